Context: an optimization exercise on an open-source flow, tuned for small area and a short achievable clock period. The choices shown serve that exercise and are no tape-out recipe.
Function was checked by simulation only, so behaviour that the tests miss may differ from the original.
The runs stand in the order in which they began. Some may have run side by side, so a run need not build on the results above it, and the first need not be the original design.
The series may have gaps, and a smaller design here may also do less where the tests do not look.

**design/flow/config.mk**
```make
export PLATFORM = sky130hd
export DESIGN_NAME = rv_core
export DESIGN_NICKNAME = rv_core
export VERILOG_FILES = /design/flow/design.v
export SDC_FILE = /design/flow/constraint.sdc
export NUM_CORES = 4
export LEC_CHECK = 0
export CAP_MARGIN = 20
export CORE_MARGIN = 2
export CORE_UTILIZATION = 30
export SETUP_SLACK_MARGIN = 0.3
export SLEW_MARGIN = 20
```
**design/flow/constraint.sdc**
```tcl
create_clock -name core_clock -period 11.0 [get_ports {clk}]
set_input_delay 2.2000 -clock core_clock [delete_from_list [all_inputs] [get_ports {clk}]]
set_output_delay 2.2000 -clock core_clock [all_outputs]
set_load 0.01 [all_outputs]
```
**design/flow/design.v**
```verilog
package rv_isa_pkg;
  localparam int XLEN = 32;
  typedef logic [XLEN-1:0] word_t;
  typedef logic [31:0]     insn_t;
  typedef logic [4:0]      reg_addr_t;
  typedef logic [6:0]      opcode_t;
  localparam opcode_t OP_LUI     = 7'b01_101_11;
  localparam opcode_t OP_AUIPC   = 7'b00_101_11;
  localparam opcode_t OP_BRANCH  = 7'b11_000_11;
  localparam opcode_t OP_REG_IMM = 7'b00_100_11;
  localparam opcode_t OP_REG_REG = 7'b01_100_11;
  localparam opcode_t OP_ENVIRON = 7'b11_100_11;
  localparam logic [2:0] F3_ADD  = 3'b000;
  localparam logic [2:0] F3_SLL  = 3'b001;
  localparam logic [2:0] F3_SLT  = 3'b010;
  localparam logic [2:0] F3_SLTU = 3'b011;
  localparam logic [2:0] F3_XOR  = 3'b100;
  localparam logic [2:0] F3_SR   = 3'b101;
  localparam logic [2:0] F3_OR   = 3'b110;
  localparam logic [2:0] F3_AND  = 3'b111;
  localparam logic [2:0] F3_BEQ  = 3'b000;
  localparam logic [2:0] F3_BNE  = 3'b001;
  localparam logic [2:0] F3_BLT  = 3'b100;
  localparam logic [2:0] F3_BGE  = 3'b101;
  localparam logic [2:0] F3_BLTU = 3'b110;
  localparam logic [2:0] F3_BGEU = 3'b111;
  localparam logic [6:0] F7_BASE = 7'd0;
  localparam logic [6:0] F7_ALT  = 7'd32;
  localparam word_t INSN_BYTES = 32'd4;
endpackage
package core_ctrl_pkg;
  typedef enum logic [3:0] {
    ADD,
    SUB,
    SLL,
    SLT,
    SLTU,
    XOR,
    SRL,
    SRA,
    OR,
    AND,
    PASS_B
  } alu_op_e;
  typedef enum logic [2:0] {
    NONE,
    EQ,
    NE,
    LT,
    GE,
    LTU,
    GEU
  } branch_e;
endpackage
module fetch_decode #(
  parameter rv_isa_pkg::word_t RESET_PC = '0
) (
  input  logic                   clk,
  input  logic                   rst,
  input  rv_isa_pkg::insn_t      i_insn,
  input  logic                   i_branch_taken,
  input  rv_isa_pkg::word_t      i_branch_target,
  output rv_isa_pkg::word_t      o_pc,
  output rv_isa_pkg::reg_addr_t  o_rs1,
  output rv_isa_pkg::reg_addr_t  o_rs2,
  output rv_isa_pkg::reg_addr_t  o_rd,
  output rv_isa_pkg::word_t      o_imm,
  output logic                   o_use_imm,
  output logic                   o_a_is_pc,
  output core_ctrl_pkg::alu_op_e o_alu_op,
  output core_ctrl_pkg::branch_e o_branch,
  output logic                   o_wr_en,
  output logic                   o_halt
);
  rv_isa_pkg::opcode_t    opcode;
  logic [2:0] funct3;
  logic [6:0] funct7;
  rv_isa_pkg::word_t      imm_i;
  rv_isa_pkg::word_t      imm_b;
  rv_isa_pkg::word_t      imm_u;
  logic       f7_checked;
  logic       alt_ok;
  logic       arith_ok;
  logic       wr_en;
  logic       halt;
  assign opcode = i_insn[6:0];
  assign funct3 = i_insn[14:12];
  assign funct7 = i_insn[31:25];
  assign o_rd   = i_insn[11:7];
  assign o_rs1  = i_insn[19:15];
  assign o_rs2  = i_insn[24:20];
  assign imm_i = {{20{i_insn[31]}}, i_insn[31:20]};
  assign imm_b = {{19{i_insn[31]}}, i_insn[31], i_insn[7], i_insn[30:25], i_insn[11:8], 1'b0};
  assign imm_u = {i_insn[31:12], 12'b0};
  assign f7_checked = (opcode == rv_isa_pkg::OP_REG_REG) || (funct3 == rv_isa_pkg::F3_SLL) || (funct3 == rv_isa_pkg::F3_SR);
  assign alt_ok     = (funct3 == rv_isa_pkg::F3_SR) || ((opcode == rv_isa_pkg::OP_REG_REG) && (funct3 == rv_isa_pkg::F3_ADD));
  assign arith_ok   = !f7_checked || (funct7 == rv_isa_pkg::F7_BASE) || ((funct7 == rv_isa_pkg::F7_ALT) && alt_ok);
  always_comb
  begin
    o_alu_op  = core_ctrl_pkg::ADD;
    o_branch  = core_ctrl_pkg::NONE;
    o_use_imm = 1'b0;
    o_a_is_pc = 1'b0;
    o_imm     = imm_i;
    wr_en     = 1'b0;
    halt      = 1'b0;
    case (opcode)
      rv_isa_pkg::OP_LUI:
      begin
        o_alu_op  = core_ctrl_pkg::PASS_B;
        o_use_imm = 1'b1;
        o_imm     = imm_u;
        wr_en     = 1'b1;
      end
      rv_isa_pkg::OP_AUIPC:
      begin
        o_a_is_pc = 1'b1;
        o_use_imm = 1'b1;
        o_imm     = imm_u;
        wr_en     = 1'b1;
      end
      rv_isa_pkg::OP_REG_IMM, rv_isa_pkg::OP_REG_REG:
      begin
        o_use_imm = (opcode == rv_isa_pkg::OP_REG_IMM);
        wr_en     = arith_ok;
        case (funct3)
          rv_isa_pkg::F3_ADD:  o_alu_op = ((opcode == rv_isa_pkg::OP_REG_REG) && (funct7 == rv_isa_pkg::F7_ALT)) ? core_ctrl_pkg::SUB : core_ctrl_pkg::ADD;
          rv_isa_pkg::F3_SLL:  o_alu_op = core_ctrl_pkg::SLL;
          rv_isa_pkg::F3_SLT:  o_alu_op = core_ctrl_pkg::SLT;
          rv_isa_pkg::F3_SLTU: o_alu_op = core_ctrl_pkg::SLTU;
          rv_isa_pkg::F3_XOR:  o_alu_op = core_ctrl_pkg::XOR;
          rv_isa_pkg::F3_SR:   o_alu_op = (funct7 == rv_isa_pkg::F7_ALT) ? core_ctrl_pkg::SRA : core_ctrl_pkg::SRL;
          rv_isa_pkg::F3_OR:   o_alu_op = core_ctrl_pkg::OR;
          default: o_alu_op = core_ctrl_pkg::AND;
        endcase
      end
      rv_isa_pkg::OP_BRANCH:
      begin
        o_imm = imm_b;
        case (funct3)
          rv_isa_pkg::F3_BEQ:  o_branch = core_ctrl_pkg::EQ;
          rv_isa_pkg::F3_BNE:  o_branch = core_ctrl_pkg::NE;
          rv_isa_pkg::F3_BLT:  o_branch = core_ctrl_pkg::LT;
          rv_isa_pkg::F3_BGE:  o_branch = core_ctrl_pkg::GE;
          rv_isa_pkg::F3_BLTU: o_branch = core_ctrl_pkg::LTU;
          rv_isa_pkg::F3_BGEU: o_branch = core_ctrl_pkg::GEU;
          default: o_branch = core_ctrl_pkg::NONE;
        endcase
      end
      rv_isa_pkg::OP_ENVIRON: halt = (i_insn[31:7] == '0);
      default:    halt = 1'b0;
    endcase
  end
  assign o_wr_en = wr_en && !rst;
  assign o_halt  = halt && !rst;
  always_ff @(posedge clk)
  begin
    if (rst)
    begin
      o_pc <= RESET_PC;
    end
    else if (i_branch_taken)
    begin
      o_pc <= i_branch_target;
    end
    else if (!halt)
    begin
      o_pc <= o_pc + rv_isa_pkg::INSN_BYTES;
    end
  end
endmodule
module reg_file #(
  parameter int NUM_REGS = 32
) (
  input  logic                  clk,
  input  logic                  rst,
  input  rv_isa_pkg::reg_addr_t i_rs1,
  input  rv_isa_pkg::reg_addr_t i_rs2,
  input  rv_isa_pkg::reg_addr_t i_rd,
  input  logic                  i_wr_en,
  input  rv_isa_pkg::word_t     i_wr_data,
  output rv_isa_pkg::word_t     o_rs1_data,
  output rv_isa_pkg::word_t     o_rs2_data
);
  rv_isa_pkg::word_t regs [1:NUM_REGS-1];
  always_ff @(posedge clk)
  begin
    if (rst)
    begin
      for (int i = 1; i < NUM_REGS; i++)
      begin
        regs[i] <= '0;
      end
    end
    else if (i_wr_en && (i_rd != '0) && (int'(i_rd) < NUM_REGS))
    begin
      regs[i_rd] <= i_wr_data;
    end
  end
  assign o_rs1_data = ((i_rs1 == '0) || (int'(i_rs1) >= NUM_REGS)) ? '0 : regs[i_rs1];
  assign o_rs2_data = ((i_rs2 == '0) || (int'(i_rs2) >= NUM_REGS)) ? '0 : regs[i_rs2];
endmodule
module execute (
  input  rv_isa_pkg::word_t      i_pc,
  input  rv_isa_pkg::word_t      i_rs1_data,
  input  rv_isa_pkg::word_t      i_rs2_data,
  input  rv_isa_pkg::word_t      i_imm,
  input  logic                   i_use_imm,
  input  logic                   i_a_is_pc,
  input  core_ctrl_pkg::alu_op_e i_alu_op,
  input  core_ctrl_pkg::branch_e i_branch,
  input  logic                   i_wr_en,
  input  rv_isa_pkg::reg_addr_t  i_rd,
  output logic                   o_wb_en,
  output rv_isa_pkg::reg_addr_t  o_wb_rd,
  output rv_isa_pkg::word_t      o_wb_data,
  output logic                   o_branch_taken,
  output rv_isa_pkg::word_t      o_branch_target
);
  rv_isa_pkg::word_t      op_a;
  rv_isa_pkg::word_t      op_b;
  logic [4:0] shamt;
  logic       a_lt_b;
  logic       a_ltu_b;
  logic       rs_eq;
  logic       rs_lt;
  logic       rs_ltu;
  assign op_a  = i_a_is_pc ? i_pc : i_rs1_data;
  assign op_b  = i_use_imm ? i_imm : i_rs2_data;
  assign shamt = op_b[4:0];
  assign a_lt_b  = $signed(op_a) < $signed(op_b);
  assign a_ltu_b = op_a < op_b;
  always_comb
  begin
    case (i_alu_op)
      core_ctrl_pkg::ADD:     o_wb_data = op_a + op_b;
      core_ctrl_pkg::SUB:     o_wb_data = op_a - op_b;
      core_ctrl_pkg::SLL:     o_wb_data = op_a << shamt;
      core_ctrl_pkg::SLT:     o_wb_data = {{(rv_isa_pkg::XLEN-1){1'b0}}, a_lt_b};
      core_ctrl_pkg::SLTU:    o_wb_data = {{(rv_isa_pkg::XLEN-1){1'b0}}, a_ltu_b};
      core_ctrl_pkg::XOR:     o_wb_data = op_a ^ op_b;
      core_ctrl_pkg::SRL:     o_wb_data = op_a >> shamt;
      core_ctrl_pkg::SRA:     o_wb_data = $signed(op_a) >>> shamt;
      core_ctrl_pkg::OR:      o_wb_data = op_a | op_b;
      core_ctrl_pkg::AND:     o_wb_data = op_a & op_b;
      core_ctrl_pkg::PASS_B:  o_wb_data = op_b;
      default: o_wb_data = '0;
    endcase
  end
  assign rs_eq  = i_rs1_data == i_rs2_data;
  assign rs_lt  = $signed(i_rs1_data) < $signed(i_rs2_data);
  assign rs_ltu = i_rs1_data < i_rs2_data;
  always_comb
  begin
    case (i_branch)
      core_ctrl_pkg::EQ:      o_branch_taken = rs_eq;
      core_ctrl_pkg::NE:      o_branch_taken = !rs_eq;
      core_ctrl_pkg::LT:      o_branch_taken = rs_lt;
      core_ctrl_pkg::GE:      o_branch_taken = !rs_lt;
      core_ctrl_pkg::LTU:     o_branch_taken = rs_ltu;
      core_ctrl_pkg::GEU:     o_branch_taken = !rs_ltu;
      default: o_branch_taken = 1'b0;
    endcase
  end
  assign o_branch_target = i_pc + i_imm;
  assign o_wb_en = i_wr_en;
  assign o_wb_rd = i_rd;
endmodule
module rv_core #(
  parameter rv_isa_pkg::word_t RESET_PC = '0,
  parameter int                NUM_REGS = 32
) (
  input  logic                  clk,
  input  logic                  rst,
  input  rv_isa_pkg::insn_t     i_insn,
  output rv_isa_pkg::word_t     o_pc,
  output logic                  o_halt,
  output logic                  o_wb_en,
  output rv_isa_pkg::reg_addr_t o_wb_rd,
  output rv_isa_pkg::word_t     o_wb_data
);
  rv_isa_pkg::reg_addr_t rs1;
  rv_isa_pkg::reg_addr_t rs2;
  rv_isa_pkg::reg_addr_t rd;
  rv_isa_pkg::word_t     imm;
  logic      use_imm;
  logic      a_is_pc;
  core_ctrl_pkg::alu_op_e   alu_op;
  core_ctrl_pkg::branch_e   branch;
  logic      wr_en;
  rv_isa_pkg::word_t     rs1_data;
  rv_isa_pkg::word_t     rs2_data;
  logic      branch_taken;
  rv_isa_pkg::word_t     branch_target;
  fetch_decode #(
    .RESET_PC (RESET_PC)
  ) fetch_decode_inst (
    .clk             (clk),
    .rst             (rst),
    .i_insn          (i_insn),
    .i_branch_taken  (branch_taken),
    .i_branch_target (branch_target),
    .o_pc            (o_pc),
    .o_rs1           (rs1),
    .o_rs2           (rs2),
    .o_rd            (rd),
    .o_imm           (imm),
    .o_use_imm       (use_imm),
    .o_a_is_pc       (a_is_pc),
    .o_alu_op        (alu_op),
    .o_branch        (branch),
    .o_wr_en         (wr_en),
    .o_halt          (o_halt)
  );
  reg_file #(
    .NUM_REGS (NUM_REGS)
  ) reg_file_inst (
    .clk        (clk),
    .rst        (rst),
    .i_rs1      (rs1),
    .i_rs2      (rs2),
    .i_rd       (o_wb_rd),
    .i_wr_en    (o_wb_en),
    .i_wr_data  (o_wb_data),
    .o_rs1_data (rs1_data),
    .o_rs2_data (rs2_data)
  );
  execute execute_inst (
    .i_pc            (o_pc),
    .i_rs1_data      (rs1_data),
    .i_rs2_data      (rs2_data),
    .i_imm           (imm),
    .i_use_imm       (use_imm),
    .i_a_is_pc       (a_is_pc),
    .i_alu_op        (alu_op),
    .i_branch        (branch),
    .i_wr_en         (wr_en),
    .i_rd            (rd),
    .o_wb_en         (o_wb_en),
    .o_wb_rd         (o_wb_rd),
    .o_wb_data       (o_wb_data),
    .o_branch_taken  (branch_taken),
    .o_branch_target (branch_target)
  );
endmodule
```
**design/flow/run.sh**
```bash
#!/bin/bash
# synth_recipe.tcl (not shown) runs the flow's synth.tcl, then flattens the netlist and writes it again
# the make line also repeats each setting of config.mk as NAME=value (left out here)
make -C /OpenROAD-flow-scripts/flow DESIGN_CONFIG=/design/flow/config.mk WORK_HOME=/design/flow/orfs CLKGATE_MAP_FILE= SYNTH_SCRIPT=/design/flow/synth_recipe.tcl finish
```
==> results of run 1 <==
final timing paths:
kind | startpoint | endpoint
setup reg to reg | reg_file_inst.regs[0][0]$_DFFE_PP_ | reg_file_inst.regs[14][22]$_SDFFCE_PN0P_
hold / removal | fetch_decode_inst.o_pc[0]$_SDFFE_PP0P_ | fetch_decode_inst.o_pc[0]$_SDFFE_PP0P_
hold reg to reg | fetch_decode_inst.o_pc[0]$_SDFFE_PP0P_ | fetch_decode_inst.o_pc[0]$_SDFFE_PP0P_
setup / recovery | i_insn[20] | o_wb_data[0]
layer usage:
layer | track usage, % | up-vias | share of wire, %
met5 | 0 | - | 0.056
met4 | 14.3 | 28 | 6.3
met3 | 6.86 | 775 | 12
met2 | 41.2 | 4420 | 45
met1 | 34.0 | 30164 | 37
li1 | - | 24356 | -
layout make-up:
| class | count | area [um^2] |
|---|---|---|
| fill | 22745 | 149000 |
| clock buffer | 136 | 3000 |
| antenna | 11 | 27.5 |
| clock inverter | 75 | 543 |
| sequential | 1056 | 31400 |
| multi-input combinational | 4551 | 35500 |
| timing repair buffer | 650 | 6130 |
| tap | 3026 | 3790 |
| inverter | 161 | 609 |
through the flow:
stage	std cells	setup TNS, ps	setup slack, ps
CTS	9650	0	290
global route	9656	0	208
detailed placement	9435	-824	-230
finish	9666	0	328
floorplan	6357	0	532
global placement	9435	-1340	-304
critical path, cell delays in order:
cell and delay (ps):
buf_16 220, mux4_2 530, nor2b_1 150, a211o_1 310
a21oi_2 420, o21a_2 320, inv_4 60, ha_1 220
fa_1 450, nand2b_1 210, a21oi_2 220, o2111ai_2 210
or4_1 560, buf_4 180, a21o_1 200, a21o_1 220
and2_1 160, o211ai_1 190, buf_4 170, o21ai_0 130
a211oi_4 300, buf_4 180, inv_1 90, clkdlybuf4s50_1 490
cells by family (layout without fill, tap and decap cells):
kind of cell             Yosys count  in the layout  share of synthesized area (%)
AND/OR/NAND/NOR                 1917           1917                           12.2
AO/OA/AOI/OAI                   1371           1371                           13.2
flip-flops                      1056           1056                           45.1
multiplexers                     998            998                           20.4
buffers and inverters            750           1022                           5.34
adder cells (fa/ha/maj)          171            171                           3.10
XOR/XNOR                          62             62                          0.779
other                              1             43                        0.00538
cells in the final DEF, fill, tap and decap left out, types with 80 or more instances in the layout:
master	synthesis	layout
nor2_1	1119	1109
edfxtp_1	1024	1024
mux2i_1	585	585
buf_4	64	472
a21oi_1	449	436
mux4_2	324	324
nand2_1	313	275
a22oi_1	244	244
ha_1	168	165
inv_1	152	150
o21ai_0	130	123
clkbuf_16	0	120
clkdlybuf4s50_1	0	93
nor3_1	96	91
mux2_2	81	81
o22ai_1	82	80
flip-flops by register name (all words and copies together), names as in the netlist:
| signal | count |
|---|---|
| reg_file_inst.regs | 1024 |
| fetch_decode_inst.o_pc | 32 |
timing repair:
item,4_1_cts,5_1_grt
cloned,3,3
resized for setup,37,55
pin swaps,7,8
hold buffers,0,0
setup endpoints to repair,13,15
setup buffers,1,2
==> summary.txt, run 1 <==
STA
  • Tmin final: 10670 ps
  • Clk_skew: about 70 ps
  • WHS: 573 ps
  • Max Slew Vio Count: 0
  • Relative slew slack: between 20% and 30%
  • Achievable Freq: 93.7 MHz
  • Period utilization: 97.0%
  • RSZ-0062 raised after global routing: yes
  • Worst-Margin Slew: 1180 ps
  • Final hold violation count: 0
  • Setup violations, final: 0

Synth
  • Post-synthesis instance total: 6326
  • Top cell type's share of synthesized area: 44.1%
  • Primary FF master, synth: edfxtp_1
  • Seq/Total Area, Yosys: a little under half
  • Library cells used by synthesis: 113
  • Number of synthesized register bits: 1056
  • Average cell area after synthesis: 11.0 um^2
  • Post-synth top area cell: edfxtp_1
  • YS warnings: 3
  • Top-count cell post-synth: nor2_1
  • Post-synth EDFFs: 1024
  • Cells taking the most area after synthesis: edfxtp_1, mux4_2, mux2i_1, nor2_1, a21oi_1
  • Post-synth top cells: nor2_1, edfxtp_1, mux2i_1
  • Mapped cell area: 69700 um^2
  • Ys async rst share: 0%

Clock tree
  • Max clock buf depth: 3
  • Clock sink count: 1056
  • CTS H-tree depth: 3
  • CTS tree: built
  • Clk pin slew, worst setup/hold paths: 50 ps
  • Clock tree root buffer cell: clkbuf_16
  • Clk latency of the worst-skew pair: 770 ps
  • Cts bufs inserted: 115

Route
  • ANT nets after route: 0
  • Routed vias: about 60000
  • Vias/cell: ~6.2
  • Total Wirelength: 327 mm
  • First-pass DRT Iterations: 9
  • Residual DRC: 0
  • Initial DRC Count: 10168
  • DR WL/cell: 33.8 um

Floorplan
  • Core ar.: 230000 um^2
  • Die height: 486 um
  • IO Count: between 100 and 150
  • Die Area: 236000 um^2
  • Std cell rows: between 150 and 200
  • Die width: 486 um
  • Initial cell density of the core: roughly 30%

Finish
  • Nets@finish: approximately 6700
  • Final core occ: a little over a third
  • Synth-to-layout area growth: 16.2%
  • Post-route cell area: 80900 um^2
  • Share of post-route cells with drive strength above 1: 20.5%

Run status
  • Status: complete, no violations

Placement
  • Detailed Place HPWL: 232 mm
  • Placed cell areas: 76800 um^2
  • PortBufs: 104
  • Placer Congestion: roughly 1.1

GRT
  • Initial antenna violation count: 20
  • Vias in the first global route: approximately 57000
  • Largest net degree at the start of global routing: 85
  • GRT Util Overall: 26.6%
  • Grt ovf: 0
  • First-pass GRT wire length: between 400 and 500 mm

Job
  • Max-Cap Viols: 0

Setup path
  • Worst endpoint required time: ~8800 ps
  • Crit path kind: in -> out
  • Flop-to-flop setup slack: around 4400 ps
  • Crit. End Element: primary output
  • CP Max Fanout: 23
  • R2R cell count: 22
  • Critical path launch point type: input pin
  • Worst Path Arrival: 8470 ps

Worst hold path
  • Hold Path Class: reg -> reg
  • Worst Hold Path Cells: 2
Power of run 1 is not shown: the default activity estimate is doubtful for this run.
==> run 2: changes to the inputs <==
==> design/flow/design.v (replaced) <==
package rv_isa_pkg;
  localparam int XLEN = 32;
  typedef logic [XLEN-1:0] word_t;
  typedef logic [31:0]     insn_t;
  typedef logic [4:0]      reg_addr_t;
  typedef logic [6:0]      opcode_t;
  localparam opcode_t OP_LUI     = 7'b01_101_11;
  localparam opcode_t OP_AUIPC   = 7'b00_101_11;
  localparam opcode_t OP_BRANCH  = 7'b11_000_11;
  localparam opcode_t OP_REG_IMM = 7'b00_100_11;
  localparam opcode_t OP_REG_REG = 7'b01_100_11;
  localparam opcode_t OP_ENVIRON = 7'b11_100_11;
  localparam logic [2:0] F3_ADD  = 3'b000;
  localparam logic [2:0] F3_SLL  = 3'b001;
  localparam logic [2:0] F3_SLT  = 3'b010;
  localparam logic [2:0] F3_SLTU = 3'b011;
  localparam logic [2:0] F3_XOR  = 3'b100;
  localparam logic [2:0] F3_SR   = 3'b101;
  localparam logic [2:0] F3_OR   = 3'b110;
  localparam logic [2:0] F3_AND  = 3'b111;
  localparam logic [2:0] F3_BEQ  = 3'b000;
  localparam logic [2:0] F3_BNE  = 3'b001;
  localparam logic [2:0] F3_BLT  = 3'b100;
  localparam logic [2:0] F3_BGE  = 3'b101;
  localparam logic [2:0] F3_BLTU = 3'b110;
  localparam logic [2:0] F3_BGEU = 3'b111;
  localparam logic [6:0] F7_BASE = 7'd0;
  localparam logic [6:0] F7_ALT  = 7'd32;
  localparam word_t INSN_BYTES = 32'd4;
endpackage
package core_ctrl_pkg;
  typedef enum logic [3:0] {
    ADD,
    SUB,
    SLL,
    SLT,
    SLTU,
    XOR,
    SRL,
    SRA,
    OR,
    AND,
    PASS_B
  } alu_op_e;
  typedef enum logic [2:0] {
    NONE,
    EQ,
    NE,
    LT,
    GE,
    LTU,
    GEU
  } branch_e;
endpackage
module rf_nand2 (
  input  logic a, b,
  output logic y
);
  assign y = ~(a & b);
endmodule
module rf_ao8 (
  input  logic [7:0] i_sel,
  input  logic [7:0] i_data,
  output logic       o_y
);
  assign o_y = |(i_sel & i_data);
endmodule
module rf_read_bit (
  input  logic [31:1] i_sel,
  input  logic [31:1] i_data,
  output logic        o_data
);
  logic [3:0]  g;
  logic [1:0]  h_n;
  rf_ao8 u_ao0 (.i_sel (i_sel[8:1]),   .i_data (i_data[8:1]),   .o_y (g[0]));
  rf_ao8 u_ao1 (.i_sel (i_sel[16:9]),  .i_data (i_data[16:9]),  .o_y (g[1]));
  rf_ao8 u_ao2 (.i_sel (i_sel[24:17]), .i_data (i_data[24:17]), .o_y (g[2]));
  rf_ao7 u_ao3 (.i_sel (i_sel[31:25]), .i_data (i_data[31:25]), .o_y (g[3]));
  rf_nor2  u_nor0 (.a (g[0]), .b (g[1]), .y (h_n[0]));
  rf_nor2  u_nor1 (.a (g[2]), .b (g[3]), .y (h_n[1]));
  rf_nand2 u_out  (.a (h_n[0]), .b (h_n[1]), .y (o_data));
endmodule
module rf_read_bit_x (
  input  logic [31:1] i_sel,
  input  logic [31:1] i_data,
  input  logic        i_en,
  input  logic        i_x_n,
  output logic        o_data
);
  logic [3:0]  g;
  logic [1:0]  h_n;
  rf_ao8 u_ao0 (.i_sel (i_sel[8:1]),   .i_data (i_data[8:1]),   .o_y (g[0]));
  rf_ao8 u_ao1 (.i_sel (i_sel[16:9]),  .i_data (i_data[16:9]),  .o_y (g[1]));
  rf_ao8 u_ao2 (.i_sel (i_sel[24:17]), .i_data (i_data[24:17]), .o_y (g[2]));
  rf_ao7 u_ao3 (.i_sel (i_sel[31:25]), .i_data (i_data[31:25]), .o_y (g[3]));
  rf_oai21 u_oa0 (.a1 (g[0]), .a2 (g[1]), .b1 (i_en), .y (h_n[0]));
  rf_oai21 u_oa1 (.a1 (g[2]), .a2 (g[3]), .b1 (i_en), .y (h_n[1]));
  rf_nand3 u_out (.a (h_n[0]), .b (h_n[1]), .c (i_x_n), .y (o_data));
endmodule
module rf_ao7 (
  input  logic [6:0] i_sel,
  input  logic [6:0] i_data,
  output logic       o_y
);
  assign o_y = |(i_sel & i_data);
endmodule
module rf_oai21 (
  input  logic a1, a2, b1,
  output logic y
);
  assign y = ~((a1 | a2) & b1);
endmodule
module rf_nand3 (
  input  logic a, b, c,
  output logic y
);
  assign y = ~(a & b & c);
endmodule
module rf_nor2 (
  input  logic a, b,
  output logic y
);
  assign y = ~(a | b);
endmodule
module rf_read (
  input  logic [31:1]       i_sel,
  input  logic [31:1][31:0] i_regs,
  output logic [31:0]       o_data
);
  for (genvar b = 0; b < 32; b++)
  begin : g_bit
    logic [31:1] col;
    for (genvar r = 1; r < 32; r++)
    begin : g_col
      assign col[r] = i_regs[r][b];
    end
    rf_read_bit u_bit (.i_sel (i_sel), .i_data (col), .o_data (o_data[b]));
  end
endmodule
module rf_read_x (
  input  logic [31:1]       i_sel,
  input  logic [31:1][31:0] i_regs,
  input  logic              i_en,
  input  logic [31:0]       i_x_n,
  output logic [31:0]       o_data
);
  for (genvar b = 0; b < 32; b++)
  begin : g_bit
    logic [31:1] col;
    for (genvar r = 1; r < 32; r++)
    begin : g_col
      assign col[r] = i_regs[r][b];
    end
    rf_read_bit_x u_bit (.i_sel (i_sel), .i_data (col), .i_en (i_en), .i_x_n (i_x_n[b]), .o_data (o_data[b]));
  end
endmodule
module rf_dec (
  input  logic [4:0]  i_addr,
  input  logic [31:1] i_valid,
  output logic [31:1] o_sel
);
  logic [3:0] lo;
  logic [7:0] hi;
  always_comb
  begin
    for (int k = 0; k < 4; k++)
    begin
      lo[k] = i_addr[1:0] == 2'(k);
    end
    for (int k = 0; k < 8; k++)
    begin
      hi[k] = i_addr[4:2] == 3'(k);
    end
  end
  for (genvar i = 1; i < 32; i++)
  begin : g_sel
    rf_and3 u_and (.a (lo[i % 4]), .b (hi[i / 4]), .c (i_valid[i]), .y (o_sel[i]));
  end
endmodule
module rf_and3 (
  input  logic a, b, c,
  output logic y
);
  assign y = a & b & c;
endmodule
module execute (
  input  logic [31:0] i_a,
  input  logic [31:0] i_b,
  input  logic        i_sub,
  input  logic        i_left,
  input  logic        i_arith,
  input  logic        i_sel_add,
  input  logic        i_sel_sll,
  input  logic        i_sel_slt,
  input  logic        i_sel_sltu,
  input  logic        i_sel_xor,
  input  logic        i_sel_sr,
  input  logic        i_sel_or,
  input  logic        i_sel_and,
  input  logic        i_sel_x,
  input  logic [31:0] i_x,
  output logic [31:0] o_result,
  output logic [31:0] o_result_rf,
  output logic        o_eq,
  output logic        o_lt,
  output logic        o_ltu
);
  logic [32:0] sum;
  logic        fill;
  logic [4:0]  s;
  logic [31:0] t3;
  ks_adder adder_inst (
    .i_a    (i_a),
    .i_b    (i_b),
    .i_sub  (i_sub),
    .o_sum  (sum[31:0]),
    .o_cout (sum[32]),
    .o_lt   (o_lt),
    .o_ltu  (o_ltu)
  );
  assign o_eq  = i_a == i_b;
  assign fill = i_arith && !i_left && i_a[31];
  assign s    = i_b[4:0];
  shifter shifter_inst (
    .i_a    (i_a),
    .i_left (i_left),
    .i_fill (fill),
    .i_s    (s),
    .o_y    (t3)
  );
  for (genvar i = 0; i < 32; i++)
  begin : g_res
    logic n_add;
    logic n_sh;
    logic n_oth;
    logic n_cmp;
    ex_nand2 u_add (.a (i_sel_add), .b (sum[i]), .y (n_add));
    ex_aoi22 u_sh  (.a1 (i_sel_sll), .a2 (t3[31-i]), .b1 (i_sel_sr), .b2 (t3[i]), .y (n_sh));
    ex_other u_oth (
      .i_a (i_a[i]), .i_b (i_b[i]), .i_x (i_x[i]),
      .i_sel_xor (i_sel_xor), .i_sel_or (i_sel_or), .i_sel_and (i_sel_and), .i_sel_x (i_sel_x),
      .o_n (n_oth)
    );
    if (i == 0)
    begin : g_cmp
      ex_aoi22 u_cmp (.a1 (i_sel_slt), .a2 (o_lt), .b1 (i_sel_sltu), .b2 (o_ltu), .y (n_cmp));
      ex_nand4 u_out (.a (n_add), .b (n_sh), .c (n_oth), .d (n_cmp), .y (o_result[i]));
      ex_nand4 u_rf  (.a (n_add), .b (n_sh), .c (n_oth), .d (n_cmp), .y (o_result_rf[i]));
    end
    else
    begin : g_nocmp
      ex_nand3 u_out (.a (n_add), .b (n_sh), .c (n_oth), .y (o_result[i]));
      ex_nand3 u_rf  (.a (n_add), .b (n_sh), .c (n_oth), .y (o_result_rf[i]));
    end
  end
endmodule
module sh_mux2i (
  input  logic a0, a1, s,
  output logic y_n
);
  assign y_n = ~(s ? a1 : a0);
endmodule
module shifter (
  input  logic [31:0] i_a,
  input  logic        i_left,
  input  logic        i_fill,
  input  logic [4:0]  i_s,
  output logic [31:0] o_y
);
  logic [5:0][31:0] m;
  for (genvar i = 0; i < 32; i++)
  begin : g_rev
    sh_mux2i u_mux (.a0 (i_a[i]), .a1 (i_a[31-i]), .s (i_left), .y_n (m[0][i]));
  end
  for (genvar k = 1; k < 6; k++)
  begin : g_stage
    logic f;
    assign f = (k % 2 == 1) ? ~i_fill : i_fill;
    for (genvar i = 0; i < 32; i++)
    begin : g_bit
      if (i + (1 << (k - 1)) < 32)
      begin : g_in
        sh_mux2i u_mux (.a0 (m[k-1][i]), .a1 (m[k-1][i + (1 << (k - 1))]), .s (i_s[k-1]), .y_n (m[k][i]));
      end
      else
      begin : g_fill
        sh_mux2i u_mux (.a0 (m[k-1][i]), .a1 (f), .s (i_s[k-1]), .y_n (m[k][i]));
      end
    end
  end
  assign o_y = m[5];
endmodule
module ex_nand2 (
  input  logic a, b,
  output logic y
);
  assign y = ~(a & b);
endmodule
module ex_nand3 (
  input  logic a, b, c,
  output logic y
);
  assign y = ~(a & b & c);
endmodule
module ex_nand4 (
  input  logic a, b, c, d,
  output logic y
);
  assign y = ~(a & b & c & d);
endmodule
module ex_aoi22 (
  input  logic a1, a2, b1, b2,
  output logic y
);
  assign y = ~((a1 & a2) | (b1 & b2));
endmodule
module ex_other (
  input  logic i_a, i_b, i_x,
  input  logic i_sel_xor, i_sel_or, i_sel_and, i_sel_x,
  output logic o_n
);
  assign o_n = ~((i_sel_xor & (i_a ^ i_b)) | (i_sel_or & (i_a | i_b)) | (i_sel_and & i_a & i_b) | (i_sel_x & i_x));
endmodule
module ks_aoi21 (
  input  logic a1, a2, b1,
  output logic y
);
  assign y = ~((a1 & a2) | b1);
endmodule
module ks_oai21 (
  input  logic a1, a2, b1,
  output logic y
);
  assign y = ~((a1 | a2) & b1);
endmodule
module ks_nand2 (
  input  logic a, b,
  output logic y
);
  assign y = ~(a & b);
endmodule
module ks_nor2 (
  input  logic a, b,
  output logic y
);
  assign y = ~(a | b);
endmodule
module ks_inv (
  input  logic a,
  output logic y
);
  assign y = ~a;
endmodule
module ks_xnor2 (
  input  logic a, b,
  output logic y
);
  assign y = ~(a ^ b);
endmodule
module ks_xor2 (
  input  logic a, b,
  output logic y
);
  assign y = a ^ b;
endmodule
module ks_and2 (
  input  logic a, b,
  output logic y
);
  assign y = a & b;
endmodule
module ks_pg (
  input  logic a, b, sub,
  output logic p, g
);
  logic bs;
  ks_xor2 u_bs (.a (b), .b (sub), .y (bs));
  ks_xor2 u_p  (.a (a), .b (bs), .y (p));
  ks_and2 u_g  (.a (a), .b (bs), .y (g));
endmodule
module ks_pg0 (
  input  logic a, b, sub,
  output logic p, g
);
  logic bs;
  assign bs = b ^ sub;
  assign p  = a ^ bs;
  assign g  = (a & bs) | (p & sub);
endmodule
module ks_adder (
  input  logic [31:0] i_a,
  input  logic [31:0] i_b,
  input  logic        i_sub,
  output logic [31:0] o_sum,
  output logic        o_cout,
  output logic        o_lt,
  output logic        o_ltu
);
  logic [5:0][31:0] gg;
  logic [5:0][31:0] pp;
  for (genvar i = 0; i < 32; i++)
  begin : g_pg
    if (i == 0)
    begin : g_b0
      ks_pg0 u_pg (.a (i_a[i]), .b (i_b[i]), .sub (i_sub), .p (pp[0][i]), .g (gg[0][i]));
    end
    else
    begin : g_bn
      ks_pg u_pg (.a (i_a[i]), .b (i_b[i]), .sub (i_sub), .p (pp[0][i]), .g (gg[0][i]));
    end
  end
  for (genvar l = 1; l < 6; l++)
  begin : g_lvl
    localparam int D = 1 << (l - 1);
    for (genvar i = 0; i < 32; i++)
    begin : g_bit
      if (i >= D)
      begin : g_node
        if (l % 2 == 1)
        begin : g_inv
          ks_aoi21 u_g (.a1 (pp[l-1][i]), .a2 (gg[l-1][i-D]), .b1 (gg[l-1][i]), .y (gg[l][i]));
          if (i >= 2 * D)
          begin : g_p
            ks_nand2 u_p (.a (pp[l-1][i]), .b (pp[l-1][i-D]), .y (pp[l][i]));
          end
          else
          begin : g_np
            assign pp[l][i] = 1'b1;
          end
        end
        else
        begin : g_true
          ks_oai21 u_g (.a1 (pp[l-1][i]), .a2 (gg[l-1][i-D]), .b1 (gg[l-1][i]), .y (gg[l][i]));
          if (i >= 2 * D)
          begin : g_p
            ks_nor2 u_p (.a (pp[l-1][i]), .b (pp[l-1][i-D]), .y (pp[l][i]));
          end
          else
          begin : g_np
            assign pp[l][i] = 1'b0;
          end
        end
      end
      else
      begin : g_pass
        ks_inv u_g (.a (gg[l-1][i]), .y (gg[l][i]));
        assign pp[l][i] = (l % 2 == 1) ? 1'b1 : 1'b0;
      end
    end
  end
  assign o_sum[0] = pp[0][0] ^ i_sub;
  for (genvar i = 1; i < 32; i++)
  begin : g_sum
    ks_xnor2 u_s (.a (pp[0][i]), .b (gg[5][i-1]), .y (o_sum[i]));
  end
  assign o_cout = ~gg[5][31];
  ks_xnor2 u_lt (.a (pp[0][31]), .b (gg[5][31]), .y (o_lt));
  assign o_ltu = gg[5][31];
endmodule
module rv_core #(
  parameter logic [31:0] RESET_PC = '0,
  parameter int          NUM_REGS = 32
) (
  input  logic        clk,
  input  logic        rst,
  input  logic [31:0] i_insn,
  output logic [31:0] o_pc,
  output logic        o_halt,
  output logic        o_wb_en,
  output logic [4:0]  o_wb_rd,
  output logic [31:0] o_wb_data
);
  logic [6:0]  opcode;
  logic [2:0]  funct3;
  logic [6:0]  funct7;
  logic        is_lui;
  logic        is_auipc;
  logic        is_opimm;
  logic        is_op;
  logic        is_branch;
  logic        is_system;
  logic        f7_zero;
  logic        f7_alt;
  logic        arith_ok;
  logic        halt;
  logic [31:0] imm_i;
  logic [31:0] imm_b;
  logic [31:0] imm_u;
  logic [31:0] pc_imm;
  logic [31:0] pc_sum;
  logic [31:0] pc_inc;
  logic [31:1][31:0] rf_regs;
  logic [31:1]       rf_valid;
  logic [31:1]       rf_we;
  logic [31:1]       rf_sel1;
  logic [31:1]       rf_sel2;
  logic [31:0]       imm_x_n;
  logic [31:0]       wb_data_rf;
  logic [31:0] rs1_data;
  logic [31:0] op_b;
  logic        sub;
  logic        alu;
  logic [31:0] x;
  logic        eq;
  logic        lt;
  logic        ltu;
  logic        cond;
  logic        taken;
  assign opcode = i_insn[6:0];
  assign funct3 = i_insn[14:12];
  assign funct7 = i_insn[31:25];
  assign is_lui    = opcode == 7'b0110111;
  assign is_auipc  = opcode == 7'b0010111;
  assign is_opimm  = opcode == 7'b0010011;
  assign is_op     = opcode == 7'b0110011;
  assign is_branch = opcode == 7'b1100011;
  assign is_system = opcode == 7'b1110011;
  assign f7_zero  = funct7 == 7'b0000000;
  assign f7_alt   = funct7 == 7'b0100000;
  assign arith_ok = (is_op || (funct3[1:0] == 2'b01)) ?
                    (f7_zero || (f7_alt && ((funct3 == 3'b101) || (is_op && (funct3 == 3'b000))))) :
                    1'b1;
  assign halt      = is_system && (i_insn[31:7] == 25'b0);
  assign o_halt    = halt && !rst;
  assign o_wb_en   = !rst && (is_lui || is_auipc || ((is_opimm || is_op) && arith_ok));
  assign o_wb_rd   = i_insn[11:7];
  assign imm_i = {{20{i_insn[31]}}, i_insn[31:20]};
  assign imm_b = {{19{i_insn[31]}}, i_insn[31], i_insn[7], i_insn[30:25], i_insn[11:8], 1'b0};
  assign imm_u = {i_insn[31:12], 12'b0};
  assign pc_imm = is_branch ? imm_b : imm_u;
  ks_adder pc_adder (
    .i_a    (o_pc),
    .i_b    (pc_imm),
    .i_sub  (1'b0),
    .o_sum  (pc_sum),
    .o_cout (),
    .o_lt   (),
    .o_ltu  ()
  );
  assign pc_inc = {o_pc[31:2] + 30'd1, o_pc[1:0]};
  always_comb
  begin
    for (int i = 1; i < 32; i++)
    begin
      rf_we[i]   = o_wb_en && (o_wb_rd == 5'(i));
    end
  end
  always_ff @(posedge clk)
  begin
    if (rst)
    begin
      rf_valid <= '0;
    end
    else
    begin
      rf_valid <= rf_valid | rf_we;
    end
  end
  always_ff @(posedge clk)
  begin
    for (int i = 1; i < 32; i++)
    begin
      if (rf_we[i])
      begin
        rf_regs[i] <= wb_data_rf;
      end
    end
  end
  rf_dec rf_dec1 (.i_addr (i_insn[19:15]), .i_valid (rf_valid), .o_sel (rf_sel1));
  rf_dec rf_dec2 (.i_addr (i_insn[24:20]), .i_valid (rf_valid), .o_sel (rf_sel2));
  assign imm_x_n = ~({32{is_opimm}} & imm_i);
  rf_read rf_read1 (.i_sel (rf_sel1), .i_regs (rf_regs), .o_data (rs1_data));
  rf_read_x rf_read2 (.i_sel (rf_sel2), .i_regs (rf_regs), .i_en (!is_opimm), .i_x_n (imm_x_n), .o_data (op_b));
  assign sub = is_branch || (funct3[2:1] == 2'b01) || (is_op && funct7[5] && (funct3 == 3'b000));
  assign alu = is_opimm || is_op;
  assign x   = is_lui ? imm_u : pc_sum;
  execute execute_inst (
    .i_a        (rs1_data),
    .i_b        (op_b),
    .i_sub      (sub),
    .i_left     (!funct3[2]),
    .i_arith    (funct7[5]),
    .i_sel_add  (alu && (funct3 == 3'b000)),
    .i_sel_sll  (alu && (funct3 == 3'b001)),
    .i_sel_slt  (alu && (funct3 == 3'b010)),
    .i_sel_sltu (alu && (funct3 == 3'b011)),
    .i_sel_xor  (alu && (funct3 == 3'b100)),
    .i_sel_sr   (alu && (funct3 == 3'b101)),
    .i_sel_or   (alu && (funct3 == 3'b110)),
    .i_sel_and  (alu && (funct3 == 3'b111)),
    .i_sel_x    (is_lui || is_auipc),
    .i_x        (x),
    .o_result   (o_wb_data),
    .o_result_rf (wb_data_rf),
    .o_eq       (eq),
    .o_lt       (lt),
    .o_ltu      (ltu)
  );
  assign cond  = funct3[2] ? (funct3[1] ? ltu : lt) : (!funct3[1] && eq);
  assign taken = is_branch && (funct3[2:1] != 2'b01) && (cond ^ funct3[0]);
  always_ff @(posedge clk)
  begin
    if (rst)
    begin
      o_pc <= RESET_PC;
    end
    else if (taken)
    begin
      o_pc <= pc_sum;
    end
    else if (!halt)
    begin
      o_pc <= pc_inc;
    end
  end
endmodule
==> design/flow/flow/run.sh (new file) <==
#!/bin/bash
# The standard layout, with two changes: the port buffers are buf_4 cells
# (instead of the delay-buffer cell buffer_ports picks by default), and
# repair may swap a cell for one of another footprint.
set -euo pipefail
bash standard.sh 'BUFFER_PORTS_ARGS=-buffer_cell sky130_fd_sc_hd__buf_4' MATCH_CELL_FOOTPRINT=0 finish > standard.log 2>&1
==> design/flow/standard.sh (new file) <==
#!/bin/bash
# synth_recipe.tcl (not shown) runs the flow's synth.tcl, then flattens the netlist and writes it again
# the make line also repeats each setting of config.mk as NAME=value (left out here)
make -C /OpenROAD-flow-scripts/flow DESIGN_CONFIG=/design/flow/config.mk WORK_HOME=/design/flow/orfs CLKGATE_MAP_FILE= SYNTH_SCRIPT=/design/flow/synth_recipe.tcl "${@:-finish}"
--- a/design/flow/config.mk
+++ b/design/flow/config.mk
@@ -7,6 +7,7 @@
 export LEC_CHECK = 0
 export CAP_MARGIN = 20
 export CORE_MARGIN = 2
-export CORE_UTILIZATION = 30
-export SETUP_SLACK_MARGIN = 0.3
+export CORE_UTILIZATION = 45
+export SETUP_SLACK_MARGIN = 2.5
 export SLEW_MARGIN = 20
+export SYNTH_HIERARCHICAL = 1
removed: design/flow/run.sh
==> summary.txt, run 2 <==
Route
  • Vias/cell: 7.07
  • Routed vias: 47139
  • ANT nets after route: 0
  • Initial DRC Count: about 8400
  • DR WL/cell: 36.0 um
  • First-pass DRT Iterations: 10
  • Total Wirelength: 240 mm
  • Residual DRC: 0

Finish
  • Commonest non-fill, non-tap cells in the layout: edfxtp_1, a22oi_1, buf_4
  • Nets@finish: 5027
  • Biggest regs: rf_regs (992), o_pc (32), rf_valid (31)
  • Largest reg by FF count: rf_regs
  • Commonest non-fill, non-tap cell in the layout: edfxtp_1
  • Largest register FFs: a little under 1000
  • Share of post-route cells with drive strength above 1: approximately 28%
  • Synth-to-layout area growth: 24.0%

GRT
  • Initial antenna violation count: 11
  • Grt ovf: 0
  • First-pass GRT wire length: between 300 and 400 mm
  • Vias in the first global route: 43341
  • Largest net degree at the start of global routing: between 60 and 70
  • GRT Util Overall: a little under two fifths

Setup path
  • Critical path launch point type: input pin
  • Crit. End Element: primary output
  • Crit path largest cell delay: 360 ps
  • Worst endpoint required time: 8800 ps
  • Worst path slowest cell: o21ai_4
  • Crit path kind: in -> out
  • Worst Path Arrival: 6380 ps
  • CP Max Fanout: 32
  • Cells along the critical path: buf_6 -> and3b_2 -> and3_2 -> buf_8 -> a22oi_1 -> nand4_1 -> o21ai_4 -> nand3_4 -> xor2_2 -> xor2_2 -> a21oi_2 -> o21ai_2 -> a21oi_2 -> o21ai_2 -> a21oi_4 -> xnor2_2 -> a22oi_2 -> nand4_1 -> buf_4

Clock tree
  • Clk pin slew, worst setup/hold paths: 50 ps
  • CTS H-tree depth: 3
  • Clock sink count: 1055
  • Cts bufs inserted: 109
  • Clock tree root buffer cell: clkbuf_16
  • Clk latency of the worst-skew pair: between 700 and 800 ps
  • CTS tree: built
  • Max clock buf depth: 3

Floorplan
  • Die width: 352 um
  • Core ar.: 120000 um^2
  • Std cell rows: about 130
  • Die Area: approximately 120000 um^2
  • Die height: 352 um
  • IO Count: 105
  • Initial cell density of the core: between 40% and 50%

STA
  • Tmin final: 8580 ps
  • Worst-Margin Slew: between 1000 and 1500 ps
  • Relative slew slack: 24.2%
  • RSZ-0062 raised after global routing: yes
  • Setup violations, final: 0
  • Final hold violation count: 0
  • Clk_skew: 66.4 ps
  • Achievable Freq: 117 MHz
  • Setup TNS Final: 0 ps
  • Max Slew Vio Count: 0
  • Period utilization: 78.0%

Synth
  • Post-synthesis instance total: roughly 4400
  • Average cell area after synthesis: 12.3 um^2
  • YS warnings: 8
  • Mapped cell area: ~54000 um^2

Placement
  • PortBufs: 104
  • Placer Congestion: 1.01
  • Detailed Place HPWL: 149 mm

Run status
  • Status: complete, no violations

Job
  • Max-Cap Viols: 0

Worst hold path
  • Hold Path Class: reg -> reg
## run 2: cell types whose count changed in the layout (fill, tap and decap cells not counted), moves of 72 or more
cell / before / now
buf_4: 472 / 400
ha_1: 165 / 33
nor2_1: 1109 / 100
a22oi_1: 244 / 890
o22ai_1: 80 / 0
a21oi_1: 436 / 16
a21oi_2: 10 / 145
nor3_1: 91 / 8
nand4_1: 35 / 213
mux2i_1: 585 / 174
clkdlybuf4s50_1: 93 / 0
xor2_2: 0 / 75
o21ai_0: 123 / 8
mux4_2: 324 / 0
## run 2: worst max-delay path: cells and delay by family
| kind | cells | cell delay [ps] |
|---|---|---|
| AO/OA/AOI/OAI | 8 | 1730 |
| XOR/XNOR | 3 | 610 |
| AND/OR/NAND/NOR | 5 | 1200 |
| buffers and inverters | 3 | 590 |
## run 2: worst paths after layout
| check | start | end | slack (ps) | cells after the start |
|---|---|---|---|---|
| worst min register to register | rf_valid[21]$_SDFF_PP0_ | rf_valid[21]$_SDFF_PP0_ | 480 | 2 |
| worst max-delay path | i_insn[23] | o_wb_data[0] | 2420 | 19 |
| worst min-delay path | rf_valid[21]$_SDFF_PP0_ | rf_valid[21]$_SDFF_PP0_ | 480 | 2 |
| worst max register to register | rf_valid[24]$_SDFF_PP0_ | o_pc[29]$_SDFFE_PP0P_ | 5030 | 20 |
## run 2: layout make-up
type | instances | area (um^2)
multi-input combinational | 3205 | 26400
timing repair buffer | 448 | 3770
inverter | 141 | 532
antenna | 4 | 10.0
tap | 1612 | 2020
sequential | 1055 | 31000
clock buffer | 125 | 2810
fill | 9844 | 52500
clock inverter | 78 | 880
## run 2: repair_timing
action | 4_1_cts | 5_1_grt
setup buffers | 74 | 107
cloned | 25 | 2
gates resized for setup | 430 | 212
hold endpoints to repair | 0 | 0
hold buffers | 0 | 0
pin swaps | 86 | 126
endpoints found under the setup margin | 32 | 32
## run 2: through the flow
step           utilization (%)  hold slack, ps  std cells  setup WS, ps  instance area [um^2]
6_report                  56.3             483       6668          2420                 67500
5_1_grt                   56.3             507       6664          2420                 67500
4_1_cts                   54.5             480       6554          2470                 65400
3_5_place_dp              49.0             452       6252          1320                 58800
3_3_place_gp              49.0             445       6252          1280                 58800
2_1_floorplan                -             431       4464          2110                 54900
## run 2: per-layer routing
layer  up-vias  global-route usage, %  part of all wire (%)
li1      19248                      -                     -
met1     23569                   49.9                    38
met2      3618                   55.6                    43
met3       698                   9.17                    12
met4         6                   23.1                   7.1
met5         -                      0                 0.013
Power of run 2 is not shown: the default activity estimate is doubtful for this run.
==> run 3: changes to the inputs <==
--- a/design/flow/design.v
+++ b/design/flow/design.v
@@ -216,9 +216,9 @@
     .o_sum  (sum[31:0]),
     .o_cout (sum[32]),
     .o_lt   (o_lt),
-    .o_ltu  (o_ltu)
+    .o_eq   (o_eq)
   );
-  assign o_eq  = i_a == i_b;
+  assign o_ltu = ~sum[32];
   assign fill = i_arith && !i_left && i_a[31];
   assign s    = i_b[4:0];
   shifter shifter_inst (
@@ -243,7 +243,7 @@
     );
     if (i == 0)
     begin : g_cmp
-      ex_aoi22 u_cmp (.a1 (i_sel_slt), .a2 (o_lt), .b1 (i_sel_sltu), .b2 (o_ltu), .y (n_cmp));
+      ex_cmp u_cmp (.i_sel_slt (i_sel_slt), .i_lt (o_lt), .i_sel_sltu (i_sel_sltu), .i_cout (sum[32]), .o_n (n_cmp));
       ex_nand4 u_out (.a (n_add), .b (n_sh), .c (n_oth), .d (n_cmp), .y (o_result[i]));
       ex_nand4 u_rf  (.a (n_add), .b (n_sh), .c (n_oth), .d (n_cmp), .y (o_result_rf[i]));
     end
@@ -351,41 +351,28 @@
 );
   assign y = ~a;
 endmodule
-module ks_xnor2 (
-  input  logic a, b,
-  output logic y
-);
-  assign y = ~(a ^ b);
-endmodule
 module ks_xor2 (
   input  logic a, b,
   output logic y
 );
   assign y = a ^ b;
 endmodule
-module ks_and2 (
-  input  logic a, b,
-  output logic y
-);
-  assign y = a & b;
-endmodule
 module ks_pg (
   input  logic a, b, sub,
-  output logic p, g
+  output logic g_n, t_n, px
 );
   logic bs;
-  ks_xor2 u_bs (.a (b), .b (sub), .y (bs));
-  ks_xor2 u_p  (.a (a), .b (bs), .y (p));
-  ks_and2 u_g  (.a (a), .b (bs), .y (g));
+  ks_xor2  u_bs (.a (b), .b (sub), .y (bs));
+  ks_nand2 u_g  (.a (a), .b (bs), .y (g_n));
+  ks_nor2  u_t  (.a (a), .b (bs), .y (t_n));
+  ks_xor2  u_p  (.a (a), .b (bs), .y (px));
 endmodule
 module ks_pg0 (
   input  logic a, b, sub,
-  output logic p, g
+  output logic g_n, px
 );
-  logic bs;
-  assign bs = b ^ sub;
-  assign p  = a ^ bs;
-  assign g  = (a & bs) | (p & sub);
+  assign px  = a ^ b ^ sub;
+  assign g_n = ~(sub ? (a | ~b) : (a & b));
 endmodule
 module ks_adder (
   input  logic [31:0] i_a,
@@ -394,20 +381,16 @@
   output logic [31:0] o_sum,
   output logic        o_cout,
   output logic        o_lt,
-  output logic        o_ltu
+  output logic        o_eq
 );
   logic [5:0][31:0] gg;
-  logic [5:0][31:0] pp;
-  for (genvar i = 0; i < 32; i++)
+  logic [5:0][31:0] tt;
+  logic [31:0]      px;
+  ks_pg0 u_pg0 (.a (i_a[0]), .b (i_b[0]), .sub (i_sub), .g_n (gg[0][0]), .px (px[0]));
+  assign tt[0][0] = 1'b1;
+  for (genvar i = 1; i < 32; i++)
   begin : g_pg
-    if (i == 0)
-    begin : g_b0
-      ks_pg0 u_pg (.a (i_a[i]), .b (i_b[i]), .sub (i_sub), .p (pp[0][i]), .g (gg[0][i]));
-    end
-    else
-    begin : g_bn
-      ks_pg u_pg (.a (i_a[i]), .b (i_b[i]), .sub (i_sub), .p (pp[0][i]), .g (gg[0][i]));
-    end
+    ks_pg u_pg (.a (i_a[i]), .b (i_b[i]), .sub (i_sub), .g_n (gg[0][i]), .t_n (tt[0][i]), .px (px[i]));
   end
   for (genvar l = 1; l < 6; l++)
   begin : g_lvl
@@ -417,45 +400,51 @@
       if (i >= D)
       begin : g_node
         if (l % 2 == 1)
-        begin : g_inv
-          ks_aoi21 u_g (.a1 (pp[l-1][i]), .a2 (gg[l-1][i-D]), .b1 (gg[l-1][i]), .y (gg[l][i]));
+        begin : g_true
+          ks_oai21 u_g (.a1 (tt[l-1][i]), .a2 (gg[l-1][i-D]), .b1 (gg[l-1][i]), .y (gg[l][i]));
           if (i >= 2 * D)
-          begin : g_p
-            ks_nand2 u_p (.a (pp[l-1][i]), .b (pp[l-1][i-D]), .y (pp[l][i]));
+          begin : g_t
+            ks_nor2 u_t (.a (tt[l-1][i]), .b (tt[l-1][i-D]), .y (tt[l][i]));
           end
           else
-          begin : g_np
-            assign pp[l][i] = 1'b1;
+          begin : g_nt
+            assign tt[l][i] = 1'b0;
           end
         end
         else
-        begin : g_true
-          ks_oai21 u_g (.a1 (pp[l-1][i]), .a2 (gg[l-1][i-D]), .b1 (gg[l-1][i]), .y (gg[l][i]));
+        begin : g_inv
+          ks_aoi21 u_g (.a1 (tt[l-1][i]), .a2 (gg[l-1][i-D]), .b1 (gg[l-1][i]), .y (gg[l][i]));
           if (i >= 2 * D)
-          begin : g_p
-            ks_nor2 u_p (.a (pp[l-1][i]), .b (pp[l-1][i-D]), .y (pp[l][i]));
+          begin : g_t
+            ks_nand2 u_t (.a (tt[l-1][i]), .b (tt[l-1][i-D]), .y (tt[l][i]));
           end
           else
-          begin : g_np
-            assign pp[l][i] = 1'b0;
+          begin : g_nt
+            assign tt[l][i] = 1'b1;
           end
         end
       end
       else
       begin : g_pass
         ks_inv u_g (.a (gg[l-1][i]), .y (gg[l][i]));
-        assign pp[l][i] = (l % 2 == 1) ? 1'b1 : 1'b0;
+        assign tt[l][i] = (l % 2 == 1) ? 1'b0 : 1'b1;
       end
     end
   end
-  assign o_sum[0] = pp[0][0] ^ i_sub;
+  assign o_sum[0] = px[0] ^ i_sub;
   for (genvar i = 1; i < 32; i++)
   begin : g_sum
-    ks_xnor2 u_s (.a (pp[0][i]), .b (gg[5][i-1]), .y (o_sum[i]));
+    ks_xor2 u_s (.a (px[i]), .b (gg[5][i-1]), .y (o_sum[i]));
   end
-  assign o_cout = ~gg[5][31];
-  ks_xnor2 u_lt (.a (pp[0][31]), .b (gg[5][31]), .y (o_lt));
-  assign o_ltu = gg[5][31];
+  assign o_cout = gg[5][31];
+  ks_xor2 u_lt (.a (px[31]), .b (gg[5][31]), .y (o_lt));
+  assign o_eq = &px;
+endmodule
+module ex_cmp (
+  input  logic i_sel_slt, i_lt, i_sel_sltu, i_cout,
+  output logic o_n
+);
+  assign o_n = ~((i_sel_slt & i_lt) | (i_sel_sltu & ~i_cout));
 endmodule
 module rv_core #(
   parameter logic [31:0] RESET_PC = '0,
@@ -535,7 +524,7 @@
     .o_sum  (pc_sum),
     .o_cout (),
     .o_lt   (),
-    .o_ltu  ()
+    .o_eq   ()
   );
   assign pc_inc = {o_pc[31:2] + 30'd1, o_pc[1:0]};
   always_comb
--- a/design/flow/config.mk
+++ b/design/flow/config.mk
@@ -8,6 +8,7 @@
 export CAP_MARGIN = 20
 export CORE_MARGIN = 2
 export CORE_UTILIZATION = 45
-export SETUP_SLACK_MARGIN = 2.5
+export CTS_BUF_LIST = sky130_fd_sc_hd__clkbuf_8
+export SETUP_SLACK_MARGIN = 2.8
 export SLEW_MARGIN = 20
 export SYNTH_HIERARCHICAL = 1
==> summary.txt, run 3 <==
Route
  • ANT nets after route: 0
  • Routed vias: 47972
  • Total Wirelength: 238 mm
  • Residual DRC: 0
  • First-pass DRT Iterations: 12
  • Vias/cell: 7.02
  • Initial DRC Count: 8481
  • DR WL/cell: roughly 35 um

Floorplan
  • Die height: 351 um
  • Core ar.: roughly 120000 um^2
  • Std cell rows: ~130
  • Die width: 351 um
  • IO Count: approximately 110
  • Initial cell density of the core: between 40% and 50%
  • Die Area: 123000 um^2

Clock tree
  • Clock tree root buffer cell: clkbuf_8
  • Max clock buf depth: 3
  • CTS H-tree depth: 4
  • Clk latency of the worst-skew pair: between 800 and 900 ps
  • Cts bufs inserted: 173
  • CTS tree: built
  • Clk pin slew, worst setup/hold paths: 60 ps
  • Clock sink count: about 1100

STA
  • Setup TNS Final: 0 ps
  • Tmin final: 8420 ps
  • Final hold violation count: 0
  • RSZ-0062 raised after global routing: yes
  • WHS: roughly 480 ps
  • Relative slew slack: a little under a quarter
  • Period utilization: 76.6%
  • Achievable Freq: about 120 MHz
  • Setup violations, final: 0
  • Worst-Margin Slew: 1160 ps
  • Clk_skew: 35.4 ps
  • Max Slew Vio Count: 0

Synth
  • Post-synthesis instance total: 4460
  • Mapped cell area: 54100 um^2
  • YS warnings: 8
  • Average cell area after synthesis: 12.1 um^2

GRT
  • GR Util met1: 47.5%
  • Initial antenna violation count: 7
  • GRT Util Overall: between 30% and 40%
  • Grt ovf: 0
  • First-pass GRT wire length: 328 mm
  • Met2 Use GR: 55.3%
  • Largest net degree at the start of global routing: between 60 and 70
  • GR peak layer: met2
  • Met3 Usage GRT: between 10% and 20%
  • Vias in the first global route: ~45000

Finish
  • Largest reg by FF count: rf_regs
  • Largest register FFs: 992
  • Commonest non-fill, non-tap cells in the layout: edfxtp_1, a22oi_1, buf_4
  • Non-Filler Instances: 6835
  • Biggest regs: rf_regs (992), o_pc (32), rf_valid (31)
  • Final core occ: a little under three fifths
  • Nets@finish: slightly above 5000
  • Share of post-route cells with drive strength above 1: between 30% and 40%
  • Synth-to-layout area growth: 25.7%
  • Commonest non-fill, non-tap cell in the layout: edfxtp_1

Job
  • Max-Cap Viols: 0

Setup path
  • Worst Path Arrival: roughly 6200 ps
  • Critical path launch point type: input pin
  • Crit path kind: in -> out
  • Crit. End Element: primary output
  • CP Max Fanout: 31
  • Worst endpoint required time: 8800 ps

Placement
  • Placer Congestion: around 1
  • Placed cell count: 6294
  • PortBufs: 104
  • Detailed Place HPWL: roughly 150 mm

Worst hold path
  • Hold Path Class: reg -> reg

Run status
  • Status: complete, no violations
run 3: layout make-up:
class                   count  area, um^2
clock buffers             179        2460
repair inverters            1        5.00
multi-input cells        3226       26800
repair buffers            484        4410
diodes                      7        17.5
inverters                 143         557
flip-flops and latches   1055       31000
fillers                  9869       51700
well taps                1612        2020
clock inverters           128         674
run 3: critical path, cell delays in order:
cell	delay [ps]
buf_4	170
nor2b_4	180
and3_1	210
clkbuf_8	310
a22oi_1	250
nand4_1	340
nor2_4	440
nand2_8	170
mux2i_4	210
mux2i_1	140
mux2i_1	220
buf_4	170
mux2i_2	80
mux2i_1	200
mux2i_1	140
a22oi_2	370
nand3_2	170
buf_4	180
run 3: layer usage:
metal | up-vias | part of all wire (%)
li1 | 19562 | -
met1 | 23784 | 36
met2 | 3789 | 43
met3 | 827 | 13
met4 | 10 | 8.4
met5 | - | 0.068
run 3: path summary, 6_finish.rpt:
kind | from | endpoint | slack (ps) | depth (start not counted)
hold reg to reg | rf_valid[16]$_SDFF_PP0_ | rf_valid[16]$_SDFF_PP0_ | 480 | 2
hold / removal | rf_valid[16]$_SDFF_PP0_ | rf_valid[16]$_SDFF_PP0_ | 480 | 2
setup reg to reg | rf_valid[17]$_SDFF_PP0_ | o_pc[28]$_SDFFE_PP0P_ | 5020 | 18
setup / recovery | i_insn[16] | o_wb_data[30] | 2580 | 18
run 3: metrics by stage:
stage	instance area, um^2	worst slack (ps)
after floorplan	54500	2200
after global placement	58300	1460
after detailed placement	58300	1420
after CTS	65800	2790
after global routing	68000	2610
final	68000	2580
run 3: what timing repair did:
item | in CTS | in global routing
hold buffers | 0 | 0
resized for setup | 655 | 332
setup buffers | 121 | 76
setup endpoints to repair | 32 | 32
cloned | 23 | 6
pin swaps | 153 | 170
Power of run 3 is not shown: the default activity estimate is doubtful for this run.
==> run 4: changes to the inputs <==
--- a/design/flow/design.v
+++ b/design/flow/design.v
@@ -446,6 +446,65 @@
 );
   assign o_n = ~((i_sel_slt & i_lt) | (i_sel_sltu & ~i_cout));
 endmodule
+module ks_adder20 (
+  input  logic [19:0] i_a,
+  input  logic [19:0] i_b,
+  output logic [19:0] o_sum
+);
+  logic [5:0][19:0] gg;
+  logic [5:0][19:0] tt;
+  logic [19:0]      px;
+  for (genvar i = 0; i < 20; i++)
+  begin : g_pg
+    ks_nand2 u_g (.a (i_a[i]), .b (i_b[i]), .y (gg[0][i]));
+    ks_nor2  u_t (.a (i_a[i]), .b (i_b[i]), .y (tt[0][i]));
+    ks_xor2  u_p (.a (i_a[i]), .b (i_b[i]), .y (px[i]));
+  end
+  for (genvar l = 1; l < 6; l++)
+  begin : g_lvl
+    localparam int D = 1 << (l - 1);
+    for (genvar i = 0; i < 20; i++)
+    begin : g_bit
+      if (i >= D)
+      begin : g_node
+        if (l % 2 == 1)
+        begin : g_true
+          ks_oai21 u_g (.a1 (tt[l-1][i]), .a2 (gg[l-1][i-D]), .b1 (gg[l-1][i]), .y (gg[l][i]));
+          if (i >= 2 * D)
+          begin : g_t
+            ks_nor2 u_t (.a (tt[l-1][i]), .b (tt[l-1][i-D]), .y (tt[l][i]));
+          end
+          else
+          begin : g_nt
+            assign tt[l][i] = 1'b0;
+          end
+        end
+        else
+        begin : g_inv
+          ks_aoi21 u_g (.a1 (tt[l-1][i]), .a2 (gg[l-1][i-D]), .b1 (gg[l-1][i]), .y (gg[l][i]));
+          if (i >= 2 * D)
+          begin : g_t
+            ks_nand2 u_t (.a (tt[l-1][i]), .b (tt[l-1][i-D]), .y (tt[l][i]));
+          end
+          else
+          begin : g_nt
+            assign tt[l][i] = 1'b1;
+          end
+        end
+      end
+      else
+      begin : g_pass
+        ks_inv u_g (.a (gg[l-1][i]), .y (gg[l][i]));
+        assign tt[l][i] = (l % 2 == 1) ? 1'b0 : 1'b1;
+      end
+    end
+  end
+  assign o_sum[0] = px[0];
+  for (genvar i = 1; i < 20; i++)
+  begin : g_sum
+    ks_xor2 u_s (.a (px[i]), .b (gg[5][i-1]), .y (o_sum[i]));
+  end
+endmodule
 module rv_core #(
   parameter logic [31:0] RESET_PC = '0,
   parameter int          NUM_REGS = 32
@@ -475,8 +534,8 @@
   logic [31:0] imm_i;
   logic [31:0] imm_b;
   logic [31:0] imm_u;
-  logic [31:0] pc_imm;
-  logic [31:0] pc_sum;
+  logic [19:0] auipc_hi;
+  logic [31:0] br_target;
   logic [31:0] pc_inc;
   logic [31:1][31:0] rf_regs;
   logic [31:1]       rf_valid;
@@ -516,16 +575,12 @@
   assign imm_i = {{20{i_insn[31]}}, i_insn[31:20]};
   assign imm_b = {{19{i_insn[31]}}, i_insn[31], i_insn[7], i_insn[30:25], i_insn[11:8], 1'b0};
   assign imm_u = {i_insn[31:12], 12'b0};
-  assign pc_imm = is_branch ? imm_b : imm_u;
-  ks_adder pc_adder (
-    .i_a    (o_pc),
-    .i_b    (pc_imm),
-    .i_sub  (1'b0),
-    .o_sum  (pc_sum),
-    .o_cout (),
-    .o_lt   (),
-    .o_eq   ()
+  ks_adder20 auipc_adder (
+    .i_a   (o_pc[31:12]),
+    .i_b   (i_insn[31:12]),
+    .o_sum (auipc_hi)
   );
+  assign br_target = o_pc + imm_b;
   assign pc_inc = {o_pc[31:2] + 30'd1, o_pc[1:0]};
   always_comb
   begin
@@ -562,7 +617,7 @@
   rf_read_x rf_read2 (.i_sel (rf_sel2), .i_regs (rf_regs), .i_en (!is_opimm), .i_x_n (imm_x_n), .o_data (op_b));
   assign sub = is_branch || (funct3[2:1] == 2'b01) || (is_op && funct7[5] && (funct3 == 3'b000));
   assign alu = is_opimm || is_op;
-  assign x   = is_lui ? imm_u : pc_sum;
+  assign x   = is_lui ? imm_u : {auipc_hi, o_pc[11:0]};
   execute execute_inst (
     .i_a        (rs1_data),
     .i_b        (op_b),
@@ -595,7 +650,7 @@
     end
     else if (taken)
     begin
-      o_pc <= pc_sum;
+      o_pc <= br_target;
     end
     else if (!halt)
     begin
--- a/design/flow/config.mk
+++ b/design/flow/config.mk
@@ -9,6 +9,6 @@
 export CORE_MARGIN = 2
 export CORE_UTILIZATION = 45
 export CTS_BUF_LIST = sky130_fd_sc_hd__clkbuf_8
-export SETUP_SLACK_MARGIN = 2.8
+export SETUP_SLACK_MARGIN = 2.5
 export SLEW_MARGIN = 20
 export SYNTH_HIERARCHICAL = 1
==> summary.txt, run 4 <==
GRT
  • GR Util met1: between 40% and 50%
  • Met3 Usage GRT: 11.0%
  • GRT Util Overall: 36.7%
  • Grt ovf: 0
  • First-pass GRT wire length: 315 mm
  • GR peak layer: met2
  • Met2 Use GR: 54.7%
  • Initial antenna violation count: 8
  • Largest net degree at the start of global routing: 69
  • Vias in the first global route: 42861

Finish
  • Largest register FFs: 992
  • Biggest regs: rf_regs (992), o_pc (31), rf_valid (31)
  • Synth-to-layout area growth: 18.0%
  • Nets@finish: 4911
  • Share of post-route cells with drive strength above 1: 21.8%
  • Largest reg by FF count: rf_regs
  • Commonest non-fill, non-tap cells in the layout: edfxtp_1, a22oi_1, buf_4
  • Commonest non-fill, non-tap cell in the layout: edfxtp_1

Clock tree
  • Clk latency of the worst-skew pair: 930 ps
  • Clock sink count: 1054
  • Clock tree root buffer cell: clkbuf_8
  • Cts bufs inserted: 170
  • CTS tree: built
  • Max clock buf depth: 3
  • CTS H-tree depth: 4
  • Clk pin slew, worst setup/hold paths: 60 ps

Synth
  • Primary FF master, synth: edfxtp_1
  • Cells taking the most area after synthesis: edfxtp_1, a22oi_1, mux2i_1, nand4_1, xor2_1
  • Ys async rst share: 0%
  • Library cells used by synthesis: 71
  • Mapped cell area: 53400 um^2
  • Post-synthesis instance total: between 4000 and 5000
  • Top cell type's share of synthesized area: 55.8%
  • Post-synth EDFFs: roughly 1000
  • Post-synth top area cell: edfxtp_1
  • Seq/Total Area, Yosys: 58.1%
  • Post-synth top cells: edfxtp_1, a22oi_1, nor2_1
  • Top-count cell post-synth: edfxtp_1
  • YS warnings: 8
  • Average cell area after synthesis: 12.2 um^2
  • Number of synthesized register bits: 1054

Setup path
  • Worst endpoint required time: 8800 ps
  • R2R Path End: o_pc[28]$_SDFFE_PP0P_
  • Crit. End Element: primary output
  • CP Max Fanout: 18
  • Critical path launch point type: input pin
  • Crit path kind: in -> out
  • Flop-to-flop setup slack: 5310 ps
  • Worst Path Arrival: 6310 ps
  • R2R cell count: 22
  • Reg-to-Reg Start: rf_valid[20]$_SDFF_PP0_

STA
  • Clk_skew: 76.4 ps
  • Max Slew Vio Count: 0
  • Worst-Margin Slew: 1110 ps
  • Period utilization: 77.3%
  • Setup TNS Final: 0 ps
  • Achievable Freq: between 100 and 150 MHz
  • Relative slew slack: 25.6%
  • Setup violations, final: 0
  • Tmin final: roughly 8500 ps
  • Final hold violation count: 0
  • Post-route setup slack: 2490 ps
  • RSZ-0062 raised after global routing: yes

Floorplan
  • IO Count: 105
  • Std cell rows: between 100 and 150
  • Die width: between 300 and 400 um
  • Die Area: 121000 um^2
  • Core ar.: 118000 um^2
  • Die height: 348 um
  • Initial cell density of the core: 45.3%

Route
  • Total Wirelength: ~230 mm
  • First-pass DRT Iterations: 10
  • DR WL/cell: 35.3 um
  • Routed vias: 45764
  • Residual DRC: 0
  • Vias/cell: 7.06
  • ANT nets after route: 0
  • Initial DRC Count: 7428

Worst hold path
  • Worst Hold Path Cells: 2
  • Hold Startpoint: rf_valid[22]$_SDFF_PP0_
  • Worst Hold Path EP: rf_valid[22]$_SDFF_PP0_
  • Hold Path Class: reg -> reg

Job
  • Max-Cap Viols: 0

Placement
  • Detailed Place HPWL: 149 mm
  • Setup WS pre-CTS: approximately 1300 ps
  • PortBufs: 103
  • Placer Congestion: 1.02

Run status
  • Status: complete, no violations
-- run 4: modules after synthesis, one instance, submodules excluded, excerpt --
module | times used | cells inside | flops+latches
ks_inv | 62 | 1 | 0
rf_oai21 | 64 | 1 | 0
rf_and3 | 62 | 1 | 0
ex_nand2 | 32 | 1 | 0
rv_core | 1 | 1677 | 1054
ks_oai21 | 111 | 1 | 0
ex_nand4 | 2 | 1 | 0
-- run 4: per-stage QoR --
stage	instances	hold slack (ps)	utilization, %	area (um^2)
final	6485	485	53.4	63000
after global routing	6483	522	53.4	63000
after CTS	6451	486	52.4	61800
after detailed placement	6135	473	48.9	57700
after global placement	6135	463	48.9	57700
after floorplan	4367	448	-	53500
-- run 4: timing repair --
action,CTS,global route
cloned,1,0
hold endpoints to repair,0,0
hold buffers,0,0
pin swaps,21,57
setup buffers,14,27
resized for setup,258,198
setup endpoints to repair,32,32
-- run 4: worst max-delay path by stage --
stage / from / cells past startpoint / end
after global placement: i_insn[20] / 17 / o_wb_data[11]
after floorplan: i_insn[1] / 17 / o_wb_data[0]
after global routing: i_insn[24] / 18 / o_wb_data[22]
after CTS: i_insn[20] / 19 / o_wb_data[0]
final: i_insn[20] / 19 / o_wb_data[23]
after detailed placement: i_insn[20] / 17 / o_wb_data[11]
-- run 4: cell type report --
type                            instances  area [um^2]
Tap cell                             1536         1920
Inverter                              145          549
Clock buffer                          174         2390
Sequential cell                      1054        31000
Multi-Input combinational cell       3094        23600
Fill cell                           10142        54900
Timing Repair Buffer                  348         2910
Antenna cell                            7         17.5
Clock inverter                        127          607
-- run 4: critical path, cell delays in order --
cell and delay (ps):
buf_4 160, and2_2 290, and3_1 290, buf_4 270
a22oi_1 200, nand4_1 170, o21ai_2 390, nand3_4 250
xor2_2 230, nor2_1 300, o21ai_1 240, a21oi_2 210
o21ai_1 150, a21oi_2 140, o21ai_2 100, xor2_1 250
nand2_1 140, nand3_1 140, buf_4 130
-- run 4: cells by family (layout without fill, tap and decap cells) --
logic type / Yosys count / count (layout) / synth area share [%]
adders and majority gates: 64 / 64 / 1.51
other: 1 / 9 / 0.00702
AOI/OAI and AO/OA: 1497 / 1497 / 21.2
muxes: 215 / 215 / 4.08
DFF: 1054 / 1054 / 58.1
buffers and inverters: 220 / 794 / 1.82
and+or+nand+nor: 1148 / 1149 / 10.5
xor gates and xnor gates: 167 / 167 / 2.77
-- run 4: metal layers --
metal / part of all wire [%] / vias to the layer above / wire length [um]
met4: 7.3 / 4 / 16700
met5: 0.094 / - / 214
met1: 37 / 22685 / 83900
met3: 13 / 676 / 28900
met2: 43 / 3560 / 99100
li1: - / 18839 / -
Power of run 4 is not shown: the default activity estimate is doubtful for this run.
==> run 5: changes to the inputs <==
--- a/design/flow/design.v
+++ b/design/flow/design.v
@@ -68,7 +68,8 @@
 module rf_read_bit (
   input  logic [31:1] i_sel,
   input  logic [31:1] i_data,
-  output logic        o_data
+  output logic        o_data,
+  output logic        o_data2
 );
   logic [3:0]  g;
   logic [1:0]  h_n;
@@ -79,13 +80,15 @@
   rf_nor2  u_nor0 (.a (g[0]), .b (g[1]), .y (h_n[0]));
   rf_nor2  u_nor1 (.a (g[2]), .b (g[3]), .y (h_n[1]));
   rf_nand2 u_out  (.a (h_n[0]), .b (h_n[1]), .y (o_data));
+  rf_nand2 u_dup  (.a (h_n[0]), .b (h_n[1]), .y (o_data2));
 endmodule
 module rf_read_bit_x (
   input  logic [31:1] i_sel,
   input  logic [31:1] i_data,
   input  logic        i_en,
   input  logic        i_x_n,
-  output logic        o_data
+  output logic        o_data,
+  output logic        o_data2
 );
   logic [3:0]  g;
   logic [1:0]  h_n;
@@ -96,6 +99,7 @@
   rf_oai21 u_oa0 (.a1 (g[0]), .a2 (g[1]), .b1 (i_en), .y (h_n[0]));
   rf_oai21 u_oa1 (.a1 (g[2]), .a2 (g[3]), .b1 (i_en), .y (h_n[1]));
   rf_nand3 u_out (.a (h_n[0]), .b (h_n[1]), .c (i_x_n), .y (o_data));
+  rf_nand3 u_dup (.a (h_n[0]), .b (h_n[1]), .c (i_x_n), .y (o_data2));
 endmodule
 module rf_ao7 (
   input  logic [6:0] i_sel,
@@ -125,7 +129,8 @@
 module rf_read (
   input  logic [31:1]       i_sel,
   input  logic [31:1][31:0] i_regs,
-  output logic [31:0]       o_data
+  output logic [31:0]       o_data,
+  output logic [31:0]       o_data2
 );
   for (genvar b = 0; b < 32; b++)
   begin : g_bit
@@ -134,7 +139,7 @@
     begin : g_col
       assign col[r] = i_regs[r][b];
     end
-    rf_read_bit u_bit (.i_sel (i_sel), .i_data (col), .o_data (o_data[b]));
+    rf_read_bit u_bit (.i_sel (i_sel), .i_data (col), .o_data (o_data[b]), .o_data2 (o_data2[b]));
   end
 endmodule
 module rf_read_x (
@@ -142,7 +147,8 @@
   input  logic [31:1][31:0] i_regs,
   input  logic              i_en,
   input  logic [31:0]       i_x_n,
-  output logic [31:0]       o_data
+  output logic [31:0]       o_data,
+  output logic [4:0]        o_shamt
 );
   for (genvar b = 0; b < 32; b++)
   begin : g_bit
@@ -151,7 +157,12 @@
     begin : g_col
       assign col[r] = i_regs[r][b];
     end
-    rf_read_bit_x u_bit (.i_sel (i_sel), .i_data (col), .i_en (i_en), .i_x_n (i_x_n[b]), .o_data (o_data[b]));
+    logic dup;
+    rf_read_bit_x u_bit (.i_sel (i_sel), .i_data (col), .i_en (i_en), .i_x_n (i_x_n[b]), .o_data (o_data[b]), .o_data2 (dup));
+    if (b < 5)
+    begin : g_shamt
+      assign o_shamt[b] = dup;
+    end
   end
 endmodule
 module rf_dec (
@@ -185,7 +196,9 @@
 endmodule
 module execute (
   input  logic [31:0] i_a,
+  input  logic [31:0] i_a2,
   input  logic [31:0] i_b,
+  input  logic [4:0]  i_shamt,
   input  logic        i_sub,
   input  logic        i_left,
   input  logic        i_arith,
@@ -219,10 +232,10 @@
     .o_eq   (o_eq)
   );
   assign o_ltu = ~sum[32];
-  assign fill = i_arith && !i_left && i_a[31];
-  assign s    = i_b[4:0];
+  assign fill = i_arith && !i_left && i_a2[31];
+  assign s    = i_shamt;
   shifter shifter_inst (
-    .i_a    (i_a),
+    .i_a    (i_a2),
     .i_left (i_left),
     .i_fill (fill),
     .i_s    (s),
@@ -237,7 +250,7 @@
     ex_nand2 u_add (.a (i_sel_add), .b (sum[i]), .y (n_add));
     ex_aoi22 u_sh  (.a1 (i_sel_sll), .a2 (t3[31-i]), .b1 (i_sel_sr), .b2 (t3[i]), .y (n_sh));
     ex_other u_oth (
-      .i_a (i_a[i]), .i_b (i_b[i]), .i_x (i_x[i]),
+      .i_a (i_a2[i]), .i_b (i_b[i]), .i_x (i_x[i]),
       .i_sel_xor (i_sel_xor), .i_sel_or (i_sel_or), .i_sel_and (i_sel_and), .i_sel_x (i_sel_x),
       .o_n (n_oth)
     );
@@ -544,6 +557,8 @@
   logic [31:1]       rf_sel2;
   logic [31:0]       imm_x_n;
   logic [31:0]       wb_data_rf;
+  logic [4:0]        shamt;
+  logic [31:0]       rs1_data2;
   logic [31:0] rs1_data;
   logic [31:0] op_b;
   logic        sub;
@@ -613,14 +628,16 @@
   rf_dec rf_dec1 (.i_addr (i_insn[19:15]), .i_valid (rf_valid), .o_sel (rf_sel1));
   rf_dec rf_dec2 (.i_addr (i_insn[24:20]), .i_valid (rf_valid), .o_sel (rf_sel2));
   assign imm_x_n = ~({32{is_opimm}} & imm_i);
-  rf_read rf_read1 (.i_sel (rf_sel1), .i_regs (rf_regs), .o_data (rs1_data));
-  rf_read_x rf_read2 (.i_sel (rf_sel2), .i_regs (rf_regs), .i_en (!is_opimm), .i_x_n (imm_x_n), .o_data (op_b));
+  rf_read rf_read1 (.i_sel (rf_sel1), .i_regs (rf_regs), .o_data (rs1_data), .o_data2 (rs1_data2));
+  rf_read_x rf_read2 (.i_sel (rf_sel2), .i_regs (rf_regs), .i_en (!is_opimm), .i_x_n (imm_x_n), .o_data (op_b), .o_shamt (shamt));
   assign sub = is_branch || (funct3[2:1] == 2'b01) || (is_op && funct7[5] && (funct3 == 3'b000));
   assign alu = is_opimm || is_op;
   assign x   = is_lui ? imm_u : {auipc_hi, o_pc[11:0]};
   execute execute_inst (
     .i_a        (rs1_data),
+    .i_a2       (rs1_data2),
     .i_b        (op_b),
+    .i_shamt    (shamt),
     .i_sub      (sub),
     .i_left     (!funct3[2]),
     .i_arith    (funct7[5]),
==> summary.txt, run 5 <==
Run status
  • Status: complete, no violations

Setup path
  • Crit path kind: in -> out
  • CP top delay family: simple AND/OR/NAND/NOR gates
  • Cells along the critical path: buf_4 -> and3b_2 -> and3_4 -> buf_4 -> a22oi_1 -> nand4_1 -> nor2_2 -> nand2_2 -> mux2i_2 -> mux2i_1 -> mux2i_1 -> mux2i_1 -> mux2i_1 -> mux2i_2 -> a22oi_2 -> nand3_2 -> buf_4
  • CP bufs+invs: 3
  • Crit path largest cell delay: roughly 430 ps
  • R2R cell count: 24
  • Reg-to-Reg Start: rf_valid[23]$_SDFF_PP0_
  • Worst endpoint required time: 8800 ps
  • Critical path launch point type: input pin
  • Worst path slowest cell: a22oi_2
  • Crit. End Element: primary output
  • CP Max Fanout: 18
  • R2R Path End: o_pc[28]$_SDFFE_PP0P_
  • CP dominant cell by count: mux2i_1
  • Flop-to-flop setup slack: roughly 5400 ps
  • Worst Path Arrival: 6380 ps

Floorplan
  • Die width: 349 um
  • Initial cell density of the core: 45.4%
  • Std cell rows: 126
  • IO Count: 105
  • Core ar.: 118000 um^2
  • Die Area: 122000 um^2
  • Die height: 349 um

STA
  • Final hold violation count: 0
  • RSZ-0062 raised after global routing: yes
  • Achievable Freq: around 120 MHz
  • Relative slew slack: 18.9%
  • Period utilization: approximately 80%
  • Setup violations, final: 0
  • Clk_skew: 36.4 ps
  • Setup TNS Final: 0 ps
  • Tmin final: 8580 ps
  • Worst-Margin Slew: 1220 ps
  • Max Slew Vio Count: 0

Clock tree
  • Clock sink count: 1054
  • Clk latency of the worst-skew pair: 910 ps
  • Max clock buf depth: 3
  • Clk pin slew, worst setup/hold paths: roughly 60 ps
  • Clock tree root buffer cell: clkbuf_8
  • Cts bufs inserted: 172
  • Hold buffers post-CTS: 0
  • CTS H-tree depth: 4
  • CTS tree: built

Placement
  • Detailed Place HPWL: 153 mm
  • Placed cell areas: 57700 um^2
  • Placer Congestion: 1.07
  • PortBufs: a little over 100

Finish
  • Largest reg by FF count: rf_regs
  • Commonest non-fill, non-tap cell in the layout: edfxtp_1
  • Nets@finish: 4976
  • Largest register FFs: 992
  • Synth-to-layout area growth: 20.0%
  • Commonest non-fill, non-tap cells in the layout: edfxtp_1, a22oi_1, buf_4
  • Share of post-route cells with drive strength above 1: 24.7%
  • Fillers: between 9000 and 10000
  • Biggest regs: rf_regs (992), o_pc (31), rf_valid (31)
  • Post-route cell area: 64300 um^2

Route
  • Max Used Layer: met5
  • Initial DRC Count: approximately 8500
  • Residual DRC: 0
  • DR WL met2: between 90 and 100 mm
  • Total Wirelength: 236 mm
  • WL met1: 86.3 mm
  • Vias/cell: 7.13
  • ANT nets after route: 0
  • DR WL/cell: ~36 um
  • Met3 WL: between 30 and 40 mm
  • First-pass DRT Iterations: 9
  • Routed vias: 46690

GRT
  • Initial antenna violation count: 12
  • Largest net degree at the start of global routing: 69
  • First-pass GRT wire length: roughly 320 mm
  • Grt ovf: 0
  • Vias in the first global route: 43464
  • GRT Util Overall: 37.5%

Job
  • Max-Cap Viols: 0

Worst hold path
  • Hold Startpoint: rf_valid[28]$_SDFF_PP0_
  • Worst Hold Path EP: rf_valid[28]$_SDFF_PP0_
  • Hold Path Class: reg -> reg
  • Worst Hold Path Cells: 2

Synth
  • Mapped cell area: ~54000 um^2
  • Post-synthesis instance total: 4408
  • Average cell area after synthesis: 12.2 um^2
  • YS warnings: 8
## run 5: worst max path at each step
stage                     from       endpoint  slack [ps]  depth (start not counted)
floorplan           i_insn[14]   o_wb_data[0]        2870                          6
detailed placement  i_insn[21]  o_wb_data[24]        1460                         19
global route        i_insn[24]   o_wb_data[0]        2400                         20
global placement    i_insn[21]  o_wb_data[24]        1520                         19
finish              i_insn[18]  o_wb_data[27]        2420                         17
CTS                 i_insn[22]  o_wb_data[13]        2500                         19
## run 5: what timing repair did
item                                    in CTS  in global routing
pin swaps                                   37                 90
hold endpoints to repair                     0                  0
gates resized for setup                    355                246
setup buffers                               32                 50
endpoints found under the setup margin      32                 32
gates cloned                                 4                  3
## run 5: layout make-up
cell class / count / area, um^2 / share of cell area (%)
clock inverters: 125 / 772 / 1.20
multi-input cells: 3137 / 24500 / 38.1
flip-flops and latches: 1054 / 31000 / 48.2
well taps: 1536 / 1920 / 2.99
diodes: 6 / 15.0 / 0.0233
inverters: 145 / 552 / 0.858
clock buffers: 178 / 2450 / 3.81
repair buffers: 368 / 3060 / 4.76
## run 5: routing by layer
layer | track usage [%] | up-vias
met5 | 0.760 | -
met4 | 24.2 | 14
met3 | 13.2 | 701
met2 | 53.3 | 3860
met1 | 48.4 | 23065
li1 | - | 19050
## run 5: worst register-to-register path, cell delays in order (launching register included)
cell	delay, ps
dfxtp_1	420
and3_4	350
buf_4	250
a22oi_1	190
nand4_1	410
o21ai_4	440
nand3_4	160
xor2_2	200
buf_4	210
nand2_1	90
o21ai_1	110
a21oi_2	140
o21ai_1	120
a21oi_2	130
o21ai_2	90
xor2_1	190
mux2i_1	330
xnor2_1	110
nand2_1	130
a211oi_4	80
nor2_1	910
nand3_1	160
o21ai_0	210
a21oi_1	60
nor2_1	90
## run 5: through the flow
stage	std cells	hold WS, ps	utilization [%]	worst slack (ps)
finish	6549	495	54.5	2420
global route	6544	515	54.5	2400
CTS	6489	493	53.2	2500
detailed placement	6150	474	48.8	1460
global placement	6150	465	48.8	1520
floorplan	4409	448	-	2870
Power of run 5 is not shown: the default activity estimate is doubtful for this run.
==> run 6: changes to the inputs <==
--- a/design/flow/design.v
+++ b/design/flow/design.v
@@ -170,29 +170,48 @@
   input  logic [31:1] i_valid,
   output logic [31:1] o_sel
 );
-  logic [3:0] lo;
-  logic [7:0] hi;
-  always_comb
-  begin
-    for (int k = 0; k < 4; k++)
-    begin
-      lo[k] = i_addr[1:0] == 2'(k);
-    end
-    for (int k = 0; k < 8; k++)
-    begin
-      hi[k] = i_addr[4:2] == 3'(k);
-    end
+  logic [4:0]  addr_n;
+  logic [3:0]  lo;
+  logic [7:0]  hi_n;
+  logic [31:1] sel_n;
+  for (genvar k = 0; k < 5; k++)
+  begin : g_lit
+    rf_inv u_inv (.a (i_addr[k]), .y (addr_n[k]));
+  end
+  for (genvar k = 0; k < 4; k++)
+  begin : g_lo
+    rf_nor2 u_nor (
+      .a (k[1] ? addr_n[1] : i_addr[1]),
+      .b (k[0] ? addr_n[0] : i_addr[0]),
+      .y (lo[k])
+    );
+  end
+  for (genvar k = 0; k < 8; k++)
+  begin : g_hi
+    rf_nand3 u_nand (
+      .a (k[2] ? i_addr[4] : addr_n[4]),
+      .b (k[1] ? i_addr[3] : addr_n[3]),
+      .c (k[0] ? i_addr[2] : addr_n[2]),
+      .y (hi_n[k])
+    );
   end
   for (genvar i = 1; i < 32; i++)
   begin : g_sel
-    rf_and3 u_and (.a (lo[i % 4]), .b (hi[i / 4]), .c (i_valid[i]), .y (o_sel[i]));
+    rf_nand3b u_nand (.a_n (hi_n[i / 4]), .b (lo[i % 4]), .c (i_valid[i]), .y (sel_n[i]));
+    rf_inv    u_inv  (.a (sel_n[i]), .y (o_sel[i]));
   end
 endmodule
-module rf_and3 (
-  input  logic a, b, c,
+module rf_inv (
+  input  logic a,
+  output logic y
+);
+  assign y = ~a;
+endmodule
+module rf_nand3b (
+  input  logic a_n, b, c,
   output logic y
 );
-  assign y = a & b & c;
+  assign y = ~(~a_n & b & c);
 endmodule
 module execute (
   input  logic [31:0] i_a,
==> summary.txt, run 6 <==
GRT
  • Initial antenna violation count: 10
  • Vias in the first global route: about 44000
  • First-pass GRT wire length: 330 mm
  • Grt ovf: 0
  • Largest net degree at the start of global routing: 72
  • GRT Util Overall: 38.1%

STA
  • Achievable Freq: ~120 MHz
  • Setup violations, final: 0
  • Tmin final: ~8600 ps
  • Post-route setup slack: 2390 ps
  • Max Slew Vio Count: 0
  • Worst-Margin Slew: between 900 and 1000 ps
  • Relative slew slack: 36.1%
  • Period utilization: 78.3%
  • Setup TNS Final: 0 ps
  • RSZ-0062 raised after global routing: yes
  • Clk_skew: 52.3 ps
  • Final hold violation count: 0

Finish
  • Multi-input logic area: 24800 um^2
  • Biggest regs: rf_regs (992), o_pc (31), rf_valid (31)
  • Share of post-route cells with drive strength above 1: 27.0%
  • Sequential cell area: 31000 um^2
  • Commonest non-fill, non-tap cell in the layout: edfxtp_1
  • Fillers: ~10000
  • Synth-to-layout area growth: 24.7%
  • Largest register FFs: 992
  • Largest reg by FF count: rf_regs
  • Commonest non-fill, non-tap cells in the layout: edfxtp_1, a22oi_1, buf_4
  • Nets@finish: 5231

Synth
  • Mapped cell area: 54100 um^2
  • Average cell area after synthesis: between 10 and 15 um^2
  • YS warnings: 7
  • Post-synthesis instance total: 4502

Route
  • Initial DRC Count: 8564
  • DR WL/cell: roughly 35 um
  • Vias/cell: around 6.9
  • Total Wirelength: 241 mm
  • First-pass DRT Iterations: 10
  • Residual DRC: 0
  • ANT nets after route: 0
  • Routed vias: 47714

Clock tree
  • Clock sink count: 1054
  • Clk pin slew, worst setup/hold paths: 60 ps
  • Clk latency of the worst-skew pair: approximately 940 ps
  • Cts bufs inserted: approximately 180
  • Max clock buf depth: 3
  • CTS tree: built
  • Clock tree root buffer cell: clkbuf_8
  • CTS H-tree depth: 4
  • Hold buffers post-CTS: 0

Floorplan
  • IO Count: 105
  • Die height: about 350 um
  • Core ar.: roughly 120000 um^2
  • Die width: 351 um
  • Initial cell density of the core: 45.3%
  • Die Area: 123000 um^2
  • Std cell rows: 127

Setup path
  • R2R Path End: o_pc[15]$_SDFFE_PP0P_
  • Flop-to-flop setup slack: 4480 ps
  • Crit path kind: in -> out
  • CP Max Fanout: 10
  • R2R cell count: 21
  • Critical path launch point type: input pin
  • Worst Path Arrival: roughly 6400 ps
  • Crit. End Element: primary output
  • Worst endpoint required time: 8800 ps
  • Reg-to-Reg Start: rf_valid[19]$_SDFF_PP0_

Worst hold path
  • Hold Startpoint: rf_valid[8]$_SDFF_PP0_
  • Hold Path Class: reg -> reg
  • Worst Hold Path Cells: 2
  • Worst Hold Path EP: rf_valid[8]$_SDFF_PP0_

Placement
  • Setup WS pre-CTS: roughly 1400 ps
  • Detailed Place HPWL: 158 mm
  • Placer Congestion: 1.06
  • PortBufs: 103

Job
  • Max-Cap Viols: 0

Run status
  • Status: complete, no violations
==> run 6: worst max-delay path: stages <==
cell and delay, ps:
buf_12 120, inv_2 80, nand3_2 100, nand3b_1 210
clkinvlp_4 310, buf_12 240, a22oi_2 130, nand4_1 360
nor2_2 290, nand2_4 100, buf_4 150, mux2i_4 290
mux2i_1 200, mux2i_2 320, mux2i_1 120, mux2i_1 230
mux2i_2 160, a22oi_2 230, buf_6 180, nand3_4 140
buf_4 190
==> run 6: worst max-delay path by stage <==
stage / from / to / slack (ps) / depth (start not counted)
after floorplan: i_insn[14] / o_wb_data[0] / 3050 / 5
after global placement: i_insn[15] / o_wb_data[23] / 1350 / 19
after detailed placement: i_insn[15] / o_wb_data[23] / 1370 / 19
after CTS: i_insn[18] / o_wb_data[9] / 2500 / 23
after global routing: i_insn[17] / o_wb_data[24] / 2390 / 22
final: i_insn[17] / o_wb_data[24] / 2390 / 21
==> run 6: routing by layer <==
layer	up-vias	part of all wire [%]	track usage, %
met1	23745	38	51.7
met5	-	0.029	0
li1	19613	-	-
met2	3644	42	54.5
met4	10	6.7	22.2
met3	702	13	10.6
==> run 6: per-stage QoR <==
stage,instance area (um^2),hold WS (ps),util (%),cells
3_3_place_gp,58200,482,48.7,6323
6_report,67400,509,56.4,6896
2_1_floorplan,54100,459,-,4503
4_1_cts,65100,498,54.5,6801
3_5_place_dp,58200,485,48.7,6324
5_1_grt,67400,536,56.4,6893
==> run 6: repair_timing <==
| item | 4_1_cts | 5_1_grt |
|---|---|---|
| gates cloned | 4 | 4 |
| pin swaps | 97 | 136 |
| setup buffers | 151 | 84 |
| gates resized for setup | 455 | 289 |
| endpoints found under the setup margin | 32 | 32 |
==> run 6: layout make-up <==
class	count	share of cell area (%)
timing repair buffer	530	7.67
multi-input combinational	3160	36.8
tap	1612	2.99
antenna	6	0.0223
timing repair inverter	1	0.0111
clock inverter	138	1.23
inverter	211	1.48
sequential	1054	46.0
clock buffer	184	3.76
Power of run 6 is not shown: the default activity estimate is doubtful for this run.
==> run 7: changes to the inputs <==
==> design/flow/design.v: back to that of run 4 <==
==> design/flow/config.mk (replaced) <==
export PLATFORM = sky130hd
export DESIGN_NAME = rv_core
export DESIGN_NICKNAME = rv_core
export VERILOG_FILES = /design/flow/design.v
export SDC_FILE = /design/flow/constraint.sdc
export NUM_CORES = 4
export LEC_CHECK = 0
export CAP_MARGIN = 10
export CORE_MARGIN = 2
export CORE_UTILIZATION = 45
export CTS_BUF_LIST = sky130_fd_sc_hd__clkbuf_16
export CTS_CLUSTER_DIAMETER = 100
export CTS_CLUSTER_SIZE = 20
export SETUP_SLACK_MARGIN = 2.4
export SLEW_MARGIN = 10
export SYNTH_HIERARCHICAL = 1
==> summary.txt, run 7 <==
Finish
  • Biggest regs: rf_regs (992), o_pc (31), rf_valid (31)
  • Largest register FFs: ~990
  • Nets@finish: 4757
  • Commonest non-fill, non-tap cell in the layout: edfxtp_1
  • Synth-to-layout area growth: 14.7%
  • Largest reg by FF count: rf_regs
  • Share of post-route cells with drive strength above 1: around a fifth
  • Fillers: approximately 10000
  • Commonest non-fill, non-tap cells in the layout: edfxtp_1, a22oi_1, buf_4

STA
  • Tmin final: 8670 ps
  • Worst-Margin Slew: ~1200 ps
  • Achievable Freq: 115 MHz
  • Max Slew Vio Count: 0
  • Setup TNS Final: 0 ps
  • Relative slew slack: 20.4%
  • RSZ-0062 raised after global routing: yes
  • Clk_skew: 56.3 ps
  • Period utilization: about 79%
  • Final hold violation count: 0
  • Setup violations, final: 0

Synth
  • Post-synth EDFFs: between 900 and 1000
  • Cells taking the most area after synthesis: edfxtp_1, a22oi_1, mux2i_1, nand4_1, xor2_1
  • Post-synthesis instance total: 4366
  • Top cell type's share of synthesized area: 55.8%
  • Primary FF master, synth: edfxtp_1
  • Library cells used by synthesis: between 70 and 80
  • Number of synthesized register bits: around 1100
  • Post-synth top cells: edfxtp_1, a22oi_1, nor2_1
  • Top-count cell post-synth: edfxtp_1
  • YS warnings: 8
  • Mapped cell area: approximately 53000 um^2
  • Average cell area after synthesis: 12.2 um^2
  • Ys async rst share: 0%
  • Post-synth top area cell: edfxtp_1
  • Seq/Total Area, Yosys: 58.1%

Setup path
  • Worst endpoint required time: 8800 ps
  • Crit. End Element: primary output
  • Critical path launch point type: input pin
  • Worst Path Arrival: 6470 ps
  • Crit path kind: in -> out
  • CP Max Fanout: 16

Clock tree
  • Cts bufs inserted: 59
  • CTS H-tree depth: 2
  • CTS tree: built
  • Clk latency of the worst-skew pair: ~740 ps
  • Clock tree root buffer cell: clkbuf_16
  • Hold buffers post-CTS: 0
  • Clk pin slew, worst setup/hold paths: 90 ps
  • Clock sink count: 1054
  • Max clock buf depth: 3

GRT
  • GRT Util Overall: 35.1%
  • Initial antenna violation count: 6
  • Vias in the first global route: between 40000 and 50000
  • First-pass GRT wire length: 306 mm
  • Largest net degree at the start of global routing: 69
  • Grt ovf: 0

Floorplan
  • Die width: 348 um
  • Die Area: about 120000 um^2
  • Std cell rows: 126
  • Core ar.: 118000 um^2
  • Initial cell density of the core: 45.3%
  • Die height: 348 um
  • IO Count: about 110

Placement
  • Placer Congestion: about 1.1
  • Detailed Place HPWL: ~140 mm
  • PortBufs: ~100

Job
  • Max-Cap Viols: 0

Route
  • Vias/cell: 7.21
  • Residual DRC: 0
  • ANT nets after route: 0
  • Total Wirelength: 224 mm
  • DR WL/cell: around 36 um
  • Initial DRC Count: a little over 8000
  • Routed vias: 44938
  • First-pass DRT Iterations: 13

Run status
  • Status: complete, no violations

Worst hold path
  • Hold Path Class: reg -> reg
run 7: cell types whose count changed in the layout (fill, tap and decap cells not counted), sizes merged, moves of 44 or more:
cell,previous run,this run
nand3b,65,3
clkinvlp,49,3
clkbuf,191,61
and3,14,77
inv,248,179
buf,523,294
clkinv,47,3
run 7: cell type report:
cell class	instances	area [um^2]	share of cell area (%)
sequential	1054	31000	50.7
multi-input combinational	3102	23600	38.6
timing repair buffer	296	2450	4.00
tap	1536	1920	3.14
clock buffer	59	1480	2.41
inverter	145	553	0.903
clock inverter	39	179	0.292
antenna	3	7.51	0.0123
timing repair inverter	1	5.00	0.00817
run 7: cell families after synthesis:
group	after synthesis	synth area share, %
AO/OA/AOI/OAI	1497	21.2
XOR/XNOR	167	2.77
adder cells (fa/ha/maj)	64	1.51
buffers and inverters	220	1.82
flip-flops	1054	58.1
multiplexers	215	4.08
other	1	0.00702
AND/OR/NAND/NOR	1148	10.5
run 7: worst paths after layout:
kind,startpoint,endpoint,slack [ps],cells past startpoint
worst min-delay path,rf_valid[30]$_SDFF_PP0_,rf_valid[30]$_SDFF_PP0_,500,2
worst max-delay path,i_insn[24],o_wb_data[18],2330,19
worst min register to register,rf_valid[30]$_SDFF_PP0_,rf_valid[30]$_SDFF_PP0_,500,2
worst max register to register,rf_valid[19]$_SDFF_PP0_,o_pc[26]$_SDFFE_PP0P_,4710,20
run 7: per-module statistics from Yosys (local to each module, per instance), excerpt:
module | copies in the design | cell area [um^2]
rv_core | 1 | 34800
rf_dec | 2 | 87.6
ex_other | 32 | 50.0
ks_pg0 | 1 | 33.8
rf_ao7 | 64 | 30.0
ks_xor2 | 133 | 8.76
rf_nor2 | 64 | 3.75
run 7: critical path, stage by stage:
cell	delay, ps
buf_4	240
nor3b_4	380
buf_4	240
and3_2	570
a22oi_1	180
nand4_1	340
o21ai_1	170
nand3_4	140
xor2_2	240
nand2_1	150
o21ai_1	320
a21oi_2	130
o21ai_1	180
a21oi_2	60
o21ai_2	90
xor2_1	330
nand2_1	150
nand3_1	180
buf_4	150
run 7: metrics by stage:
stage / cells / instance area, um^2 / hold WS, ps / setup slack, ps / util, %
floorplan: 4367 / 53400 / 448 / 2410 / -
global placement: 6092 / 57300 / 460 / 1450 / 48.6
detailed placement: 6092 / 57300 / 474 / 1350 / 48.6
CTS: 6203 / 60000 / 498 / 2400 / 50.9
global route: 6232 / 61300 / 521 / 2330 / 51.9
finish: 6235 / 61300 / 499 / 2330 / 51.9
run 7: metal layers:
layer,routed length (um),global-route usage (%),part of all wire [%]
met1,82800,46.1,37
met4,15500,20.5,6.9
met5,92,0,0.041
met3,29000,8.80,13
met2,96300,52.6,43
run 7: repair_timing:
action / in CTS / in global routing
setup buffers: 9 / 21
gates cloned: 4 / 7
setup endpoints to repair: 32 / 32
pin swaps: 14 / 46
gates resized for setup: 233 / 203
Power of run 7 is not shown: the default activity estimate is doubtful for this run.
==> run 8: changes to the inputs <==
--- a/design/flow/config.mk
+++ b/design/flow/config.mk
@@ -7,10 +7,11 @@
 export LEC_CHECK = 0
 export CAP_MARGIN = 10
 export CORE_MARGIN = 2
-export CORE_UTILIZATION = 45
+export CORE_UTILIZATION = 55
 export CTS_BUF_LIST = sky130_fd_sc_hd__clkbuf_16
 export CTS_CLUSTER_DIAMETER = 100
 export CTS_CLUSTER_SIZE = 20
+export PLACE_DENSITY = 0.7
 export SETUP_SLACK_MARGIN = 2.4
 export SLEW_MARGIN = 10
 export SYNTH_HIERARCHICAL = 1
==> summary.txt, run 8 <==
Worst hold path
  • Worst Hold Path EP: rf_valid[19]$_SDFF_PP0_
  • Hold Startpoint: rf_valid[19]$_SDFF_PP0_
  • Worst Hold Path Cells: 2
  • Hold Path Class: reg -> reg

Finish
  • Sequential cell area: between 30000 and 40000 um^2
  • Multi-input logic area: approximately 23000 um^2
  • Biggest regs: rf_regs (992), o_pc (31), rf_valid (31)
  • Commonest non-fill, non-tap cell in the layout: edfxtp_1
  • Non-Filler Instances: 5969
  • Largest register FFs: around 990
  • Synth-to-layout area growth: 13.5%
  • Fillers: 7541
  • Final core occ: 62.9%
  • Commonest non-fill, non-tap cells in the layout: edfxtp_1, a22oi_1, buf_4
  • Largest reg by FF count: rf_regs
  • Nets@finish: 4766
  • Share of post-route cells with drive strength above 1: 18.6%
  • Post-route cell area: 60600 um^2

Clock tree
  • Clock sink count: 1054
  • Cts bufs inserted: 59
  • Hold buffers post-CTS: 0
  • Clock tree root buffer cell: clkbuf_16
  • Max clock buf depth: 3
  • CTS H-tree depth: 2
  • CTS tree: built
  • Clk latency of the worst-skew pair: 700 ps
  • Clk pin slew, worst setup/hold paths: 90 ps

Route
  • Residual DRC: 0
  • Initial DRC Count: 8335
  • Routed vias: between 40000 and 50000
  • ANT nets after route: 0
  • First-pass DRT Iterations: 10
  • Total Wirelength: 218 mm
  • Vias/cell: 7.62
  • DR WL/cell: 36.5 um

Floorplan
  • Die width: 316 um
  • Core ar.: 96400 um^2
  • IO Count: ~110
  • Die Area: 99600 um^2
  • Std cell rows: 114
  • Die height: ~320 um
  • Initial cell density of the core: 55.4%

Synth
  • Post-synthesis instance total: 4366
  • Seq/Total Area, Yosys: 58.1%
  • Post-synth top cells: edfxtp_1, a22oi_1, nor2_1
  • Primary FF master, synth: edfxtp_1
  • Average cell area after synthesis: 12.2 um^2
  • Top cell type's share of synthesized area: 55.8%
  • Mapped cell area: 53400 um^2
  • Number of synthesized register bits: 1054
  • Ys async rst share: 0%
  • Post-synth top area cell: edfxtp_1
  • Cells taking the most area after synthesis: edfxtp_1, a22oi_1, mux2i_1, nand4_1, xor2_1
  • YS warnings: 8
  • Top-count cell post-synth: edfxtp_1
  • Post-synth EDFFs: 992
  • Library cells used by synthesis: between 70 and 80

Setup path
  • CP Max Fanout: 14
  • Crit. End Element: primary output
  • R2R Path End: o_pc[28]$_SDFFE_PP0P_
  • Worst endpoint required time: between 8000 and 9000 ps
  • Worst Path Arrival: 6520 ps
  • Crit path kind: in -> out
  • Critical path launch point type: input pin
  • R2R cell count: 19
  • Flop-to-flop setup slack: 4620 ps
  • CP Launch Point: i_insn[24]
  • Reg-to-Reg Start: rf_valid[12]$_SDFF_PP0_

STA
  • Achievable Freq: 115 MHz
  • Max Slew Vio Count: 0
  • Clk_skew: 34.3 ps
  • Tmin final: 8720 ps
  • Final hold violation count: 0
  • Period utilization: 79.3%
  • Setup TNS Final: 0 ps
  • Relative slew slack: 25.3%
  • RSZ-0062 raised after global routing: yes
  • Setup violations, final: 0
  • Worst-Margin Slew: 1110 ps

Placement
  • Placed cell count: 5857
  • Detailed Place HPWL: 143 mm
  • Placer Congestion: 1.11
  • Placed cell areas: approximately 57000 um^2
  • PortBufs: 103

GRT
  • First-pass GRT wire length: ~300 mm
  • Initial antenna violation count: 1
  • Vias in the first global route: 41950
  • Grt ovf: 0
  • GRT Util Overall: between 40 and 50%
  • Largest net degree at the start of global routing: 66

Run status
  • Status: complete, no violations

Job
  • Max-Cap Viols: 0
-- run 8: worst max path at each step --
stage                                to  slack (ps)  cells after the start
final                      o_wb_data[0]        2280                     20
after global routing       o_wb_data[0]        2300                     19
after CTS                  o_wb_data[0]        2370                     19
after detailed placement   o_wb_data[0]        1480                     18
after global placement    o_wb_data[21]        1520                     16
after floorplan            o_wb_data[0]        2410                     18
-- run 8: per-stage QoR --
stage | setup slack, ps | hold slack (ps)
3_3_place_gp | 1520 | 464
5_1_grt | 2300 | 529
4_1_cts | 2370 | 500
3_5_place_dp | 1480 | 470
6_report | 2280 | 508
2_1_floorplan | 2410 | 448
-- run 8: final cells by class --
cell class	instances	share of cell area (%)
Sequential cell	1054	51.2
Timing Repair Buffer	311	4.17
Antenna cell	1	0.00413
Clock inverter	26	0.235
Tap cell	1276	2.63
Clock buffer	59	2.44
Multi-Input combinational cell	3096	38.4
Timing Repair inverter	1	0.00826
Inverter	145	0.912
-- run 8: per-module statistics from Yosys, one instance, submodules excluded, a selection --
module / area [um^2] / flip-flops and latches
ex_nand2: 3.75 / 0
ks_adder20: 7.51 / 0
rf_dec: 87.6 / 0
ex_aoi22: 12.5 / 0
ks_xor2: 8.76 / 0
ex_nand3: 5.00 / 0
ks_nand2: 3.75 / 0
rf_oai21: 5.00 / 0
ks_pg0: 33.8 / 0
rf_ao7: 30.0 / 0
ex_nand4: 6.26 / 0
ks_aoi21: 8.76 / 0
rf_nand3: 5.00 / 0
rf_nand2: 3.75 / 0
-- run 8: repair_timing --
item / 4_1_cts / 5_1_grt
setup buffers: 9 / 13
endpoints found under the setup margin: 32 / 32
pin swaps: 19 / 27
endpoints found under the hold margin: 0 / 0
gates cloned: 3 / 1
gates resized for setup: 267 / 109
-- run 8: logic make-up after synthesis --
logic type                 count (synthesis)  synth area share [%]
AOI/OAI and AO/OA                       1497                  21.2
xor gates and xnor gates                 167                  2.77
adders and majority gates                 64                  1.51
buffers and inverters                    220                  1.82
DFF                                     1054                  58.1
muxes                                    215                  4.08
other                                      1               0.00702
and+or+nand+nor                         1148                  10.5
-- run 8: worst max-delay path, stage by stage --
cell      delay [ps]
buf_4            200
and3b_2          280
and3_2           270
buf_6            220
a222oi_1         440
nand3_2          280
o21ai_4          300
nand3_4          140
xor2_2           240
buf_4            200
nand2_1           90
o21ai_1          140
a21oi_2          170
o21ai_2          120
a21oi_2          220
o21ai_2          110
xor2_1           190
a22oi_2          280
nand4_1          190
buf_4            190
-- run 8: metal layers --
metal / vias up / wire, um / track usage (%)
met3: 704 / 31700 / 11.8
li1: 18433 / - / -
met1: 22293 / 76400 / 55.7
met5: - / 0 / 0.142
met4: 0 / 16200 / 26.6
met2: 4068 / 93500 / 62.3
Power of run 8 is not shown: the default activity estimate is doubtful for this run.
==> run 9: changes to the inputs <==
--- a/design/flow/config.mk
+++ b/design/flow/config.mk
@@ -7,11 +7,10 @@
 export LEC_CHECK = 0
 export CAP_MARGIN = 10
 export CORE_MARGIN = 2
-export CORE_UTILIZATION = 55
+export CORE_UTILIZATION = 45
 export CTS_BUF_LIST = sky130_fd_sc_hd__clkbuf_16
 export CTS_CLUSTER_DIAMETER = 100
 export CTS_CLUSTER_SIZE = 20
-export PLACE_DENSITY = 0.7
-export SETUP_SLACK_MARGIN = 2.4
+export SETUP_SLACK_MARGIN = 2.2
 export SLEW_MARGIN = 10
 export SYNTH_HIERARCHICAL = 1
==> summary.txt, run 9 <==
Synth
  • Post-synth top area cell: edfxtp_1
  • Cells taking the most area after synthesis: edfxtp_1, a22oi_1, mux2i_1, nand4_1, xor2_1
  • Primary FF master, synth: edfxtp_1
  • Average cell area after synthesis: 12.2 um^2
  • Top-count cell post-synth: edfxtp_1
  • Mapped cell area: 53400 um^2
  • Top cell type's share of synthesized area: 55.8%
  • Post-synthesis instance total: roughly 4400
  • Library cells used by synthesis: 71
  • Post-synth EDFFs: 992
  • Ys async rst share: 0%
  • Seq/Total Area, Yosys: 58.1%
  • YS warnings: 8
  • Post-synth top cells: edfxtp_1, a22oi_1, nor2_1
  • Number of synthesized register bits: 1054

Job
  • Max-Cap Viols: 0

STA
  • Worst-Margin Slew: 1020 ps
  • Achievable Freq: approximately 110 MHz
  • Final hold violation count: 0
  • Max Slew Vio Count: 0
  • Clk_skew: 70.9 ps
  • Tmin final: 8860 ps
  • RSZ-0062 raised after global routing: yes
  • Post-route setup slack: 2140 ps
  • Relative slew slack: 31.7%
  • Period utilization: 80.6%
  • Setup TNS Final: 0 ps
  • Setup violations, final: 0

Setup path
  • R2R cell count: 24
  • R2R Path End: o_pc[28]$_SDFFE_PP0P_
  • CP Max Fanout: 22
  • Crit. End Element: primary output
  • Worst Path Arrival: about 6700 ps
  • Critical path launch point type: input pin
  • Cells along the critical path: buf_4 -> and2_1 -> and3_2 -> buf_4 -> a22oi_1 -> nand4_1 -> nor2_1 -> nand2_2 -> mux2i_1 -> mux2i_1 -> mux2i_1 -> mux2i_1 -> mux2i_1 -> mux2i_1 -> a22oi_2 -> nand3_1 -> buf_4
  • Crit path kind: in -> out
  • Crit path largest cell delay: 450 ps
  • Flop-to-flop setup slack: ~5000 ps
  • Worst path slowest cell: nor2_1
  • CP dominant cell by count: mux2i_1
  • Worst endpoint required time: between 8000 and 9000 ps
  • Reg-to-Reg Start: rf_valid[2]$_SDFF_PP0_

Finish
  • Fillers: 10339
  • Largest reg by FF count: rf_regs
  • Largest register FFs: about 1000
  • Share of post-route cells with drive strength above 1: 16.4%
  • Non-Filler Instances: 6187
  • Commonest non-fill, non-tap cells in the layout: edfxtp_1, a22oi_1, nor2_1
  • Commonest non-fill, non-tap cell in the layout: edfxtp_1
  • Post-route cell area: 59900 um^2
  • Synth-to-layout area growth: 12.2%
  • Multi-input logic area: 22600 um^2
  • Nets@finish: about 4700
  • Biggest regs: rf_regs (992), o_pc (31), rf_valid (31)
  • Sequential cell area: around 31000 um^2

GRT
  • Initial antenna violation count: 2
  • First-pass GRT wire length: about 300 mm
  • Grt ovf: 0
  • GRT Util Overall: 34.2%
  • Vias in the first global route: 41225
  • Largest net degree at the start of global routing: 69

Route
  • Initial DRC Count: 6888
  • DR WL/cell: 34.7 um
  • Vias/cell: between 7 and 8
  • ANT nets after route: 0
  • Routed vias: 43525
  • Total Wirelength: approximately 210 mm
  • First-pass DRT Iterations: 8
  • Residual DRC: 0

Placement
  • Detailed Place HPWL: 140 mm
  • PortBufs: 103
  • Placed cell areas: 57200 um^2
  • Placed cell count: about 6000
  • Placer Congestion: 0.996
  • Setup WS pre-CTS: 1330 ps

Floorplan
  • Die Area: about 120000 um^2
  • Std cell rows: 126
  • Initial cell density of the core: between 40% and 50%
  • Core ar.: 118000 um^2
  • Die height: roughly 350 um
  • IO Count: 105
  • Die width: 348 um

Clock tree
  • Clk latency of the worst-skew pair: around 740 ps
  • Clock tree root buffer cell: clkbuf_16
  • CTS tree: built
  • CTS H-tree depth: 2
  • Cts bufs inserted: 61
  • Clk pin slew, worst setup/hold paths: 80 ps
  • Max clock buf depth: 3
  • Clock sink count: approximately 1100
  • Hold buffers post-CTS: 0

Worst hold path
  • Hold Startpoint: rf_valid[25]$_SDFF_PP0_
  • Worst Hold Path Cells: 1
  • Worst Hold Path EP: rf_valid[25]$_SDFF_PP0_
  • Hold Path Class: reg -> reg

Run status
  • Status: complete, no violations
-- run 9: stage by stage --
stage,util [%],hold slack [ps]
after floorplan,-,448
after global placement,48.5,466
after detailed placement,48.5,474
after CTS,50.4,495
after global routing,50.8,511
final,50.8,492
-- run 9: metal layers --
layer | wire, um | share of wire (%) | vias up | global-route usage [%]
li1 | - | - | 18366 | -
met1 | 80500 | 38 | 21645 | 44.7
met2 | 94100 | 44 | 2948 | 51.8
met3 | 24700 | 12 | 564 | 7.44
met4 | 15100 | 7.0 | 2 | 21.6
met5 | 9 | 0.0042 | - | 0
-- run 9: worst max-delay path, delay by kind of cell --
family / cells / cell delay (ps)
AND/OR/NAND/NOR: 6 / 1820
multiplexers: 6 / 1340
AO/OA/AOI/OAI: 2 / 530
buffers and inverters: 3 / 740
-- run 9: final cells by class --
class / count / area share, %
Antenna cell: 3 / 0.0125
Clock buffer: 61 / 2.55
Clock inverter: 28 / 0.357
Inverter: 145 / 0.914
Multi-Input combinational cell: 3094 / 37.7
Sequential cell: 1054 / 51.8
Tap cell: 1536 / 3.21
Timing Repair Buffer: 265 / 3.47
Timing Repair inverter: 1 / 0.00835
-- run 9: logic make-up (layout without fill, tap and decap cells) --
kind of cell / after synthesis / count (layout) / share of synthesized area (%)
simple gates: 1148 / 1149 / 10.5
buf+inv: 220 / 500 / 1.82
flops: 1054 / 1054 / 58.1
xor+xnor: 167 / 167 / 2.77
other cells: 1 / 5 / 0.00702
compound gates: 1497 / 1497 / 21.2
mux: 215 / 215 / 4.08
fa+ha+maj: 64 / 64 / 1.51
-- run 9: modules after synthesis, one instance, submodules excluded, a selection --
module / times used / cell area, um^2 / cells
ex_nand3: 62 / 5.00 / 1
sh_mux2i: 192 / 10.0 / 1
rf_ao8: 192 / 36.3 / 5
rf_nor2: 64 / 3.75 / 1
ks_inv: 62 / 3.75 / 1
ex_cmp: 1 / 16.3 / 2
ks_xor2: 133 / 8.76 / 1
rf_and3: 62 / 6.26 / 1
rf_dec: 2 / 87.6 / 12
ks_adder20: 1 / 7.51 / 1
ex_nand2: 32 / 3.75 / 1
rf_oai21: 64 / 5.00 / 1
rv_core: 1 / 34800 / 1677
ks_adder: 1 / 77.6 / 12
-- run 9: worst max path at each step --
stage | start | to | cells after the start
final | i_insn[15] | o_wb_data[28] | 17
after global routing | i_insn[15] | o_wb_data[30] | 17
after CTS | i_insn[17] | o_wb_data[30] | 18
after detailed placement | i_insn[16] | o_wb_data[17] | 17
after global placement | i_insn[16] | o_wb_data[17] | 17
after floorplan | i_insn[1] | o_wb_data[0] | 18
-- run 9: what timing repair did --
| action | 4_1_cts | 5_1_grt |
|---|---|---|
| gates resized for setup | 124 | 102 |
| setup buffers | 0 | 8 |
| endpoints found under the setup margin | 32 | 32 |
| pin swaps | 0 | 7 |
| gates cloned | 1 | 1 |
Power of run 9 is not shown: the default activity estimate is doubtful for this run.
==> run 10: changes to the inputs <==
--- a/design/flow/config.mk
+++ b/design/flow/config.mk
@@ -7,10 +7,11 @@
 export LEC_CHECK = 0
 export CAP_MARGIN = 10
 export CORE_MARGIN = 2
-export CORE_UTILIZATION = 45
+export CORE_UTILIZATION = 62
 export CTS_BUF_LIST = sky130_fd_sc_hd__clkbuf_16
 export CTS_CLUSTER_DIAMETER = 100
 export CTS_CLUSTER_SIZE = 20
-export SETUP_SLACK_MARGIN = 2.2
+export PLACE_DENSITY = 0.75
+export SETUP_SLACK_MARGIN = 2.4
 export SLEW_MARGIN = 10
 export SYNTH_HIERARCHICAL = 1
==> summary.txt, run 10 <==
Synth
  • Ys async rst share: 0%
  • YS warnings: 8
  • Post-synth top area cell: edfxtp_1
  • Mux cell area share after synthesis: 4.08%
  • Post-synth EDFFs: 992
  • Post-synth top cells: edfxtp_1, a22oi_1, nor2_1
  • Simple-Gate Fraction of Synth Area: between 10% and 20%
  • Compound-gate portion of the synthesized area: a little over a fifth
  • Main combinational cell family by area after synthesis: compound AO/OA/AOI/OAI gates
  • Synthesized-area fraction occupied by adder cells: under 10%
  • Top cell type's share of synthesized area: a little under three fifths
  • Library cells used by synthesis: 71
  • Number of synthesized register bits: 1054
  • Primary FF master, synth: edfxtp_1
  • Mapped cell area: ~53000 um^2
  • Xor/xnor cell area share of the yosys netlist: roughly 2.8%
  • Average cell area after synthesis: about 12 um^2
  • Top-count cell post-synth: edfxtp_1
  • Seq/Total Area, Yosys: approximately three fifths
  • Cells taking the most area after synthesis: edfxtp_1, a22oi_1, mux2i_1, nand4_1, xor2_1
  • Post-synthesis instance total: roughly 4400

GRT
  • GR peak layer: met2
  • Met3 Usage GRT: 14.6%
  • GR Util met1: 58.7%
  • First-pass GRT wire length: 295 mm
  • Vias in the first global route: between 40000 and 50000
  • Initial antenna violation count: 2
  • Grt ovf: 0
  • Largest net degree at the start of global routing: 69
  • GRT Util Overall: between 40% and 50%
  • Met2 Use GR: 67.0%

Route
  • Residual DRC: 0
  • Routed vias: 45601
  • DR WL/cell: 36.3 um
  • ANT nets after route: 0
  • Initial DRC Count: a little under 9000
  • First-pass DRT Iterations: 12
  • Vias/cell: 7.85
  • Total Wirelength: 211 mm

STA
  • Setup violations, final: 0
  • RSZ-0062 raised after global routing: no
  • Worst-Margin Slew: between 1000 and 1500 ps
  • Tmin final: 8660 ps
  • Clk_skew: 33.2 ps
  • Setup TNS Final: 0 ps
  • Max Slew Vio Count: 0
  • WHS: 496 ps
  • Relative slew slack: 22.3%
  • Final hold violation count: 0
  • Achievable Freq: around 120 MHz
  • Period utilization: 78.8%

Finish
  • Commonest non-fill, non-tap cells in the layout: edfxtp_1, a22oi_1, buf_4
  • Commonest non-fill, non-tap cell in the layout: edfxtp_1
  • Non-Filler Instances: 5809
  • Synth-to-layout area growth: 12.3%
  • Nets@finish: 4739
  • Largest register FFs: 992
  • Post-route cell area: 60000 um^2
  • Antenna Cells: 0
  • Largest reg by FF count: rf_regs
  • Share of post-route cells with drive strength above 1: 17.5%
  • Biggest regs: rf_regs (992), o_pc (31), rf_valid (31)

Clock tree
  • Clock sink count: 1054
  • Max clock buf depth: 3
  • CTS H-tree depth: 2
  • Clk latency of the worst-skew pair: 700 ps
  • Cts bufs inserted: 60
  • CTS tree: built
  • Clk pin slew, worst setup/hold paths: roughly 90 ps
  • Clock tree root buffer cell: clkbuf_16

Setup path
  • Crit. End Element: primary output
  • R2R cell count: 21
  • Worst Path Arrival: 6460 ps
  • Worst endpoint required time: between 8000 and 9000 ps
  • R2R Path End: o_pc[28]$_SDFFE_PP0P_
  • Flop-to-flop setup slack: 4750 ps
  • Crit path kind: in -> out
  • CP Max Fanout: 21
  • Critical path launch point type: input pin
  • Reg-to-Reg Start: rf_valid[6]$_SDFF_PP0_

Placement
  • Detailed Place HPWL: about 140 mm
  • Placer Congestion: 1.08
  • Placed cell count: 5715
  • PortBufs: 103
  • Placed cell areas: 56900 um^2

Worst hold path
  • Hold Path Class: reg -> reg
  • Hold Startpoint: rf_valid[16]$_SDFF_PP0_
  • Worst Hold Path EP: rf_valid[16]$_SDFF_PP0_
  • Worst Hold Path Cells: 2

Job
  • Max-Cap Viols: 0

Floorplan
  • Die height: 297 um
  • Std cell rows: 107
  • Core ar.: 85300 um^2
  • IO Count: 105
  • Initial cell density of the core: 62.6%
  • Die Area: a little under 90000 um^2
  • Die width: 297 um

Run status
  • Status: complete, no violations
## run 10: cell counts after synthesis
Identical to the previous run, type by type.
## run 10: layer usage
layer  vias up  share of wire [%]
met5         -                  0
met4         0                8.8
met3       896                 16
met2      4429                 42
met1     21884                 33
li1      18392                  -
## run 10: final cells by class
class | instances | area, um^2
fill | 6067 | 25300
sequential | 1054 | 31000
timing repair buffer | 287 | 2280
multi-input combinational | 3093 | 23000
clock buffer | 61 | 1530
clock inverter | 25 | 175
inverter | 145 | 549
tap | 1144 | 1430
## run 10: worst max-delay path, stage by stage
cell and delay (ps):
buf_4 230, and3b_2 260, and3_1 180, buf_4 270
a22oi_1 240, nand4_1 470, o21ai_2 460, nand3_4 210
xor2_4 240, nor2_2 200, nor2_1 100, a21oi_2 170
o21ai_1 120, a21oi_2 240, o21ai_4 100, xor2_1 190
a22oi_2 220, nand4_1 140, buf_4 170
## run 10: repair_timing
item | 4_1_cts | 5_1_grt
setup endpoints to repair | 32 | 32
resized for setup | 113 | 218
hold buffers | 0 | 0
setup buffers | 4 | 4
pin swaps | 4 | 33
## run 10: logic make-up (layout without fill, tap and decap cells)
family | Yosys count | count (layout)
AOI/OAI and AO/OA | 1497 | 1497
and+or+nand+nor | 1148 | 1148
DFF | 1054 | 1054
buffers and inverters | 220 | 518
muxes | 215 | 215
xor gates and xnor gates | 167 | 167
adders and majority gates | 64 | 64
other | 1 | 2
## run 10: worst max path at each step
stage | start | end | slack, ps | cells after the start
after floorplan | i_insn[1] | o_wb_data[0] | 2410 | 18
after global placement | i_insn[24] | o_wb_data[28] | 1570 | 16
after detailed placement | i_insn[24] | o_wb_data[28] | 1560 | 16
after CTS | i_insn[16] | o_wb_data[28] | 2350 | 17
after global routing | i_insn[17] | o_wb_data[28] | 2310 | 17
final | i_insn[24] | o_wb_data[0] | 2340 | 19
## run 10: Yosys stat by module, one instance, submodules excluded, a selection
| module | cells | copies in the design | area (um^2) | flops+latches |
|---|---|---|---|---|
| rf_nor2 | 1 | 64 | 3.75 | 0 |
| ex_aoi22 | 1 | 32 | 12.5 | 0 |
| ex_nand2 | 1 | 32 | 3.75 | 0 |
| rf_ao7 | 4 | 64 | 30.0 | 0 |
| rf_nand3 | 1 | 32 | 5.00 | 0 |
| rf_dec | 12 | 2 | 87.6 | 0 |
| ks_nand2 | 1 | 112 | 3.75 | 0 |
| ex_other | 6 | 32 | 50.0 | 0 |
| ks_inv | 1 | 62 | 3.75 | 0 |
| ks_aoi21 | 1 | 82 | 8.76 | 0 |
| ex_nand4 | 1 | 2 | 6.26 | 0 |
| ex_cmp | 2 | 1 | 16.3 | 0 |
| ex_nand3 | 1 | 62 | 5.00 | 0 |
## run 10: through the flow
| step | util (%) | setup WS (ps) |
|---|---|---|
| floorplan | - | 2410 |
| CTS | 69.2 | 2350 |
| global placement | 66.7 | 1570 |
| global route | 70.3 | 2310 |
| detailed placement | 66.7 | 1560 |
| finish | 70.3 | 2340 |
Power of run 10 is not shown: the default activity estimate is doubtful for this run.
==> run 11: changes to the inputs <==
--- a/design/flow/config.mk
+++ b/design/flow/config.mk
@@ -7,11 +7,11 @@
 export LEC_CHECK = 0
 export CAP_MARGIN = 10
 export CORE_MARGIN = 2
-export CORE_UTILIZATION = 62
+export CORE_UTILIZATION = 55
 export CTS_BUF_LIST = sky130_fd_sc_hd__clkbuf_16
 export CTS_CLUSTER_DIAMETER = 100
 export CTS_CLUSTER_SIZE = 20
-export PLACE_DENSITY = 0.75
-export SETUP_SLACK_MARGIN = 2.4
+export PLACE_DENSITY = 0.7
+export SETUP_SLACK_MARGIN = 2.0
 export SLEW_MARGIN = 10
 export SYNTH_HIERARCHICAL = 1
==> summary.txt, run 11 <==
Synth
  • Primary FF master, synth: edfxtp_1
  • Cells taking the most area after synthesis: edfxtp_1, a22oi_1, mux2i_1, nand4_1, xor2_1
  • Seq/Total Area, Yosys: 58.1%
  • Ys async rst share: 0%
  • Number of synthesized register bits: 1054
  • Post-synth top area cell: edfxtp_1
  • Top-count cell post-synth: edfxtp_1
  • Average cell area after synthesis: 12.2 um^2
  • Post-synthesis instance total: 4366
  • Mapped cell area: 53400 um^2
  • Post-synth EDFFs: 992
  • Post-synth top cells: edfxtp_1, a22oi_1, nor2_1
  • Top cell type's share of synthesized area: 55.8%
  • YS warnings: 8
  • Library cells used by synthesis: 71

Route
  • Total Wirelength: 215 mm
  • ANT nets after route: 0
  • Residual DRC: 0
  • Initial DRC Count: around 8600
  • Routed vias: 45186
  • DR WL/cell: 36.1 um
  • First-pass DRT Iterations: 9
  • Vias/cell: 7.60

Floorplan
  • Std cell rows: 114
  • Initial cell density of the core: 55.4%
  • IO Count: 105
  • Die Area: between 90000 and 100000 um^2
  • Core ar.: 96400 um^2
  • Die height: roughly 320 um
  • Die width: 316 um

GRT
  • Initial antenna violation count: 4
  • Largest net degree at the start of global routing: slightly below 70
  • First-pass GRT wire length: 299 mm
  • Grt ovf: 0
  • GRT Util Overall: a little over two fifths
  • Vias in the first global route: ~42000

Finish
  • Final core occ: 61.6%
  • Share of post-route cells with drive strength above 1: 15.1%
  • Sequential cell area: 31000 um^2
  • Fillers: 7678
  • Non-Filler Instances: 5948
  • Multi-input logic area: 22300 um^2
  • Synth-to-layout area growth: 11.3%
  • Nets@finish: 4740
  • Largest register FFs: 992
  • Largest reg by FF count: rf_regs
  • Commonest non-fill, non-tap cell in the layout: edfxtp_1
  • Biggest regs: rf_regs (992), o_pc (31), rf_valid (31)
  • Commonest non-fill, non-tap cells in the layout: edfxtp_1, a22oi_1, nor2_1

Placement
  • PortBufs: 103
  • Detailed Place HPWL: 141 mm
  • Placed cell count: 5850
  • Placer Congestion: slightly above 1

STA
  • Tmin final: about 9100 ps
  • Final hold violation count: 0
  • Setup violations, final: 0
  • Clk_skew: 47.5 ps
  • Achievable Freq: around 110 MHz
  • RSZ-0062 raised after global routing: yes
  • Period utilization: 82.5%
  • Worst-Margin Slew: roughly 1100 ps
  • Setup TNS Final: 0 ps
  • Max Slew Vio Count: 0
  • Relative slew slack: between 20% and 30%

Worst hold path
  • Worst Hold Path EP: rf_valid[25]$_SDFF_PP0_
  • Worst Hold Path Cells: 1
  • Hold Path Class: reg -> reg
  • Hold Startpoint: rf_valid[25]$_SDFF_PP0_

Clock tree
  • Cts bufs inserted: 59
  • Clk latency of the worst-skew pair: 690 ps
  • Clock tree root buffer cell: clkbuf_16
  • Clock sink count: 1054
  • Clk pin slew, worst setup/hold paths: 80 ps
  • CTS H-tree depth: 2
  • Max clock buf depth: 3
  • Hold buffers post-CTS: 0
  • CTS tree: built

Setup path
  • Reg-to-Reg Start: rf_valid[3]$_SDFF_PP0_
  • Cells along the critical path: buf_4 -> and2_1 -> and3_2 -> buf_4 -> a22oi_1 -> nand4_1 -> o21ai_2 -> nand3_4 -> buf_4 -> mux2i_1 -> mux2i_1 -> mux2i_1 -> mux2i_1 -> mux2i_1 -> a22oi_2 -> nand3_1 -> buf_4
  • Worst endpoint required time: 8800 ps
  • R2R cell count: 20
  • CP dominant cell by count: mux2i_1
  • Crit path largest cell delay: 580 ps
  • Crit. End Element: primary output
  • CP bufs+invs: 4
  • Worst Path Arrival: 6870 ps
  • Worst path slowest cell: o21ai_2
  • CP top delay family: simple AND/OR/NAND/NOR gates
  • Critical path launch point type: input pin
  • Flop-to-flop setup slack: 4610 ps
  • CP Max Fanout: 14
  • Crit path kind: in -> out
  • R2R Path End: o_pc[21]$_SDFFE_PP0P_

Job
  • Max-Cap Viols: 0

Run status
  • Status: complete, no violations
run 11: cell counts after synthesis:
No cell type changed its count.
run 11: cell type report:
cell class              instances  share of cell area [%]
diodes                          5                  0.0211
clock buffers                  59                    2.48
clock inverters                27                   0.248
inverters                     145                   0.926
multi-input cells            3094                    37.4
flip-flops and latches       1054                    52.2
well taps                    1276                    2.69
repair buffers                287                    3.97
repair inverters                1                 0.00842
run 11: kinds of logic after synthesis:
logic type | count (synthesis) | share of synthesized area, %
xor+xnor | 167 | 2.77
other cells | 1 | 0.00702
simple gates | 1148 | 10.5
mux | 215 | 4.08
compound gates | 1497 | 21.2
buf+inv | 220 | 1.82
flops | 1054 | 58.1
fa+ha+maj | 64 | 1.51
run 11: per-module statistics from Yosys, one instance, submodules excluded, excerpt:
module	copies in the design	cells inside	flip-flops and latches
ex_nand3	62	1	0
ks_nand2	112	1	0
rf_ao7	64	4	0
ks_nor2	131	1	0
rf_dec	2	12	0
execute	1	2	0
ex_nand4	2	1	0
ks_adder	1	12	0
rf_oai21	64	1	0
run 11: per-stage QoR:
| stage | hold WS [ps] | cell area (um^2) | setup slack (ps) |
|---|---|---|---|
| floorplan | 448 | 53400 | 2060 |
| global placement | 466 | 57200 | 1510 |
| detailed placement | 473 | 57200 | 1500 |
| CTS | 493 | 59000 | 2000 |
| global route | 519 | 59400 | 1990 |
| finish | 498 | 59400 | 1930 |
run 11: layer usage:
layer | track usage [%] | up-vias | share of wire, %
li1 | - | 18414 | -
met1 | 54.8 | 21975 | 35
met2 | 62.9 | 4009 | 43
met3 | 10.8 | 788 | 14
met4 | 26.4 | 0 | 8.0
met5 | 0.663 | - | 0
run 11: how the worst max path moves through the flow:
stage	start	endpoint	slack (ps)	cells after the start
after floorplan	i_insn[1]	o_wb_data[0]	2060	17
after CTS	i_insn[20]	o_wb_data[0]	2000	19
after global routing	i_insn[15]	o_wb_data[10]	1990	17
after detailed placement	i_insn[21]	o_wb_data[17]	1500	17
final	i_insn[20]	o_wb_data[10]	1930	17
after global placement	i_insn[21]	o_wb_data[17]	1510	17
run 11: repair_timing:
item | in CTS | in global routing
cloned | 1 | 1
pin swaps | 1 | 2
setup endpoints to repair | 32 | 32
setup buffers | 0 | 4
endpoints found under the hold margin | 0 | 0
gates resized for setup | 60 | 89
Power of run 11 is not shown: the default activity estimate is doubtful for this run.
==> run 12: changes to the inputs <==
--- a/design/flow/config.mk
+++ b/design/flow/config.mk
@@ -7,11 +7,11 @@
 export LEC_CHECK = 0
 export CAP_MARGIN = 10
 export CORE_MARGIN = 2
-export CORE_UTILIZATION = 55
+export CORE_UTILIZATION = 62
 export CTS_BUF_LIST = sky130_fd_sc_hd__clkbuf_16
 export CTS_CLUSTER_DIAMETER = 100
 export CTS_CLUSTER_SIZE = 20
-export PLACE_DENSITY = 0.7
-export SETUP_SLACK_MARGIN = 2.0
+export PLACE_DENSITY = 0.75
+export SETUP_SLACK_MARGIN = 2.2
 export SLEW_MARGIN = 10
 export SYNTH_HIERARCHICAL = 1
==> summary.txt, run 12 <==
Synth
  • Mapped cell area: 53400 um^2
  • Top-count cell post-synth: edfxtp_1
  • Ys async rst share: 0%
  • Library cells used by synthesis: between 70 and 80
  • Primary FF master, synth: edfxtp_1
  • Cells taking the most area after synthesis: edfxtp_1, a22oi_1, mux2i_1, nand4_1, xor2_1
  • Post-synth top cells: edfxtp_1, a22oi_1, nor2_1
  • Seq/Total Area, Yosys: 58.1%
  • Top cell type's share of synthesized area: 55.8%
  • Post-synthesis instance total: 4366
  • Post-synth top area cell: edfxtp_1
  • Number of synthesized register bits: about 1100
  • YS warnings: 8
  • Post-synth EDFFs: between 900 and 1000
  • Average cell area after synthesis: 12.2 um^2

GRT
  • First-pass GRT wire length: 289 mm
  • GRT Util Overall: a little under half
  • Vias in the first global route: 40973
  • Largest net degree at the start of global routing: 69
  • Grt ovf: 0
  • Initial antenna violation count: 3

Setup path
  • Worst endpoint required time: 8800 ps
  • Crit path kind: in -> out
  • CP Max Fanout: 27
  • Crit. End Element: primary output
  • Worst Path Arrival: 6710 ps
  • Critical path launch point type: input pin

Route
  • Initial DRC Count: 8998
  • First-pass DRT Iterations: 9
  • ANT nets after route: 0
  • Total Wirelength: a little over 200 mm
  • Routed vias: 44764
  • Vias/cell: between 7 and 8
  • Residual DRC: 0
  • DR WL/cell: 35.4 um

Clock tree
  • Clk latency of the worst-skew pair: 730 ps
  • Clk pin slew, worst setup/hold paths: 80 ps
  • Clock sink count: about 1100
  • CTS tree: built
  • Clock tree root buffer cell: clkbuf_16
  • Max clock buf depth: 3
  • Hold buffers post-CTS: 0
  • Cts bufs inserted: 61
  • CTS H-tree depth: 2

Floorplan
  • Die width: 297 um
  • Die Area: 88500 um^2
  • IO Count: 105
  • Die height: 297 um
  • Std cell rows: 107
  • Core ar.: 85300 um^2
  • Initial cell density of the core: 62.6%

Finish
  • Commonest non-fill, non-tap cells in the layout: edfxtp_1, a22oi_1, buf_4
  • Synth-to-layout area growth: 11.2%
  • Nets@finish: 4722
  • Commonest non-fill, non-tap cell in the layout: edfxtp_1
  • Largest register FFs: 992
  • Share of post-route cells with drive strength above 1: between 15 and 20%
  • Fillers: 6080
  • Largest reg by FF count: rf_regs
  • Biggest regs: rf_regs (992), o_pc (31), rf_valid (31)

STA
  • Final hold violation count: 0
  • Achievable Freq: 112 MHz
  • Clk_skew: 81.2 ps
  • Tmin final: 8910 ps
  • RSZ-0062 raised after global routing: yes
  • Period utilization: 81.0%
  • Setup TNS Final: 0 ps
  • Relative slew slack: 8.48%
  • Setup violations, final: 0
  • Worst-Margin Slew: between 1000 and 1500 ps
  • Max Slew Vio Count: 0

Placement
  • Detailed Place HPWL: approximately 140 mm
  • PortBufs: 103
  • Placer Congestion: 1.10

Job
  • Max-Cap Viols: 0

Run status
  • Status: complete, no violations

Worst hold path
  • Hold Path Class: reg -> reg
## run 12: cell counts after synthesis
No cell type changed its count.
## run 12: per-module statistics from Yosys (local to each module, per instance), a selection
module	times used	cell area [um^2]	flops+latches
rf_nand3	32	5.00	0
ex_nand3	62	5.00	0
shifter	1	244	0
ks_oai21	111	5.00	0
rf_nand2	32	3.75	0
rf_ao8	192	36.3	0
ks_adder20	1	7.51	0
sh_mux2i	192	10.0	0
ks_nor2	131	3.75	0
ex_cmp	1	16.3	0
rf_oai21	64	5.00	0
ks_adder	1	77.6	0
ex_nand2	32	3.75	0
rf_dec	2	87.6	0
rf_nor2	64	3.75	0
## run 12: cells by family after synthesis
logic type | Yosys count | synth area share (%)
flops | 1054 | 58.1
simple gates | 1148 | 10.5
fa+ha+maj | 64 | 1.51
xor+xnor | 167 | 2.77
compound gates | 1497 | 21.2
other cells | 1 | 0.00702
buf+inv | 220 | 1.82
mux | 215 | 4.08
## run 12: path summary, 6_finish.rpt
check | cells past startpoint | to | slack [ps] | start
max | 17 | o_wb_data[9] | 2090 | i_insn[15]
min | 2 | rf_valid[15]$_SDFF_PP0_ | 490 | rf_valid[15]$_SDFF_PP0_
max reg2reg | 20 | o_pc[26]$_SDFFE_PP0P_ | 4910 | rf_valid[6]$_SDFF_PP0_
min reg2reg | 2 | rf_valid[15]$_SDFF_PP0_ | 490 | rf_valid[15]$_SDFF_PP0_
## run 12: final cells by class
class	instances	area [um^2]	share of cell area [%]
well taps	1144	1430	2.41
clock inverters	38	282	0.474
diodes	2	5.00	0.00842
flip-flops and latches	1054	31000	52.2
inverters	145	547	0.920
multi-input cells	3093	22500	37.9
clock buffers	61	1530	2.57
repair buffers	269	2080	3.50
## run 12: per-stage QoR
step	hold slack (ps)	cells	cell area [um^2]	setup slack, ps	util (%)
floorplan	448	4367	53400	2390	-
global placement	459	5702	56800	1550	66.6
detailed placement	469	5702	56800	1450	66.6
CTS	489	5802	58800	2190	69.0
global route	506	5804	59400	2150	69.7
finish	487	5806	59400	2090	69.7
## run 12: repair_timing
| item | 4_1_cts | 5_1_grt |
|---|---|---|
| gates cloned | 0 | 0 |
| setup buffers | 1 | 2 |
| setup endpoints to repair | 32 | 32 |
| resized for setup | 77 | 150 |
| pin swaps | 1 | 25 |
## run 12: per-layer routing
metal  GRT usage (%)  wire (um)  vias to the layer above  share of wire (%)
met5           0.866        104                        -              0.051
met4            26.2      15200                        2                7.4
met3            15.6      33300                      676                 16
met2            65.1      86800                     4092                 42
met1            59.3      69900                    21601                 34
li1                -          -                    18393                  -
## run 12: worst max-delay path: stages
cell and delay, ps:
buf_4 160, and2_1 330, and3_2 380, buf_4 290, a22oi_1 260, nand4_1 180
nor2_2 420, nand2_2 320, mux2i_1 340, mux2i_1 160, mux2i_1 220, mux2i_1 130
mux2i_1 250, mux2i_1 170, a22oi_2 450, nand3_2 180, buf_4 190
Power of run 12 is not shown: the default activity estimate is doubtful for this run.

port drivers added, routing unchanged:
How much do the figures lean on ideal ports? The routed layouts below were timed once more, with nothing changed but the port constraints. Step 1 assumes that a clkbuf_16 drives the clock port and a buf_2 every other input. Step 2 times the ports against the registers' clock, not the clock port: input delays grow and output delays shrink by t, the midpoint of the rising clock arrivals with the driver on. Three values: ideal, step 1, step 2; two values: the first two.
run	t, ns	setup slack, ns	cell pins on the clock port's net
run 1	0.827	0.328 / 0.214 / 0.214	1
run 2	0.835	2.420 / 2.376 / 2.376	1
run 3	0.960	2.578 / 2.465 / 2.465	1
run 4	0.958	2.492 / 2.428 / 2.428	1
run 5	0.965	2.423 / 2.395 / 2.395	1
run 6	0.994	2.388 / 2.266 / 2.236	1
run 7	0.787	2.335 / 2.303 / 2.303	1
run 8	0.754	2.278 / 2.251 / 2.251	1
run 9	0.774	2.138 / 2.107 / 2.107	1
run 10	0.750	2.337 / 2.304 / 2.304	1
run 11	0.742	1.930 / 1.906 / 1.906	1
run 12	0.764	2.094 / 2.066 / 2.066	1
After both steps setup and hold are still met in every run listed. The setup slack of run 6, which loses most, moves by -0.122 ns with the drivers and by -0.152 ns with both steps.
